Source: an optimization exercise on an open RTL-to-GDS flow (aim: small area, a short achievable clock period and few clock cycles). Production flows keep margins and buffers that such runs may drop. Only simulation tests tie the RTL to the original design; equivalence was not proved. The runs stand in the order in which they began. Some may have run side by side, so a run need not build on the results above it, and the first need not be the original design. Some runs may be left out. An edit can pass the tests and still lose a function that they never use.

### flow/run.sh
#!/bin/bash
# synth_recipe.tcl (not shown) runs the flow's synth.tcl, then flattens the netlist and writes it again
# the make line also repeats each setting of config.mk as NAME=value (left out here)
make -C /OpenROAD-flow-scripts/flow DESIGN_CONFIG=/design/flow/config.mk WORK_HOME=/design/flow/orfs CLKGATE_MAP_FILE= SYNTH_SCRIPT=/design/flow/synth_recipe.tcl finish
### flow/config.mk
export PLATFORM = sky130hd
export DESIGN_NAME = approximate_substring_match_score
export DESIGN_NICKNAME = approximate_substring_match_score
export VERILOG_FILES = /design/flow/design.v
export SDC_FILE = /design/flow/constraint.sdc
export NUM_CORES = 4
export LEC_CHECK = 0
export CAP_MARGIN = 20
export CORE_MARGIN = 2
export CORE_UTILIZATION = 40
export SLEW_MARGIN = 20
### flow/constraint.sdc
create_clock -name core_clock -period 5.5 [get_ports {clk}]
set_input_delay 1.1000 -clock core_clock [delete_from_list [all_inputs] [get_ports {clk}]]
set_output_delay 1.1000 -clock core_clock [all_outputs]
set_load 0.01 [all_outputs]
### flow/design.v
`timescale 1ns / 1ps
package asms_pkg;
    localparam int CHAR_W   = 8;
    localparam int RESULT_W = 6;
    localparam logic CMD_QUERY  = 1'b0;
    localparam logic CMD_SOURCE = 1'b1;
    typedef struct packed {
        logic              valid;
        logic              last;
        logic [CHAR_W-1:0] ch;
    } tok_ctrl_t;
endpackage
`timescale 1ns / 1ps
module asms_cell #(
    parameter int COST_W = 6,
    parameter int IDX    = 0
) (
    input  logic              clk,
    input  logic              rst_n,
    input  logic              advance,
    input  logic              clear_all,
    input  logic              load_en,
    input  logic [asms_pkg::CHAR_W-1:0] load_char,
    input  logic [COST_W-1:0] qlen,
    input  logic [asms_pkg::CHAR_W+1:0] tok_in_bits,
    input  logic [COST_W-1:0] above_in,
    input  logic [COST_W-1:0] diag_in,
    output logic [asms_pkg::CHAR_W+1:0] tok_out_bits,
    output logic [COST_W-1:0] above_out,
    output logic [COST_W-1:0] diag_out
);
    localparam logic [COST_W-1:0] IdxC   = COST_W'(IDX);
    localparam logic [COST_W-1:0] ClearC = COST_W'(IDX + 1);
    logic [asms_pkg::CHAR_W-1:0] char_reg;
    logic [COST_W-1:0] cost_reg;
    logic [COST_W-1:0] cost_next;
    asms_pkg::tok_ctrl_t         tok_reg;
    asms_pkg::tok_ctrl_t         tok_in;
    logic [COST_W-1:0] above_reg;
    logic [COST_W-1:0] diag_reg;
    logic              active;
    logic              sub;
    logic [COST_W:0]   del_cost;
    logic [COST_W:0]   ins_cost;
    logic [COST_W:0]   sub_cost;
    logic [COST_W:0]   min_ab;
    logic [COST_W:0]   min_all;
    logic [COST_W-1:0] v;
    assign active = tok_in.valid && (IdxC < qlen);
    assign sub    = (char_reg != tok_in.ch);
    always_comb
    begin
        del_cost = {1'b0, cost_reg} + (COST_W+1)'(1);
        ins_cost = {1'b0, above_in} + (COST_W+1)'(1);
        sub_cost = {1'b0, diag_in} + (COST_W+1)'(sub);
        min_ab   = (del_cost < ins_cost) ? del_cost : ins_cost;
        min_all  = (min_ab < sub_cost) ? min_ab : sub_cost;
        v        = min_all[COST_W-1:0];
    end
    always_comb
    begin
        cost_next = cost_reg;
        if (clear_all)
        begin
            cost_next = ClearC;
        end
        else if (advance && active)
        begin
            cost_next = tok_in.last ? ClearC : v;
        end
    end
    always_ff @(posedge clk or negedge rst_n)
    begin
        if (!rst_n)
        begin
            cost_reg <= ClearC;
            tok_reg  <= '0;
        end
        else
        begin
            cost_reg <= cost_next;
            if (advance)
            begin
                tok_reg <= tok_in;
            end
        end
    end
    always_ff @(posedge clk)
    begin
        if (advance)
        begin
            above_reg <= active ? v : above_in;
            diag_reg  <= cost_reg;
        end
    end
    always_ff @(posedge clk)
    begin
        if (load_en)
        begin
            char_reg <= load_char;
        end
    end
    assign tok_in       = tok_in_bits;
    assign tok_out_bits = tok_reg;
    assign above_out = above_reg;
    assign diag_out  = diag_reg;
endmodule
`timescale 1ns / 1ps
module approximate_substring_match_score #(
    parameter int MAX_QUERY = 32
) (
    input  logic                clk,
    input  logic                rst_n,
    input  logic                item_valid,
    output logic                item_ready,
    input  logic                command,
    input  logic [asms_pkg::CHAR_W-1:0] char_code,
    input  logic                last_char,
    output logic                result_valid,
    input  logic                result_ready,
    output logic [asms_pkg::RESULT_W-1:0] match_count,
    output logic [asms_pkg::RESULT_W-1:0] min_distance,
    output logic                query_overflow
);
    localparam int COST_W = $clog2(MAX_QUERY + 1);
    localparam int CNT_W  = $clog2(MAX_QUERY + 2);
    localparam logic [COST_W-1:0] MaxLenC = COST_W'(MAX_QUERY);
    logic [asms_pkg::CHAR_W+1:0] tok_bits    [0:MAX_QUERY];
    logic [COST_W-1:0] above_chain [0:MAX_QUERY];
    logic [COST_W-1:0] diag_chain  [0:MAX_QUERY];
    logic [MAX_QUERY-1:0] load_en;
    logic [COST_W-1:0] qlen_reg, qlen_next;
    logic              ovf_reg, ovf_next;
    logic              complete_reg, complete_next;
    logic [COST_W-1:0] best_reg, best_next;
    logic [CNT_W-1:0]  inflight_reg, inflight_next;
    logic              out_valid_reg;
    logic [asms_pkg::RESULT_W-1:0] match_reg, dist_reg;
    logic              out_ovf_reg;
    logic              advance;
    logic              accept;
    logic              src_accept;
    logic              qry_accept;
    logic              exit_tok;
    logic              exit_last;
    logic              do_store;
    logic [COST_W-1:0] base_len;
    logic [COST_W-1:0] nb;
    assign exit_tok  = tok_bits[MAX_QUERY][asms_pkg::CHAR_W+1];
    assign exit_last = exit_tok && tok_bits[MAX_QUERY][asms_pkg::CHAR_W];
    assign advance   = !(out_valid_reg && !result_ready && exit_last);
    assign item_ready = advance && ((command == asms_pkg::CMD_SOURCE) || (inflight_reg == '0));
    assign accept     = item_valid && item_ready;
    assign src_accept = accept && (command == asms_pkg::CMD_SOURCE);
    assign qry_accept = accept && (command == asms_pkg::CMD_QUERY);
    assign tok_bits[0]    = {src_accept, last_char, char_code};
    assign above_chain[0] = '0;
    assign diag_chain[0]  = '0;
    assign base_len = complete_reg ? '0 : qlen_reg;
    assign do_store = qry_accept && (base_len < MaxLenC);
    always_comb
    begin
        qlen_next     = qlen_reg;
        ovf_next      = ovf_reg;
        complete_next = complete_reg;
        if (qry_accept)
        begin
            ovf_next      = complete_reg ? 1'b0 : ovf_reg;
            complete_next = last_char;
            if (base_len < MaxLenC)
            begin
                qlen_next = base_len + COST_W'(1);
            end
            else
            begin
                qlen_next = base_len;
                ovf_next  = 1'b1;
            end
        end
    end
    genvar g;
    generate
        for (g = 0; g < MAX_QUERY; g++)
        begin : g_cell
            assign load_en[g] = do_store && (base_len == COST_W'(g));
            asms_cell #(
                .COST_W (COST_W),
                .IDX    (g)
            ) u_cell (
                .clk       (clk),
                .rst_n     (rst_n),
                .advance   (advance),
                .clear_all (qry_accept),
                .load_en   (load_en[g]),
                .load_char (char_code),
                .qlen      (qlen_reg),
                .tok_in_bits (tok_bits[g]),
                .above_in  (above_chain[g]),
                .diag_in   (diag_chain[g]),
                .tok_out_bits(tok_bits[g+1]),
                .above_out (above_chain[g+1]),
                .diag_out  (diag_chain[g+1])
            );
        end
    endgenerate
    assign nb = ((qlen_reg != '0) && (above_chain[MAX_QUERY] < best_reg)) ?
                above_chain[MAX_QUERY] : best_reg;
    always_comb
    begin
        best_next = best_reg;
        if (qry_accept)
        begin
            best_next = qlen_next;
        end
        else if (advance && exit_tok)
        begin
            best_next = exit_last ? qlen_reg : nb;
        end
    end
    always_comb
    begin
        inflight_next = inflight_reg;
        if (src_accept && !(advance && exit_tok))
        begin
            inflight_next = inflight_reg + CNT_W'(1);
        end
        else if (!src_accept && advance && exit_tok)
        begin
            inflight_next = inflight_reg - CNT_W'(1);
        end
    end
    always_ff @(posedge clk or negedge rst_n)
    begin
        if (!rst_n)
        begin
            qlen_reg      <= '0;
            ovf_reg       <= 1'b0;
            complete_reg  <= 1'b0;
            best_reg      <= '0;
            inflight_reg  <= '0;
            out_valid_reg <= 1'b0;
        end
        else
        begin
            qlen_reg     <= qlen_next;
            ovf_reg      <= ovf_next;
            complete_reg <= complete_next;
            best_reg     <= best_next;
            inflight_reg <= inflight_next;
            if (advance && exit_last)
            begin
                out_valid_reg <= 1'b1;
            end
            else if (result_ready)
            begin
                out_valid_reg <= 1'b0;
            end
        end
    end
    always_ff @(posedge clk)
    begin
        if (advance && exit_last)
        begin
            match_reg   <= asms_pkg::RESULT_W'(qlen_reg - nb);
            dist_reg    <= asms_pkg::RESULT_W'(nb);
            out_ovf_reg <= ovf_reg;
        end
    end
    assign result_valid   = out_valid_reg;
    assign match_count    = match_reg;
    assign min_distance   = dist_reg;
    assign query_overflow = out_ovf_reg;
endmodule
==> out/metrics.cfg, run 1 <==
[synthesis]
yosysWarningCount=39
synth_top_area_share=0.2856
synth_largest_area_cell=edfxtp_1
synth.avg_cell_area_um2=10.28
ys.flop_type=edfxtp_1
ys_seq_elements=1172
netlist_area_um2=68020
synthCells=6619
synth_edf_count=647
synth.top_cells.by_area=edfxtp_1, dfrtp_1, ha_1
synth.distinct_cells=76
ys_seq_area_frac=0.4803
synth-async-reset-ratio=0.4480

[flow_run]
max-cap-violations=0

[cells_and_area]
finalNonFillerCells=9017
synthToLayoutAreaGrowth_pct=10.72
largest_reg_flops=312
layout-drive-gt1-share=0.08267
nNetsFinal=7201
n_fill_cell=15859
fin_area_um2=75310

[worst_setup_path]
r2r_end=g_cell[10].u_cell.above_reg[2]$_DFFE_PN_
cp_data_arrival_time_ns=5.43
critPathMaxFanout=8
ff2ff_path_depth=18
worst-r2r-setup-slack_ns=0.58
path_class=reg2reg
required_ns=6.02
r2r_start=g_cell[10].u_cell.cost_reg[0]$_DFFE_PN1P_
cp-end-kind=register
critPathLaunchType=register

[clock_tree]
cts_root_buf=clkbuf_16
holdBufCountCts=0
cts_resized=0
cts_sinks=1172
clk_latency_ns=0.76
cts_tree=built
clk_pin_slew_ns=0.06
cts_made_buffers=132
htreeDepth=4
ctsLongestPathBuffers=3
post-cts-setup-buffer-count=0

[detailed_routing]
drtPass1Iterations=8
antenna_left=0
vias=48234
via_per_inst=5.349
drt_iter0_markers=3251
drcViolationCount=0
wl_um=165700
wl_per_cell_um=18.37

[global_route]
track_usage=0.1912
grt-ovfl-total=0
grt_max_degree=175
grt_pass1_wl_um=267300
grt_pass1_vias=48589
antenna_found_initial=2

[place]
hpwlAfterDp_um=118000
placed_cell_area_um2=70950
port_buffers=28
dp_cells=8770
gp_congestion=0.8774

[floorplan]
row_count=151
die_area_um2=173400
ios=29
die_w_um=416.4
die_h_um=416.4
start_util=0.4022
core_area_um2=169100

[sta]
worst_slew_pin_slew_ns=1.081
finalCritPeriodShare=0.8939
rsz0062_at_grt=no
finalHoldViolations=0
setup-violations-final=0
fmax_ghz=0.2034
fin_setup_tns_ns=0
report.final.slew_viol_count=0
post-route-min-period_ns=4.916
maxSlewHeadroom=0.2748
skew_ns=0.02889

[run_status]
status=no timing/DRC/antenna violations

[hold_path]
hp-class=in2async

## area by class of cell
type | count | area (um2) | share of cell area
antenna | 1 | 2.502 | 0.00003323
clock buffer | 192 | 3769 | 0.05004
clock inverter | 54 | 568.0 | 0.007543
inverter | 328 | 1239 | 0.01645
multi-input combinational | 4983 | 33620 | 0.4465
sequential | 1172 | 32670 | 0.4338
tap | 2218 | 2775 | 0.03685
timing repair buffer | 69 | 665.6 | 0.008839
## cells in the final DEF (no fill, tap or decap), types with 179 or more instances in the layout
cell      Yosys  final
nand2_1    1410   1409
edfxtp_1    647    647
ha_1        499    499
xor2_1      454    454
dfrtp_1     444    444
inv_1       326    326
nand3_1     310    310
nor2_1      242    240
a21oi_1     230    230
mux2i_1     220    220
xnor2_1     194    194
o21ai_1     185    187
o21ai_0     187    179
## metal layers
layer	wire, um	GRT usage	up-vias	part of all wire
li1	-	-	23648	-
met5	0	0	-	0
met4	3942	0.05393	0	0.024
met1	76930	0.2613	23438	0.46
met3	6230	0.02545	255	0.038
met2	78570	0.3173	893	0.47
## worst max-delay path, stage by stage (launching register included)
cell and delay [ns]:
dfstp_2 0.62, ha_1 0.23, nand3_1 0.11, xor2_1 0.23
inv_1 0.08, ha_1 0.28, o21a_1 0.11, o21a_1 0.23
a21o_1 0.32, mux2_2 0.39, inv_1 0.06, ha_1 0.23
a21o_1 0.16, a21o_1 0.17, a211o_1 0.36, a2111oi_4 0.39
a211oi_4 0.13, mux2_4 0.33, mux2_2 0.26
## per-stage QoR
step           hold WS, ns    util  setup slack, ns
3_5_place_dp        0.4450  0.4196           0.6187
4_1_cts             0.2509  0.4453           0.5780
5_1_grt             0.2772  0.4454           0.3553
3_3_place_gp        0.4421  0.4195           0.5891
6_report            0.2632  0.4454           0.5836
2_1_floorplan       0.4249       -           0.4641
## logic make-up after synthesis
kind of cell,after synthesis,synth area share
AOI/OAI and AO/OA,1045,0.1035
xor gates and xnor gates,648,0.08344
adders and majority gates,501,0.09238
buffers and inverters,468,0.02627
DFF,1172,0.4803
muxes,341,0.05268
other,1,0.00005513
and+or+nand+nor,2443,0.1613
## how the worst max path moves through the flow
stage	startpoint	end	slack, ns	cells after the start
floorplan	result_ready	g_cell[0].u_cell.above_reg[0]$_SDFFCE_PN0N_	0.46	5
detailed placement	g_cell[10].u_cell.cost_reg[0]$_DFFE_PN1P_	g_cell[10].u_cell.above_reg[2]$_DFFE_PN_	0.62	18
CTS	g_cell[10].u_cell.cost_reg[0]$_DFFE_PN1P_	g_cell[10].u_cell.above_reg[2]$_DFFE_PN_	0.58	18
global route	g_cell[10].u_cell.cost_reg[0]$_DFFE_PN1P_	g_cell[10].u_cell.above_reg[2]$_DFFE_PN_	0.36	18
global placement	g_cell[10].u_cell.cost_reg[0]$_DFFE_PN1P_	g_cell[10].u_cell.above_reg[2]$_DFFE_PN_	0.59	18
finish	g_cell[10].u_cell.cost_reg[0]$_DFFE_PN1P_	g_cell[10].u_cell.above_reg[2]$_DFFE_PN_	0.58	18
## cells in the mapped netlist (14+ instances only)
library cell,number
nand3_1,310
nand2_1,1410
dfstp_2,81
nor4_1,93
xnor2_1,194
a21oi_1,230
dfrtp_1,444
a31oi_1,22
nand4_1,37
o2111ai_1,17
a211oi_1,68
mux2i_1,220
xor2_1,454
clkbuf_1,124
o211ai_1,27
nand2b_1,37
o21a_1,41
inv_1,326
nor3_1,48
or3_1,26
nor3_4,20
o22a_1,18
o21ai_1,185
and3_1,151
and2_1,20
mux2_2,103
a211oi_4,14
edfxtp_1,647
a21o_1,69
a211o_1,14
o21ai_0,187
or2_2,18
a22o_1,23
nor2_1,242
ha_1,499
Testbench counts, summed over its fixed seeds: cycles 9,520.
Power of run 1 is not shown: the default activity estimate is doubtful for this run.
==> run 2: changes to the inputs <==
==> flow/design.v (replaced) <==
`timescale 1ns / 1ps
package asms_pkg;
    localparam int CHAR_W   = 8;
    localparam int RESULT_W = 6;
    localparam int MAX_Q    = 32;
    localparam logic CMD_QUERY  = 1'b0;
    localparam logic CMD_SOURCE = 1'b1;
endpackage
`timescale 1ns / 1ps
module asms_cell (
    input  logic                         clk,
    input  logic                         rst_n,
    input  logic                         shift_en,
    input  logic                         restart,
    input  logic                         top,
    input  logic [asms_pkg::CHAR_W-1:0]  char_in,
    input  logic                         valid_in,
    input  logic [asms_pkg::CHAR_W-1:0]  src_char,
    output logic [asms_pkg::CHAR_W-1:0]  char_out,
    output logic                         valid_out,
    output logic                         eq
);
    logic [asms_pkg::CHAR_W-1:0] char_reg;
    logic                        valid_reg;
    always_ff @(posedge clk or negedge rst_n)
    begin
        if (!rst_n)
        begin
            valid_reg <= 1'b0;
        end
        else if (shift_en)
        begin
            valid_reg <= restart ? top : valid_in;
        end
    end
    always_ff @(posedge clk)
    begin
        if (shift_en)
        begin
            char_reg <= char_in;
        end
    end
    assign eq        = valid_reg && (char_reg == src_char);
    assign char_out  = char_reg;
    assign valid_out = valid_reg;
endmodule
`timescale 1ns / 1ps
module approximate_substring_match_score (
    input  logic                clk,
    input  logic                rst_n,
    input  logic                item_valid,
    output logic                item_ready,
    input  logic                command,
    input  logic [asms_pkg::CHAR_W-1:0] char_code,
    input  logic                last_char,
    output logic                result_valid,
    input  logic                result_ready,
    output logic [asms_pkg::RESULT_W-1:0] match_count,
    output logic [asms_pkg::RESULT_W-1:0] min_distance,
    output logic                query_overflow
);
    localparam int N  = asms_pkg::MAX_Q;
    localparam int CW = asms_pkg::CHAR_W;
    localparam int RW = asms_pkg::RESULT_W;
    logic [1:0] res_cnt;        
    logic       accept;
    logic       qry_accept;
    logic       src_accept;
    logic       fin_accept;
    logic       pop;
    logic       out_valid;
    assign item_ready = !res_cnt[1];
    assign accept     = item_valid && item_ready;
    assign qry_accept = accept && (command == asms_pkg::CMD_QUERY);
    assign src_accept = accept && (command == asms_pkg::CMD_SOURCE);
    assign fin_accept = src_accept && last_char;
    assign pop        = out_valid && result_ready;
    always_ff @(posedge clk or negedge rst_n)
    begin
        if (!rst_n)
        begin
            res_cnt <= '0;
        end
        else if (fin_accept && !pop)
        begin
            res_cnt <= res_cnt + 2'd1;
        end
        else if (!fin_accept && pop)
        begin
            res_cnt <= res_cnt - 2'd1;
        end
    end
    logic          complete_reg;
    logic          full;
    logic          q_shift;
    logic [CW-1:0] q_char  [0:N];
    logic [N:0]    q_valid;
    logic [N-1:0]  eq;
    assign full    = q_valid[0];
    assign q_shift = qry_accept && (complete_reg || !full);
    assign q_char[N]  = char_code;
    assign q_valid[N] = 1'b1;
    genvar g;
    generate
        for (g = 0; g < N; g++)
        begin : g_slot
            asms_cell u_cell (
                .clk       (clk),
                .rst_n     (rst_n),
                .shift_en  (q_shift),
                .restart   (complete_reg),
                .top       (g == N - 1),
                .char_in   (q_char[g+1]),
                .valid_in  (q_valid[g+1]),
                .src_char  (char_code),
                .char_out  (q_char[g]),
                .valid_out (q_valid[g]),
                .eq        (eq[g])
            );
        end
    endgenerate
    always_ff @(posedge clk or negedge rst_n)
    begin
        if (!rst_n)
        begin
            complete_reg <= 1'b0;
        end
        else if (qry_accept)
        begin
            complete_reg <= last_char;
        end
    end
    logic         e_v, e_cmd, e_f1, e_f2;
    logic [N-1:0] eq_r;
    always_ff @(posedge clk or negedge rst_n)
    begin
        if (!rst_n)
        begin
            e_v <= 1'b0;
        end
        else
        begin
            e_v <= accept;
        end
    end
    always_ff @(posedge clk)
    begin
        e_cmd <= command;
        e_f1  <= command ? last_char : complete_reg;
        e_f2  <= !complete_reg && full;
        eq_r  <= eq;
    end
    logic [N-1:0] pv_reg, mv_reg;
    logic [N-1:0] xv, xh, sum, ph, mh, ph_s, mh_s, pv_n, mv_n;
    always_comb
    begin
        xv   = eq_r | mv_reg;
        sum  = (eq_r & pv_reg) + pv_reg;
        xh   = (sum ^ pv_reg) | eq_r;
        ph   = mv_reg | ~(xh | pv_reg);
        mh   = pv_reg & xh;
        ph_s = {ph[N-2:0], 1'b0};
        mh_s = {mh[N-2:0], 1'b0};
        pv_n = mh_s | ~(xv | ph_s);
        mv_n = ph_s & xv;
    end
    always_ff @(posedge clk or negedge rst_n)
    begin
        if (!rst_n)
        begin
            pv_reg <= '1;
            mv_reg <= '0;
        end
        else if (e_v)
        begin
            if (!e_cmd || e_f1)
            begin
                pv_reg <= '1;
                mv_reg <= '0;
            end
            else
            begin
                pv_reg <= pv_n;
                mv_reg <= mv_n;
            end
        end
    end
    logic m_v, m_cmd, m_f1, m_f2, m_ph, m_mh;
    always_ff @(posedge clk or negedge rst_n)
    begin
        if (!rst_n)
        begin
            m_v <= 1'b0;
        end
        else
        begin
            m_v <= e_v;
        end
    end
    always_ff @(posedge clk)
    begin
        m_cmd <= e_cmd;
        m_f1  <= e_f1;
        m_f2  <= e_f2;
        m_ph  <= ph[N-1];
        m_mh  <= mh[N-1];
    end
    logic [RW-1:0] qlen_reg;    
    logic          ovf_reg;
    logic [RW-1:0] gap_reg;     
    logic [RW-1:0] mbest_reg;   
    logic          dec;
    logic [RW-1:0] mbest_a;
    logic          push;
    logic [RW-1:0] new_match, new_dist;
    assign dec       = m_mh && (gap_reg == '0);
    assign mbest_a   = mbest_reg + RW'(dec);
    assign push      = m_v && m_cmd && m_f1;
    assign new_match = mbest_a;
    assign new_dist  = qlen_reg - mbest_a;
    always_ff @(posedge clk or negedge rst_n)
    begin
        if (!rst_n)
        begin
            qlen_reg  <= '0;
            ovf_reg   <= 1'b0;
            gap_reg   <= '0;
            mbest_reg <= '0;
        end
        else if (m_v)
        begin
            if (!m_cmd)
            begin
                if (m_f1)
                begin
                    qlen_reg <= RW'(1);
                    ovf_reg  <= 1'b0;
                end
                else if (m_f2)
                begin
                    ovf_reg <= 1'b1;
                end
                else
                begin
                    qlen_reg <= qlen_reg + RW'(1);
                end
                gap_reg   <= '0;
                mbest_reg <= '0;
            end
            else if (m_f1)
            begin
                gap_reg   <= '0;
                mbest_reg <= '0;
            end
            else
            begin
                mbest_reg <= mbest_a;
                if (m_ph)
                begin
                    gap_reg <= gap_reg + RW'(1);
                end
                else if (m_mh && !dec)
                begin
                    gap_reg <= gap_reg - RW'(1);
                end
            end
        end
    end
    logic          skid_valid;
    logic [RW-1:0] out_match, out_dist, skid_match, skid_dist;
    logic          out_ovf, skid_ovf;
    always_ff @(posedge clk or negedge rst_n)
    begin
        if (!rst_n)
        begin
            out_valid  <= 1'b0;
            skid_valid <= 1'b0;
        end
        else
        begin
            if (pop)
            begin
                out_valid  <= skid_valid || push;
                skid_valid <= skid_valid && push;
            end
            else if (push)
            begin
                out_valid  <= 1'b1;
                skid_valid <= out_valid;
            end
        end
    end
    always_ff @(posedge clk)
    begin
        if (pop ? skid_valid : !out_valid)
        begin
            out_match <= pop ? skid_match : new_match;
            out_dist  <= pop ? skid_dist  : new_dist;
            out_ovf   <= pop ? skid_ovf   : ovf_reg;
        end
        else if (pop && push)
        begin
            out_match <= new_match;
            out_dist  <= new_dist;
            out_ovf   <= ovf_reg;
        end
        if (push && out_valid && !(pop && !skid_valid))
        begin
            skid_match <= new_match;
            skid_dist  <= new_dist;
            skid_ovf   <= ovf_reg;
        end
    end
    assign result_valid   = out_valid;
    assign match_count    = out_match;
    assign min_distance   = out_dist;
    assign query_overflow = out_ovf;
endmodule
==> out/metrics.cfg, run 2 <==
[worst_setup_path]
critPathLaunchType=primary input
cp_data_arrival_time_ns=3.34
critPathMaxFanout=96
ff2ff_path_depth=10
worst-r2r-setup-slack_ns=2.41
r2r_start=pv_reg[0]$_DFFE_PN1P_
cp-end-kind=register
r2r_end=mv_reg[29]$_DFFE_PN0P_
path_class=in2reg
required_ns=5.74

[clock_tree]
cts_root_buf=clkbuf_16
htreeDepth=2
post-cts-setup-buffer-count=0
ctsLongestPathBuffers=3
holdBufCountCts=0
cts_tree=built
clk_pin_slew_ns=0.06
clk_latency_ns=0.61
cts_made_buffers=48
cts_resized=0
cts_sinks=443

[sta]
finalHoldViolations=0
worst_slew_pin_slew_ns=0.9487
rsz0062_at_grt=no
maxSlewHeadroom=0.3675
post-route-min-period_ns=3.095
fmax_ghz=0.3231
finalCritPeriodShare=0.5628
report.final.slew_viol_count=0
skew_ns=0.04860
setup-violations-final=0

[detailed_routing]
antenna_left=0
vias=12070
wl_per_cell_um=18.25
drcViolationCount=0
drt_iter0_markers=924
wl_um=42000
drtPass1Iterations=5
via_per_inst=5.246

[floorplan]
row_count=81
start_util=0.4040
core_area_um2=48750
die_h_um=225.9
die_area_um2=51030
ios=29
die_w_um=225.9

[synthesis]
ys_top_cells_by_count=edfxtp_1, xor2_1, xnor2_1
synth.avg_cell_area_um2=12.43
ys.flop_type=edfxtp_1
synth_top_area_share=0.4300
netlist_area_um2=19700
synth-async-reset-ratio=0.2731
synth_largest_area_cell=edfxtp_1
ys_seq_elements=443
ys_seq_area_frac=0.6264
synth.top_cells.by_area=edfxtp_1, dfrtp_1, xor2_1
yosysWarningCount=4
yosysMostFrequentCell=edfxtp_1
synthCells=1585
synth.distinct_cells=83
synth_edf_count=282

[place]
port_buffers=28
hpwlAfterDp_um=26730
dp_cells=2212
gp_congestion=0.8008

[cells_and_area]
nNetsFinal=1628
layout-drive-gt1-share=0.09896
fin_util=0.4551
finalNonFillerCells=2301
final_common_cell=edfxtp_1
n_fill_cell=4396
largest_reg_flops=256
final_cell_mix=edfxtp_1, xor2_1, xnor2_1
synthToLayoutAreaGrowth_pct=12.65
diodes=0

[run_status]
status=no timing/DRC/antenna violations

[global_route]
grt_pass1_wl_um=67110
antenna_found_initial=1
grt_pass1_vias=12154
track_usage=0.1683
grt_max_degree=97
grt-ovfl-total=0

[hold_path]
worstHoldPathCells=0
min_from=e_f2$_DFF_P_
hold-path-endpoint=m_f2$_DFF_P_
hp-class=reg2reg

[flow_run]
max-cap-violations=0

[run 2: changes by cell type in the layout (fill, tap and decap cells not counted), sizes merged, moves of 293 or more]
cell / before / now
o21ai: 377 / 84
dfrtp: 444 / 89
edfxtp: 647 / 282
ha: 499 / 14
nand2: 1410 / 102
[run 2: logic make-up (layout without fill, tap and decap cells)]
kind of cell,count (synthesis),count (layout),share of synthesized area
flip-flops,443,443,0.6264
AND/OR/NAND/NOR,371,371,0.09472
AO/OA/AOI/OAI,319,319,0.1046
XOR/XNOR,276,276,0.1227
buffers and inverters,132,184,0.02579
adder cells (fa/ha/maj),35,35,0.02065
multiplexers,9,9,0.005082
[run 2: worst max-delay path, stage by stage]
cell	delay, ns
clkdlybuf4s50_1	0.56
nand2_8	0.07
or3_2	0.57
clkinvlp_4	0.47
buf_12	0.45
[run 2: routing by layer]
layer | track usage | vias to the layer above | share of wire
met4 | 0.05383 | 0 | 0.022
met1 | 0.2366 | 6031 | 0.48
met5 | 0 | - | 0
met2 | 0.2660 | 212 | 0.46
li1 | - | 5760 | -
met3 | 0.02823 | 67 | 0.039
[run 2: final cells by class]
class | count | area (um2) | area share
timing repair buffer | 47 | 417.9 | 0.01883
inverter | 48 | 183.9 | 0.008290
sequential | 443 | 12340 | 0.5561
multi-input combinational | 1010 | 6877 | 0.3099
clock inverter | 20 | 198.9 | 0.008966
clock buffer | 69 | 1341 | 0.06045
tap | 664 | 830.8 | 0.03744
[run 2: how the worst max path moves through the flow]
stage / start / end / slack, ns / cells after the start
global placement: item_valid / g_slot[10].u_cell.char_reg[2]$_DFFE_PP_ / 1.80 / 5
CTS: gap_reg[5]$_DFFE_PN0P_ / out_dist[5]$_DFFE_PP_ / 2.40 / 11
finish: item_valid / g_slot[7].u_cell.char_reg[4]$_DFFE_PP_ / 2.40 / 5
detailed placement: item_valid / g_slot[12].u_cell.char_reg[2]$_DFFE_PP_ / 1.80 / 5
global route: gap_reg[5]$_DFFE_PN0P_ / out_dist[5]$_DFFE_PP_ / 2.19 / 11
floorplan: item_valid / g_slot[0].u_cell.char_reg[0]$_DFFE_PP_ / -0.25 / 5
[run 2: per-stage QoR]
| step | setup TNS [ns] | setup WS, ns | hold WS [ns] | instance area, um2 |
|---|---|---|---|---|
| after CTS | 0 | 2.395 | 0.3407 | 22180 |
| after global routing | 0 | 2.187 | 0.3602 | 22190 |
| after detailed placement | 0 | 1.802 | 0.3227 | 20640 |
| final | 0 | 2.405 | 0.3420 | 22190 |
| after floorplan | -64.22 | -0.2509 | 0.3096 | 19740 |
| after global placement | 0 | 1.795 | 0.3195 | 20640 |
Testbench counts for the RTL of run 2, summed over its fixed seeds: cycles 7,491.
Power of run 2 is not shown: the default activity estimate is doubtful for this run.
==> run 3: changes to the inputs <==
--- a/flow/design.v
+++ b/flow/design.v
@@ -9,30 +9,14 @@
 `timescale 1ns / 1ps
 module asms_cell (
     input  logic                         clk,
-    input  logic                         rst_n,
     input  logic                         shift_en,
-    input  logic                         restart,
-    input  logic                         top,
+    input  logic                         valid,
     input  logic [asms_pkg::CHAR_W-1:0]  char_in,
-    input  logic                         valid_in,
     input  logic [asms_pkg::CHAR_W-1:0]  src_char,
     output logic [asms_pkg::CHAR_W-1:0]  char_out,
-    output logic                         valid_out,
     output logic                         eq
 );
     logic [asms_pkg::CHAR_W-1:0] char_reg;
-    logic                        valid_reg;
-    always_ff @(posedge clk or negedge rst_n)
-    begin
-        if (!rst_n)
-        begin
-            valid_reg <= 1'b0;
-        end
-        else if (shift_en)
-        begin
-            valid_reg <= restart ? top : valid_in;
-        end
-    end
     always_ff @(posedge clk)
     begin
         if (shift_en)
@@ -40,12 +24,13 @@
             char_reg <= char_in;
         end
     end
-    assign eq        = valid_reg && (char_reg == src_char);
-    assign char_out  = char_reg;
-    assign valid_out = valid_reg;
+    assign eq       = valid && (char_reg == src_char);
+    assign char_out = char_reg;
 endmodule
 `timescale 1ns / 1ps
-module approximate_substring_match_score (
+module approximate_substring_match_score #(
+    parameter int MYERS_BLOCKS = 2
+) (
     input  logic                clk,
     input  logic                rst_n,
     input  logic                item_valid,
@@ -91,30 +76,25 @@
         end
     end
     logic          complete_reg;
+    logic [RW-1:0] elen_reg;     
     logic          full;
     logic          q_shift;
     logic [CW-1:0] q_char  [0:N];
-    logic [N:0]    q_valid;
     logic [N-1:0]  eq;
-    assign full    = q_valid[0];
+    assign full    = elen_reg[RW-1];
     assign q_shift = qry_accept && (complete_reg || !full);
-    assign q_char[N]  = char_code;
-    assign q_valid[N] = 1'b1;
+    assign q_char[N] = char_code;
     genvar g;
     generate
         for (g = 0; g < N; g++)
         begin : g_slot
             asms_cell u_cell (
                 .clk       (clk),
-                .rst_n     (rst_n),
                 .shift_en  (q_shift),
-                .restart   (complete_reg),
-                .top       (g == N - 1),
+                .valid     (elen_reg >= RW'(N - g)),
                 .char_in   (q_char[g+1]),
-                .valid_in  (q_valid[g+1]),
                 .src_char  (char_code),
                 .char_out  (q_char[g]),
-                .valid_out (q_valid[g]),
                 .eq        (eq[g])
             );
         end
@@ -124,10 +104,19 @@
         if (!rst_n)
         begin
             complete_reg <= 1'b0;
+            elen_reg     <= '0;
         end
         else if (qry_accept)
         begin
             complete_reg <= last_char;
+            if (complete_reg)
+            begin
+                elen_reg <= RW'(1);
+            end
+            else if (!full)
+            begin
+                elen_reg <= elen_reg + RW'(1);
+            end
         end
     end
     logic         e_v, e_cmd, e_f1, e_f2;
@@ -150,74 +139,137 @@
         e_f2  <= !complete_reg && full;
         eq_r  <= eq;
     end
-    logic [N-1:0] pv_reg, mv_reg;
-    logic [N-1:0] xv, xh, sum, ph, mh, ph_s, mh_s, pv_n, mv_n;
-    always_comb
-    begin
-        xv   = eq_r | mv_reg;
-        sum  = (eq_r & pv_reg) + pv_reg;
-        xh   = (sum ^ pv_reg) | eq_r;
-        ph   = mv_reg | ~(xh | pv_reg);
-        mh   = pv_reg & xh;
-        ph_s = {ph[N-2:0], 1'b0};
-        mh_s = {mh[N-2:0], 1'b0};
-        pv_n = mh_s | ~(xv | ph_s);
-        mv_n = ph_s & xv;
-    end
-    always_ff @(posedge clk or negedge rst_n)
-    begin
-        if (!rst_n)
-        begin
-            pv_reg <= '1;
-            mv_reg <= '0;
-        end
-        else if (e_v)
-        begin
-            if (!e_cmd || e_f1)
+    localparam int NB = MYERS_BLOCKS;
+    localparam int BS = N / NB;
+    logic [NB:0]         t_v, t_cmd, t_f1, t_f2;   
+    logic [NB:0]         t_c, t_ph, t_mh;          
+    logic [N-1:0]        t_eq;                     
+    assign t_v[0]   = e_v;
+    assign t_cmd[0] = e_cmd;
+    assign t_f1[0]  = e_f1;
+    assign t_f2[0]  = e_f2;
+    assign t_c[0]   = 1'b0;
+    assign t_ph[0]  = 1'b0;
+    assign t_mh[0]  = 1'b0;
+    assign t_eq[BS-1:0] = eq_r[BS-1:0];
+    genvar b;
+    generate
+        for (b = 0; b < NB; b++)
+        begin : g_blk
+            logic [BS-1:0] npv_reg, pv_reg, mv_reg;    
+            assign pv_reg = ~npv_reg;
+            logic [BS-1:0] xv, xh, ph, mh, ph_s, mh_s, pv_n, mv_n;
+            logic [BS-1:0] cin;     
+            logic          cout;
+            always_comb
             begin
-                pv_reg <= '1;
-                mv_reg <= '0;
+                logic [BS:0] gg, pp;
+                gg = {t_eq[b*BS +: BS] & pv_reg, t_c[b]};
+                pp = {pv_reg, 1'b0};
+                for (int s = 1; s <= BS; s = s * 2)
+                begin
+                    for (int i = BS; i >= s; i--)
+                    begin
+                        gg[i] = gg[i] | (pp[i] & gg[i-s]);
+                        pp[i] = pp[i] & pp[i-s];
+                    end
+                end
+                cin  = gg[BS-1:0];
+                cout = gg[BS];
             end
-            else
+            always_comb
             begin
-                pv_reg <= pv_n;
-                mv_reg <= mv_n;
+                xv   = t_eq[b*BS +: BS] | mv_reg;
+                xh   = t_eq[b*BS +: BS] | cin;
+                ph   = mv_reg | ~(xh | pv_reg);
+                mh   = pv_reg & xh;
+                ph_s = {ph[BS-2:0], t_ph[b]};
+                mh_s = {mh[BS-2:0], t_mh[b]};
+                pv_n = mh_s | ~(xv | ph_s);
+                mv_n = ph_s & xv;
+            end
+            always_ff @(posedge clk or negedge rst_n)
+            begin
+                if (!rst_n)
+                begin
+                    npv_reg <= '0;
+                    mv_reg  <= '0;
+                end
+                else if (t_v[b])
+                begin
+                    if (!t_cmd[b] || t_f1[b])
+                    begin
+                        npv_reg <= '0;
+                        mv_reg  <= '0;
+                    end
+                    else
+                    begin
+                        npv_reg <= ~pv_n;
+                        mv_reg  <= mv_n;
+                    end
+                end
+            end
+            always_ff @(posedge clk or negedge rst_n)
+            begin
+                if (!rst_n)
+                begin
+                    t_v[b+1] <= 1'b0;
+                end
+                else
+                begin
+                    t_v[b+1] <= t_v[b];
+                end
+            end
+            always_ff @(posedge clk)
+            begin
+                t_cmd[b+1] <= t_cmd[b];
+                t_f1[b+1]  <= t_f1[b];
+                t_f2[b+1]  <= t_f2[b];
+                t_c[b+1]   <= cout;
+                t_ph[b+1]  <= ph[BS-1];
+                t_mh[b+1]  <= mh[BS-1];
+            end
+            if (b > 0)
+            begin : g_eqd
+                logic [b*BS-1:0] eqd;
+                if (b == 1)
+                begin : g_one
+                    always_ff @(posedge clk)
+                    begin
+                        eqd <= eq_r[b*BS +: BS];
+                    end
+                end
+                else
+                begin : g_more
+                    always_ff @(posedge clk)
+                    begin
+                        eqd <= {eqd[(b-1)*BS-1:0], eq_r[b*BS +: BS]};
+                    end
+                end
+                assign t_eq[b*BS +: BS] = eqd[b*BS-1 -: BS];
             end
         end
-    end
+    endgenerate
     logic m_v, m_cmd, m_f1, m_f2, m_ph, m_mh;
-    always_ff @(posedge clk or negedge rst_n)
-    begin
-        if (!rst_n)
-        begin
-            m_v <= 1'b0;
-        end
-        else
-        begin
-            m_v <= e_v;
-        end
-    end
-    always_ff @(posedge clk)
-    begin
-        m_cmd <= e_cmd;
-        m_f1  <= e_f1;
-        m_f2  <= e_f2;
-        m_ph  <= ph[N-1];
-        m_mh  <= mh[N-1];
-    end
+    assign m_v   = t_v[NB];
+    assign m_cmd = t_cmd[NB];
+    assign m_f1  = t_f1[NB];
+    assign m_f2  = t_f2[NB];
+    assign m_ph  = t_ph[NB];
+    assign m_mh  = t_mh[NB];
     logic [RW-1:0] qlen_reg;    
     logic          ovf_reg;
     logic [RW-1:0] gap_reg;     
+    logic          gz_reg;      
+    logic [RW-1:0] best_reg;    
     logic [RW-1:0] mbest_reg;   
     logic          dec;
-    logic [RW-1:0] mbest_a;
     logic          push;
     logic [RW-1:0] new_match, new_dist;
-    assign dec       = m_mh && (gap_reg == '0);
-    assign mbest_a   = mbest_reg + RW'(dec);
+    assign dec       = m_mh && gz_reg;
     assign push      = m_v && m_cmd && m_f1;
-    assign new_match = mbest_a;
-    assign new_dist  = qlen_reg - mbest_a;
+    assign new_match = mbest_reg + RW'(dec);
+    assign new_dist  = best_reg - RW'(dec);
     always_ff @(posedge clk or negedge rst_n)
     begin
         if (!rst_n)
@@ -225,6 +277,8 @@
             qlen_reg  <= '0;
             ovf_reg   <= 1'b0;
             gap_reg   <= '0;
+            gz_reg    <= 1'b1;
+            best_reg  <= '0;
             mbest_reg <= '0;
         end
         else if (m_v)
@@ -234,34 +288,43 @@
                 if (m_f1)
                 begin
                     qlen_reg <= RW'(1);
+                    best_reg <= RW'(1);
                     ovf_reg  <= 1'b0;
                 end
                 else if (m_f2)
                 begin
-                    ovf_reg <= 1'b1;
+                    best_reg <= qlen_reg;
+                    ovf_reg  <= 1'b1;
                 end
                 else
                 begin
                     qlen_reg <= qlen_reg + RW'(1);
+                    best_reg <= qlen_reg + RW'(1);
                 end
                 gap_reg   <= '0;
+                gz_reg    <= 1'b1;
                 mbest_reg <= '0;
             end
             else if (m_f1)
             begin
                 gap_reg   <= '0;
+                gz_reg    <= 1'b1;
+                best_reg  <= qlen_reg;
                 mbest_reg <= '0;
             end
             else
             begin
-                mbest_reg <= mbest_a;
+                best_reg  <= new_dist;
+                mbest_reg <= new_match;
                 if (m_ph)
                 begin
                     gap_reg <= gap_reg + RW'(1);
+                    gz_reg  <= 1'b0;
                 end
-                else if (m_mh && !dec)
+                else if (m_mh && !gz_reg)
                 begin
                     gap_reg <= gap_reg - RW'(1);
+                    gz_reg  <= (gap_reg == RW'(1));
                 end
             end
         end
--- a/flow/config.mk
+++ b/flow/config.mk
@@ -5,7 +5,9 @@
 export SDC_FILE = /design/flow/constraint.sdc
 export NUM_CORES = 4
 export LEC_CHECK = 0
+export ABC_CLOCK_PERIOD_IN_PS = 2000
 export CAP_MARGIN = 20
 export CORE_MARGIN = 2
-export CORE_UTILIZATION = 40
+export CORE_UTILIZATION = 65
+export SETUP_SLACK_MARGIN = 3.5
 export SLEW_MARGIN = 20
==> out/metrics.cfg, run 3 <==
[run_status]
status=no timing/DRC/antenna violations

[sta]
finalHoldViolations=0
worst_slew_pin_slew_ns=0.7326
fmax_ghz=0.4602
whs_ns=0.3145
setup-violations-final=0
fin_setup_tns_ns=0
report.final.slew_viol_count=0
skew_ns=0.01997
finalCritPeriodShare=0.3951
rsz0062_at_grt=yes
maxSlewHeadroom=0.5116
post-route-min-period_ns=2.173
setup_ws_ns=3.327

[cells_and_area]
final_cell_mix=edfxtp_1, xnor2_1, a21oi_1
final_common_cell=edfxtp_1
regArea_um2=12310
layout-drive-gt1-share=0.1727
n_fill_cell=1784
multi_input_area_um2=7051
diodes=0
fin_util=0.7722
largest_reg_flops=256
synthToLayoutAreaGrowth_pct=17.66
nNetsFinal=1639

[worst_setup_path]
r2r_end=g_blk[0].npv_reg[9]$_DFFE_PN0P_
cp_top_family=flip-flops
cp_data_arrival_time_ns=1.07
ff2ff_path_depth=7
worst-r2r-setup-slack_ns=3.36
max_stage_delay_ns=0.39
crit_chain=buf_2
critPathLaunchType=register
required_ns=4.40
cp_num_buf_inv=1
r2r_start=g_blk[0].npv_reg[2]$_DFFE_PN0P_
critPathSlowestCell=dfrtp_1
critPathMaxFanout=2
cp-end-kind=primary output
path_class=reg2out

[global_route]
grt-ovfl-total=0
antenna_found_initial=1
grt_pass1_wl_um=65380
grt_max_degree=75
track_usage=0.2709
grt_pass1_vias=11967

[clock_tree]
cts_sinks=447
clk_pin_slew_ns=0.06
ctsLongestPathBuffers=3
holdBufCountCts=0
cts_root_buf=clkbuf_16
cts_tree=built
clk_latency_ns=0.55
htreeDepth=2
cts_made_buffers=45

[synthesis]
yosysMostFrequentCell=edfxtp_1
ys_seq_elements=447
synth-async-reset-ratio=0.2304
synth_largest_area_cell=edfxtp_1
synth_edf_count=282
ys_seq_area_frac=0.6368
synth.top_cells.by_area=edfxtp_1, dfrtp_1, xnor2_1
synth.avg_cell_area_um2=12.53
synth.distinct_cells=78
ys_top_cells_by_count=edfxtp_1, xnor2_1, a21oi_1, dfrtp_1, nor2_1
synthCells=1540
ys.flop_type=edfxtp_1
synth_top_area_share=0.4388
yosysWarningCount=4
netlist_area_um2=19300

[hold_path]
hold-path-endpoint=g_blk[1].g_eqd.eqd[2]$_DFF_P_
worstHoldPathCells=0
hp-class=reg2reg
min_from=eq_r[18]$_DFF_P_

[detailed_routing]
drcViolationCount=0
vias=12345
wl_um=42620
drtPass1Iterations=5
via_per_inst=6.051
antenna_left=0
wl_per_cell_um=20.89
drt_iter0_markers=1078

[flow_run]
max-cap-violations=0

[floorplan]
core_area_um2=29400
die_h_um=176.3
ios=29
die_area_um2=31080
row_count=63
start_util=0.6563
die_w_um=176.3

[place]
hpwlAfterDp_um=24690
port_buffers=28
place_ws_ns=2.034
gp_congestion=0.8097

## run 3: cell types whose count changed after synthesis, moves of 15 or more
cell | previous run | this run
xnor2_1 | 112 | 208
xor2_1 | 164 | 68
nand2_1 | 101 | 53
dfstp_2 | 32 | 1
nor4_1 | 49 | 23
nand4_1 | 19 | 44
a21o_1 | 30 | 6
dfxtp_1 | 40 | 62
o21ai_0 | 83 | 63
and3_1 | 21 | 3
o22a_1 | 17 | 2
## run 3: how the worst max path moves through the flow
stage                                                from                                     end  slack (ns)  depth (start not counted)
after floorplan                                item_valid  g_slot[0].u_cell.char_reg[0]$_DFFE_PP_       -0.09                          5
after global routing      g_blk[0].npv_reg[2]$_DFFE_PN0P_         g_blk[0].npv_reg[9]$_DFFE_PN0P_        3.26                          7
after detailed placement                       item_valid  g_slot[7].u_cell.char_reg[3]$_DFFE_PP_        2.03                          6
final                               out_valid$_DFFE_PN0P_                            result_valid        3.33                          1
after CTS                          res_cnt[1]$_DFFE_PN0P_                              item_ready        3.31                          2
after global placement                         item_valid  g_slot[8].u_cell.char_reg[1]$_DFFE_PP_        2.07                          6
## run 3: per-layer routing
| layer | track usage | up-vias | part of all wire |
|---|---|---|---|
| met1 | 0.3925 | 6144 | 0.44 |
| met4 | 0.06612 | 0 | 0.020 |
| met2 | 0.4397 | 412 | 0.48 |
| met5 | 0 | - | 0 |
| met3 | 0.03725 | 66 | 0.067 |
| li1 | - | 5723 | - |
## run 3: stage by stage
stage / instances / cell area, um2
after global routing: 2040 / 22710
final: 2040 / 22710
after global placement: 1894 / 19900
after detailed placement: 1894 / 19900
after floorplan: 1540 / 19660
after CTS: 2020 / 22180
## run 3: cells by family after synthesis
| logic type | after synthesis | synth area share |
|---|---|---|
| compound gates | 295 | 0.09726 |
| flops | 447 | 0.6368 |
| xor+xnor | 276 | 0.1253 |
| buf+inv | 137 | 0.02756 |
| simple gates | 351 | 0.09350 |
| fa+ha+maj | 23 | 0.01355 |
| mux | 11 | 0.006095 |
## run 3: area by class of cell
type	instances	area share
multi-input combinational	956	0.3105
timing repair buffer	100	0.04937
clock buffer	71	0.06001
clock inverter	13	0.005566
tap	390	0.02149
sequential	447	0.5420
inverter	62	0.01086
timing repair inverter	1	0.0002204
## run 3: timing repair
action / in CTS / in global routing
setup endpoints to repair: 400 / 179
resized for setup: 155 / 71
pin swaps: 18 / 23
cloned: 9 / 3
setup buffers: 33 / 17
Testbench counts for the RTL of run 3, summed over its fixed seeds: cycles 7,501.
Power of run 3 is not shown: the default activity estimate is doubtful for this run.
==> run 4: changes to the inputs <==
--- a/flow/design.v
+++ b/flow/design.v
@@ -28,9 +28,7 @@
     assign char_out = char_reg;
 endmodule
 `timescale 1ns / 1ps
-module approximate_substring_match_score #(
-    parameter int MYERS_BLOCKS = 2
-) (
+module approximate_substring_match_score (
     input  logic                clk,
     input  logic                rst_n,
     input  logic                item_valid,
@@ -47,32 +45,51 @@
     localparam int N  = asms_pkg::MAX_Q;
     localparam int CW = asms_pkg::CHAR_W;
     localparam int RW = asms_pkg::RESULT_W;
-    logic [1:0] res_cnt;        
+    localparam int NB = 2;           
+    localparam int BS = N / NB;      
+    logic [1:0] credits;        
+    logic [1:0] credits_next;
+    logic       busy_q;         
+    logic       can_take;
     logic       accept;
     logic       qry_accept;
     logic       src_accept;
     logic       fin_accept;
     logic       pop;
     logic       out_valid;
-    assign item_ready = !res_cnt[1];
-    assign accept     = item_valid && item_ready;
+    logic       out_empty;      
+    logic       rv_q;           
+    assign can_take   = (credits != 2'd0);
+    assign item_ready = !busy_q;
+    assign accept     = item_valid && can_take;
     assign qry_accept = accept && (command == asms_pkg::CMD_QUERY);
     assign src_accept = accept && (command == asms_pkg::CMD_SOURCE);
     assign fin_accept = src_accept && last_char;
+    assign out_valid  = !out_empty;
     assign pop        = out_valid && result_ready;
-    always_ff @(posedge clk or negedge rst_n)
+    always_comb
     begin
-        if (!rst_n)
+        credits_next = credits;
+        if (fin_accept && !pop)
         begin
-            res_cnt <= '0;
+            credits_next = credits - 2'd1;
         end
-        else if (fin_accept && !pop)
+        else if (!fin_accept && pop)
         begin
-            res_cnt <= res_cnt + 2'd1;
+            credits_next = credits + 2'd1;
         end
-        else if (!fin_accept && pop)
+    end
+    always_ff @(posedge clk or negedge rst_n)
+    begin
+        if (!rst_n)
+        begin
+            credits <= 2'd2;
+            busy_q  <= 1'b0;
+        end
+        else
         begin
-            res_cnt <= res_cnt - 2'd1;
+            credits <= credits_next;
+            busy_q  <= (credits_next == 2'd0);
         end
     end
     logic          complete_reg;
@@ -80,6 +97,7 @@
     logic          full;
     logic          q_shift;
     logic [CW-1:0] q_char  [0:N];
+    logic [CW-1:0] char_r;       
     logic [N-1:0]  eq;
     assign full    = elen_reg[RW-1];
     assign q_shift = qry_accept && (complete_reg || !full);
@@ -93,7 +111,7 @@
                 .shift_en  (q_shift),
                 .valid     (elen_reg >= RW'(N - g)),
                 .char_in   (q_char[g+1]),
-                .src_char  (char_code),
+                .src_char  ((g < BS) ? char_code : char_r),
                 .char_out  (q_char[g]),
                 .eq        (eq[g])
             );
@@ -138,9 +156,8 @@
         e_f1  <= command ? last_char : complete_reg;
         e_f2  <= !complete_reg && full;
         eq_r  <= eq;
+        char_r <= char_code;
     end
-    localparam int NB = MYERS_BLOCKS;
-    localparam int BS = N / NB;
     logic [NB:0]         t_v, t_cmd, t_f1, t_f2;   
     logic [NB:0]         t_c, t_ph, t_mh;          
     logic [N-1:0]        t_eq;                     
@@ -151,7 +168,7 @@
     assign t_c[0]   = 1'b0;
     assign t_ph[0]  = 1'b0;
     assign t_mh[0]  = 1'b0;
-    assign t_eq[BS-1:0] = eq_r[BS-1:0];
+    assign t_eq = eq_r;
     genvar b;
     generate
         for (b = 0; b < NB; b++)
@@ -188,26 +205,13 @@
                 pv_n = mh_s | ~(xv | ph_s);
                 mv_n = ph_s & xv;
             end
-            always_ff @(posedge clk or negedge rst_n)
+            logic keep, load;
+            assign keep = !t_v[b];
+            assign load = t_v[b] && t_cmd[b] && !t_f1[b];
+            always_ff @(posedge clk)
             begin
-                if (!rst_n)
-                begin
-                    npv_reg <= '0;
-                    mv_reg  <= '0;
-                end
-                else if (t_v[b])
-                begin
-                    if (!t_cmd[b] || t_f1[b])
-                    begin
-                        npv_reg <= '0;
-                        mv_reg  <= '0;
-                    end
-                    else
-                    begin
-                        npv_reg <= ~pv_n;
-                        mv_reg  <= mv_n;
-                    end
-                end
+                npv_reg <= (npv_reg & {BS{keep}}) | (~pv_n & {BS{load}});
+                mv_reg  <= (mv_reg & {BS{keep}}) | (mv_n & {BS{load}});
             end
             always_ff @(posedge clk or negedge rst_n)
             begin
@@ -229,45 +233,32 @@
                 t_ph[b+1]  <= ph[BS-1];
                 t_mh[b+1]  <= mh[BS-1];
             end
-            if (b > 0)
-            begin : g_eqd
-                logic [b*BS-1:0] eqd;
-                if (b == 1)
-                begin : g_one
-                    always_ff @(posedge clk)
-                    begin
-                        eqd <= eq_r[b*BS +: BS];
-                    end
-                end
-                else
-                begin : g_more
-                    always_ff @(posedge clk)
-                    begin
-                        eqd <= {eqd[(b-1)*BS-1:0], eq_r[b*BS +: BS]};
-                    end
-                end
-                assign t_eq[b*BS +: BS] = eqd[b*BS-1 -: BS];
-            end
         end
     endgenerate
     logic m_v, m_cmd, m_f1, m_f2, m_ph, m_mh;
+    logic qz_reg;     
     assign m_v   = t_v[NB];
     assign m_cmd = t_cmd[NB];
     assign m_f1  = t_f1[NB];
     assign m_f2  = t_f2[NB];
-    assign m_ph  = t_ph[NB];
-    assign m_mh  = t_mh[NB];
+    assign m_ph  = t_ph[NB] && !qz_reg;
+    assign m_mh  = t_mh[NB] && !qz_reg;
     logic [RW-1:0] qlen_reg;    
     logic          ovf_reg;
     logic [RW-1:0] gap_reg;     
     logic          gz_reg;      
     logic [RW-1:0] best_reg;    
     logic [RW-1:0] mbest_reg;   
+    logic          parked;      
     logic          dec;
     logic          push;
+    logic          full_out;
+    logic          unpark;
     logic [RW-1:0] new_match, new_dist;
     assign dec       = m_mh && gz_reg;
     assign push      = m_v && m_cmd && m_f1;
+    assign full_out  = out_valid && !pop;
+    assign unpark    = pop && parked;
     assign new_match = mbest_reg + RW'(dec);
     assign new_dist  = best_reg - RW'(dec);
     always_ff @(posedge clk or negedge rst_n)
@@ -275,16 +266,27 @@
         if (!rst_n)
         begin
             qlen_reg  <= '0;
+            qz_reg    <= 1'b1;
             ovf_reg   <= 1'b0;
             gap_reg   <= '0;
             gz_reg    <= 1'b1;
             best_reg  <= '0;
             mbest_reg <= '0;
+            parked    <= 1'b0;
+        end
+        else if (unpark)
+        begin
+            parked    <= 1'b0;
+            gap_reg   <= '0;
+            gz_reg    <= 1'b1;
+            best_reg  <= qlen_reg;
+            mbest_reg <= '0;
         end
         else if (m_v)
         begin
             if (!m_cmd)
             begin
+                qz_reg <= 1'b0;
                 if (m_f1)
                 begin
                     qlen_reg <= RW'(1);
@@ -305,7 +307,7 @@
                 gz_reg    <= 1'b1;
                 mbest_reg <= '0;
             end
-            else if (m_f1)
+            else if (m_f1 && !full_out)
             begin
                 gap_reg   <= '0;
                 gz_reg    <= 1'b1;
@@ -314,6 +316,7 @@
             end
             else
             begin
+                parked    <= m_f1;
                 best_reg  <= new_dist;
                 mbest_reg <= new_match;
                 if (m_ph)
@@ -329,52 +332,33 @@
             end
         end
     end
-    logic          skid_valid;
-    logic [RW-1:0] out_match, out_dist, skid_match, skid_dist;
-    logic          out_ovf, skid_ovf;
+    logic [RW-1:0] out_match, out_dist;
+    logic          out_ovf;
     always_ff @(posedge clk or negedge rst_n)
     begin
         if (!rst_n)
         begin
-            out_valid  <= 1'b0;
-            skid_valid <= 1'b0;
+            out_empty <= 1'b1;
+            rv_q      <= 1'b0;
         end
         else
         begin
-            if (pop)
-            begin
-                out_valid  <= skid_valid || push;
-                skid_valid <= skid_valid && push;
-            end
-            else if (push)
-            begin
-                out_valid  <= 1'b1;
-                skid_valid <= out_valid;
-            end
+            out_empty <= !(full_out || push || unpark);
+            rv_q      <= full_out || push || unpark;
         end
     end
+    logic take_new, hold;
+    assign take_new = !out_valid || (pop && !parked);
+    assign hold     = full_out;
     always_ff @(posedge clk)
     begin
-        if (pop ? skid_valid : !out_valid)
-        begin
-            out_match <= pop ? skid_match : new_match;
-            out_dist  <= pop ? skid_dist  : new_dist;
-            out_ovf   <= pop ? skid_ovf   : ovf_reg;
-        end
-        else if (pop && push)
-        begin
-            out_match <= new_match;
-            out_dist  <= new_dist;
-            out_ovf   <= ovf_reg;
-        end
-        if (push && out_valid && !(pop && !skid_valid))
-        begin
-            skid_match <= new_match;
-            skid_dist  <= new_dist;
-            skid_ovf   <= ovf_reg;
-        end
+        out_match <= (mbest_reg & {RW{unpark}}) | (new_match & {RW{take_new}}) |
+                     (out_match & {RW{hold}});
+        out_dist  <= (best_reg & {RW{unpark}}) | (new_dist & {RW{take_new}}) |
+                     (out_dist & {RW{hold}});
+        out_ovf   <= (ovf_reg & unpark) | (ovf_reg & take_new) | (out_ovf & hold);
     end
-    assign result_valid   = out_valid;
+    assign result_valid   = rv_q;
     assign match_count    = out_match;
     assign min_distance   = out_dist;
     assign query_overflow = out_ovf;
--- a/flow/config.mk
+++ b/flow/config.mk
@@ -9,5 +9,7 @@
 export CAP_MARGIN = 20
 export CORE_MARGIN = 2
 export CORE_UTILIZATION = 65
-export SETUP_SLACK_MARGIN = 3.5
+export CTS_CLUSTER_DIAMETER = 60
+export CTS_CLUSTER_SIZE = 30
+export SETUP_SLACK_MARGIN = 3.4
 export SLEW_MARGIN = 20
==> out/metrics.cfg, run 4 <==
[run_status]
status=no timing/DRC/antenna violations

[floorplan]
die_area_um2=29920
row_count=61
die_h_um=173.0
core_area_um2=27930
ios=29
start_util=0.6644
die_w_um=173.0

[synthesis]
synth_edf_count=256
synth_fa_ha_area_frac=0.009236
synth-async-reset-ratio=0.1000
yosysMostFrequentCell=edfxtp_1
ys.flop_type=edfxtp_1
yosys.area_share.simple=0.1067
yosys.area_share.xor_xnor=0.1269
ys_top_cells_by_count=edfxtp_1, xnor2_1, dfxtp_1
yosysWarningCount=4
synth-compound-area-share=0.1124
synth.distinct_cells=70
synth_comb_area_leader=XOR/XNOR gates
ys_seq_elements=430
synthCells=1578
synth_largest_area_cell=edfxtp_1
synth_top_area_share=0.4142
synthMuxAreaShare=0.003910
netlist_area_um2=18560
synth.avg_cell_area_um2=11.76
synth.top_cells.by_area=edfxtp_1, dfxtp_1, xnor2_1
ys_seq_area_frac=0.6138

[global_route]
track_usage=0.2726
grt_max_degree=78
grt-ovfl-total=0
grt_pass1_wl_um=65190
grt_pass1_vias=12165
antenna_found_initial=0

[cells_and_area]
fin_util=0.7673
largest_reg_flops=256
fin_area_um2=21430
layout-drive-gt1-share=0.1591
nNetsFinal=1667
final_common_cell=edfxtp_1
synthToLayoutAreaGrowth_pct=15.49
diodes=0
final_cell_mix=edfxtp_1, xnor2_1, a21oi_1

[clock_tree]
cts_made_buffers=35
clk_pin_slew_ns=0.08
ctsLongestPathBuffers=3
cts_sinks=430
cts_root_buf=clkbuf_16
cts_tree=built
htreeDepth=2
clk_latency_ns=0.52

[detailed_routing]
drtPass1Iterations=5
antenna_left=0
wl_um=41440
drt_iter0_markers=1145
drcViolationCount=0
via_per_inst=6.099
vias=12467
wl_per_cell_um=20.27

[sta]
setup-violations-final=0
skew_ns=0.01763
maxSlewHeadroom=0.4687
setup_ws_ns=3.166
finalHoldViolations=0
fin_setup_tns_ns=0
rsz0062_at_grt=yes
post-route-min-period_ns=2.334
finalCritPeriodShare=0.4244
worst_slew_pin_slew_ns=0.7941
report.final.slew_viol_count=0
fmax_ghz=0.4284

[place]
place_ws_ns=1.648
placed_cell_area_um2=19300
port_buffers=28
gp_congestion=0.8576
hpwlAfterDp_um=26080

[worst_setup_path]
path_class=reg2reg
critPathMaxFanout=2
critPathLaunchType=register
cp-end-kind=register
required_ns=5.91
cp_data_arrival_time_ns=2.74

[flow_run]
max-cap-violations=0

[hold_path]
hp-class=reg2reg

## run 4: final timing paths
path                                             start                            to  slack (ns)  cells after the start
max in group asynchronous                        rst_n              t_v[2]$_DFF_PN0_        4.49                      1
setup reg to reg           g_blk[1].npv_reg[8]$_DFF_P_  g_blk[1].npv_reg[14]$_DFF_P_        3.17                      7
hold reg to reg                        t_f2[1]$_DFF_P_               t_f2[2]$_DFF_P_        0.34                      0
min in group asynchronous                        rst_n                 e_v$_DFF_PN0_        0.57                      1
hold / removal                         t_f2[1]$_DFF_P_               t_f2[2]$_DFF_P_        0.34                      0
setup / recovery           g_blk[1].npv_reg[8]$_DFF_P_  g_blk[1].npv_reg[14]$_DFF_P_        3.17                      7
## run 4: logic make-up (layout without fill, tap and decap cells)
kind of cell	count (synthesis)	count (layout)
muxes	7	7
buffers and inverters	134	222
DFF	430	430
adders and majority gates	14	14
and+or+nand+nor	387	387
xor gates and xnor gates	269	269
AOI/OAI and AO/OA	337	337
## run 4: final cells by class
class	count	area (um2)
flip-flops and latches	430	11440
multi-input cells	1014	7081
fillers	1811	6501
repair buffers	101	1102
clock buffers	40	904.6
well taps	378	473.0
inverters	59	229.0
clock inverters	22	203.9
## run 4: metrics by stage
step	hold slack [ns]	cells
floorplan	0.3096	1578
global placement	0.3128	1930
detailed placement	0.3121	1930
CTS	0.3409	2030
global route	0.3499	2044
finish	0.3401	2044
## run 4: critical path: stages, from the launching register on
cell     delay (ns)
dfxtp_4        0.34
or3_4          0.38
or3_4          0.34
o41a_1         0.39
a31oi_4        0.19
o41ai_2        0.10
maj3_2         0.30
a22o_1         0.19
## run 4: what timing repair did
item,in CTS,in global routing
setup buffers,29,12
resized for setup,172,61
hold buffers,0,0
setup endpoints to repair,378,125
hold endpoints to repair,0,0
pin swaps,19,23
cloned,9,2
## run 4: routing by layer
layer / GRT usage / routed length, um / up-vias
li1: - / - / 5825
met1: 0.3861 / 18600 / 6182
met2: 0.4480 / 19850 / 389
met3: 0.03892 / 2047 / 71
met4: 0.06921 / 935 / 0
met5: 0 / 0 / -
Testbench counts for the RTL of run 4, summed over its fixed seeds: cycles 7,501.
Power of run 4 is not shown: the default activity estimate is doubtful for this run.
==> run 5: changes to the inputs <==
--- a/flow/design.v
+++ b/flow/design.v
@@ -173,45 +173,62 @@
     generate
         for (b = 0; b < NB; b++)
         begin : g_blk
-            logic [BS-1:0] npv_reg, pv_reg, mv_reg;    
-            assign pv_reg = ~npv_reg;
-            logic [BS-1:0] xv, xh, ph, mh, ph_s, mh_s, pv_n, mv_n;
+            logic [BS-1:0] pv_reg, mv_reg;
             logic [BS-1:0] cin;     
             logic          cout;
             always_comb
             begin
-                logic [BS:0] gg, pp;
-                gg = {t_eq[b*BS +: BS] & pv_reg, t_c[b]};
-                pp = {pv_reg, 1'b0};
-                for (int s = 1; s <= BS; s = s * 2)
+                logic [BS-1:0] gg, pp;
+                gg = t_eq[b*BS +: BS] & pv_reg;
+                pp = pv_reg;
+                gg[0] = gg[0] | (pp[0] & t_c[b]);
+                for (int l = 0; (1 << l) < BS; l++)
                 begin
-                    for (int i = BS; i >= s; i--)
+                    for (int i = BS - 1; i >= 0; i--)
                     begin
-                        gg[i] = gg[i] | (pp[i] & gg[i-s]);
-                        pp[i] = pp[i] & pp[i-s];
+                        if (((i >> l) & 1) == 1)
+                        begin
+                            gg[i] = gg[i] | (pp[i] & gg[((i >> l) << l) - 1]);
+                            pp[i] = pp[i] & pp[((i >> l) << l) - 1];
+                        end
                     end
                 end
-                cin  = gg[BS-1:0];
-                cout = gg[BS];
+                cin  = {gg[BS-2:0], t_c[b]};
+                cout = gg[BS-1];
             end
+            logic [BS-1:0] eqb, ph1, mh1, ph0, mh0, xv;
+            logic [BS-1:0] ph_in1, mh_in1, ph_in0, mh_in0, sel;
+            logic [BS-1:0] pv1, pv0, mv1, mv0;
+            logic          keep, load;
+            assign keep = !t_v[b];
+            assign load = t_v[b] && t_cmd[b] && !t_f1[b];
             always_comb
             begin
-                xv   = t_eq[b*BS +: BS] | mv_reg;
-                xh   = t_eq[b*BS +: BS] | cin;
-                ph   = mv_reg | ~(xh | pv_reg);
-                mh   = pv_reg & xh;
-                ph_s = {ph[BS-2:0], t_ph[b]};
-                mh_s = {mh[BS-2:0], t_mh[b]};
-                pv_n = mh_s | ~(xv | ph_s);
-                mv_n = ph_s & xv;
+                eqb = t_eq[b*BS +: BS];
+                xv  = eqb | mv_reg;
+                ph1 = mv_reg;
+                mh1 = pv_reg;
+                ph0 = mv_reg | ~(eqb | pv_reg);
+                mh0 = pv_reg & eqb;
+                ph_in1 = {ph1[BS-2:0], t_ph[b]};
+                mh_in1 = {mh1[BS-2:0], t_mh[b]};
+                ph_in0 = {ph0[BS-2:0], t_ph[b]};
+                mh_in0 = {mh0[BS-2:0], t_mh[b]};
+                sel    = {cin[BS-2:0], 1'b0};
+                pv1 = (pv_reg & {BS{keep}}) | ((mh_in1 | ~(xv | ph_in1)) & {BS{load}}) |
+                      {BS{!keep && !load}};
+                pv0 = (pv_reg & {BS{keep}}) | ((mh_in0 | ~(xv | ph_in0)) & {BS{load}}) |
+                      {BS{!keep && !load}};
+                mv1  = (mv_reg & {BS{keep}}) | (ph_in1 & xv & {BS{load}});
+                mv0  = (mv_reg & {BS{keep}}) | (ph_in0 & xv & {BS{load}});
             end
-            logic keep, load;
-            assign keep = !t_v[b];
-            assign load = t_v[b] && t_cmd[b] && !t_f1[b];
             always_ff @(posedge clk)
             begin
-                npv_reg <= (npv_reg & {BS{keep}}) | (~pv_n & {BS{load}});
-                mv_reg  <= (mv_reg & {BS{keep}}) | (mv_n & {BS{load}});
+                for (int i = 0; i < BS; i++)
+                begin
+                    pv_reg[i]  <= sel[i] ? pv1[i] : pv0[i];
+                    mv_reg[i]  <= sel[i] ? mv1[i] : mv0[i];
+                end
             end
             always_ff @(posedge clk or negedge rst_n)
             begin
@@ -230,8 +247,8 @@
                 t_f1[b+1]  <= t_f1[b];
                 t_f2[b+1]  <= t_f2[b];
                 t_c[b+1]   <= cout;
-                t_ph[b+1]  <= ph[BS-1];
-                t_mh[b+1]  <= mh[BS-1];
+                t_ph[b+1]  <= cin[BS-1] ? ph1[BS-1] : ph0[BS-1];
+                t_mh[b+1]  <= cin[BS-1] ? mh1[BS-1] : mh0[BS-1];
             end
         end
     endgenerate
@@ -246,7 +263,7 @@
     logic [RW-1:0] qlen_reg;    
     logic          ovf_reg;
     logic [RW-1:0] gap_reg;     
-    logic          gz_reg;      
+    logic          gnz_reg;     
     logic [RW-1:0] best_reg;    
     logic [RW-1:0] mbest_reg;   
     logic          parked;      
@@ -255,12 +272,12 @@
     logic          full_out;
     logic          unpark;
     logic [RW-1:0] new_match, new_dist;
-    assign dec       = m_mh && gz_reg;
+    assign dec       = m_mh && !gnz_reg;
     assign push      = m_v && m_cmd && m_f1;
     assign full_out  = out_valid && !pop;
     assign unpark    = pop && parked;
-    assign new_match = mbest_reg + RW'(dec);
-    assign new_dist  = best_reg - RW'(dec);
+    assign new_match = dec ? (mbest_reg + RW'(1)) : mbest_reg;
+    assign new_dist  = dec ? (best_reg - RW'(1)) : best_reg;
     always_ff @(posedge clk or negedge rst_n)
     begin
         if (!rst_n)
@@ -269,7 +286,7 @@
             qz_reg    <= 1'b1;
             ovf_reg   <= 1'b0;
             gap_reg   <= '0;
-            gz_reg    <= 1'b1;
+            gnz_reg   <= 1'b0;
             best_reg  <= '0;
             mbest_reg <= '0;
             parked    <= 1'b0;
@@ -278,7 +295,7 @@
         begin
             parked    <= 1'b0;
             gap_reg   <= '0;
-            gz_reg    <= 1'b1;
+            gnz_reg   <= 1'b0;
             best_reg  <= qlen_reg;
             mbest_reg <= '0;
         end
@@ -304,13 +321,13 @@
                     best_reg <= qlen_reg + RW'(1);
                 end
                 gap_reg   <= '0;
-                gz_reg    <= 1'b1;
+                gnz_reg   <= 1'b0;
                 mbest_reg <= '0;
             end
             else if (m_f1 && !full_out)
             begin
                 gap_reg   <= '0;
-                gz_reg    <= 1'b1;
+                gnz_reg   <= 1'b0;
                 best_reg  <= qlen_reg;
                 mbest_reg <= '0;
             end
@@ -322,12 +339,12 @@
                 if (m_ph)
                 begin
                     gap_reg <= gap_reg + RW'(1);
-                    gz_reg  <= 1'b0;
+                    gnz_reg <= 1'b1;
                 end
-                else if (m_mh && !gz_reg)
+                else if (m_mh && gnz_reg)
                 begin
                     gap_reg <= gap_reg - RW'(1);
-                    gz_reg  <= (gap_reg == RW'(1));
+                    gnz_reg <= (gap_reg != RW'(1));
                 end
             end
         end
--- a/flow/config.mk
+++ b/flow/config.mk
@@ -9,7 +9,7 @@
 export CAP_MARGIN = 20
 export CORE_MARGIN = 2
 export CORE_UTILIZATION = 65
-export CTS_CLUSTER_DIAMETER = 60
+export CTS_CLUSTER_DIAMETER = 100
 export CTS_CLUSTER_SIZE = 30
 export SETUP_SLACK_MARGIN = 3.4
 export SLEW_MARGIN = 20
==> out/metrics.cfg, run 5 <==
[floorplan]
die_w_um=173.5
row_count=62
die_area_um2=30090
start_util=0.6557
die_h_um=173.5
core_area_um2=28470
ios=29

[sta]
finalHoldViolations=0
fmax_ghz=0.4582
setup_ws_ns=3.318
maxSlewHeadroom=0.3552
skew_ns=0.02322
finalCritPeriodShare=0.3968
setup-violations-final=0
rsz0062_at_grt=yes
post-route-min-period_ns=2.182
worst_slew_pin_slew_ns=0.9659
fin_setup_tns_ns=0
report.final.slew_viol_count=0

[detailed_routing]
drtPass1Iterations=6
wl_um=40320
drt_iter0_markers=1308
drcViolationCount=0
vias=12293
wl_per_cell_um=20.13
antenna_left=0
via_per_inst=6.137

[hold_path]
hp-class=reg2reg
worstHoldPathCells=0

[worst_setup_path]
critPathLaunchType=register
ff2ff_path_depth=6
critPathMaxFanout=1
path_class=reg2out
required_ns=4.40
cp-end-kind=primary output
cp_data_arrival_time_ns=1.08

[cells_and_area]
final_cell_mix=edfxtp_1, xnor2_1, dfxtp_1
regArea_um2=11410
synthToLayoutAreaGrowth_pct=11.78
fin_area_um2=20870
final_common_cell=edfxtp_1
n_fill_cell=1979
nNetsFinal=1631
layout-drive-gt1-share=0.1211
fin_util=0.7330
largest_reg_flops=256
multi_input_area_um2=6934

[place]
placed_cell_area_um2=19380
gp_congestion=0.8011
port_buffers=28
hpwlAfterDp_um=25780
place_ws_ns=1.851

[synthesis]
synth.avg_cell_area_um2=11.97
yosysWarningCount=4
yosysMostFrequentCell=edfxtp_1
synth_largest_area_cell=edfxtp_1
ys.flop_type=edfxtp_1
synth-async-reset-ratio=0.1000
synth.top_cells.by_area=edfxtp_1, dfxtp_1, xnor2_1
synth_edf_count=256
synth.distinct_cells=78
synth_top_area_share=0.4118
ys_seq_elements=430
ys_top_cells_by_count=edfxtp_1, xnor2_1, dfxtp_1
ys_seq_area_frac=0.6101
synthCells=1559
netlist_area_um2=18670

[clock_tree]
cts_sinks=430
clk_latency_ns=0.54
cts_tree=built
ctsLongestPathBuffers=3
cts_made_buffers=18
htreeDepth=1
cts_root_buf=clkbuf_16
clk_pin_slew_ns=0.11

[global_route]
antenna_found_initial=0
grt-ovfl-total=0
use_met2=0.4387
grt_pass1_vias=11694
track_usage=0.2650
met3_usage=0.02917
grt_max_degree=51
grt_use_met1=0.3900
top_usage_layer=met2
grt_pass1_wl_um=63630

[run_status]
status=no timing/DRC/antenna violations

[flow_run]
max-cap-violations=0

==> run 5: changes by cell type after synthesis, moves of 8 or more <==
| cell | previous run | this run |
|---|---|---|
| nor3_1 | 52 | 73 |
| a21oi_1 | 122 | 102 |
| inv_1 | 58 | 42 |
| nor2_1 | 91 | 75 |
| nand2_1 | 62 | 49 |
| o22a_1 | 4 | 16 |
| or3_1 | 18 | 9 |
| and2_1 | 9 | 1 |
==> run 5: layout make-up <==
type | instances | area share
flip-flops and latches | 430 | 0.5470
multi-input cells | 1001 | 0.3323
repair buffers | 114 | 0.06386
clock buffers | 28 | 0.02440
well taps | 384 | 0.02302
inverters | 42 | 0.007555
clock inverters | 3 | 0.001739
diodes | 1 | 0.0001199
==> run 5: through the flow <==
| stage | cells | hold WS, ns |
|---|---|---|
| floorplan | 1559 | 0.3096 |
| global placement | 1910 | 0.3192 |
| detailed placement | 1910 | 0.3220 |
| CTS | 1989 | 0.3480 |
| global route | 2002 | 0.3480 |
| finish | 2003 | 0.3454 |
==> run 5: final timing paths <==
path	from	end	slack [ns]
max	busy_q$_DFF_PN0_	item_ready	3.32
min	t_f2[1]$_DFF_P_	t_f2[2]$_DFF_P_	0.35
max reg2reg	parked$_DFFE_PN0P_	best_reg[5]$_DFFE_PN0P_	3.41
min reg2reg	t_f2[1]$_DFF_P_	t_f2[2]$_DFF_P_	0.35
max in group asynchronous	rst_n	gap_reg[3]$_DFFE_PN0P_	4.45
min in group asynchronous	rst_n	credits[0]$_DFF_PN0_	0.64
==> run 5: layer usage <==
layer | vias up | share of wire
met5 | - | 0
met4 | 0 | 0.012
met3 | 33 | 0.059
met2 | 389 | 0.48
met1 | 6084 | 0.45
li1 | 5787 | -
==> run 5: cell families after synthesis <==
| family | after synthesis | share of synthesized area |
|---|---|---|
| buffers and inverters | 130 | 0.02654 |
| and+or+nand+nor | 354 | 0.09946 |
| DFF | 430 | 0.6101 |
| adders and majority gates | 15 | 0.009383 |
| muxes | 8 | 0.004825 |
| xor gates and xnor gates | 273 | 0.1281 |
| AOI/OAI and AO/OA | 349 | 0.1216 |
==> run 5: worst max-delay path: stages (launching register included) <==
cell	delay, ns
dfrtp_1	0.38
inv_1	0.06
buf_2	0.12
==> run 5: repair_timing <==
action	4_1_cts	5_1_grt
endpoints found under the hold margin	0	0
setup endpoints to repair	329	90
resized for setup	143	21
hold buffers	0	0
pin swaps	7	7
gates cloned	6	1
setup buffers	42	12
Testbench counts for the RTL of run 5, summed over its fixed seeds: cycles 7,501.
Power of run 5 is not shown: the default activity estimate is doubtful for this run.
==> run 6: changes to the inputs <==
--- a/flow/config.mk
+++ b/flow/config.mk
@@ -11,5 +11,6 @@
 export CORE_UTILIZATION = 65
 export CTS_CLUSTER_DIAMETER = 100
 export CTS_CLUSTER_SIZE = 30
-export SETUP_SLACK_MARGIN = 3.4
+export PLACE_DENSITY = 0.75
+export SETUP_SLACK_MARGIN = 3.3
 export SLEW_MARGIN = 20
==> out/metrics.cfg, run 6 <==
[detailed_routing]
wl_per_cell_um=20.02
via_per_inst=6.152
wl_um=39700
antenna_left=0
drcViolationCount=0
vias=12200
drt_iter0_markers=1341
drtPass1Iterations=7

[floorplan]
start_util=0.6557
core_area_um2=28470
die_h_um=173.5
ios=29
row_count=62
die_area_um2=30090
die_w_um=173.5

[sta]
finalHoldViolations=0
report.final.slew_viol_count=0
rsz0062_at_grt=yes
post-route-min-period_ns=2.216
finalCritPeriodShare=0.4029
fin_setup_tns_ns=0
setup-violations-final=0
worst_slew_pin_slew_ns=1.021
maxSlewHeadroom=0.3184
fmax_ghz=0.4512
skew_ns=0.03972

[worst_setup_path]
path_class=reg2out
critPathLaunchType=register
cp_data_arrival_time_ns=1.12
critPathMaxFanout=1
cp-end-kind=primary output
required_ns=4.40

[run_status]
status=no timing/DRC/antenna violations

[synthesis]
netlist_area_um2=18670
ys_seq_elements=430
yosysMostFrequentCell=edfxtp_1
synth.avg_cell_area_um2=11.97
ys_top_cells_by_count=edfxtp_1, xnor2_1, dfxtp_1
synth_edf_count=256
synth.distinct_cells=78
synth_top_area_share=0.4118
synth.top_cells.by_area=edfxtp_1, dfxtp_1, xnor2_1
synth_largest_area_cell=edfxtp_1
ys_seq_area_frac=0.6101
synthCells=1559
synth-async-reset-ratio=0.1000
ys.flop_type=edfxtp_1
yosysWarningCount=4

[global_route]
antenna_found_initial=1
grt_pass1_vias=11930
grt-ovfl-total=0
grt_pass1_wl_um=63420
grt_max_degree=58
track_usage=0.2630

[cells_and_area]
synthToLayoutAreaGrowth_pct=9.853
final_cell_mix=edfxtp_1, xnor2_1, dfxtp_1
diodes=0
final_common_cell=edfxtp_1
layout-drive-gt1-share=0.1032
largest_reg_flops=256
finalNonFillerCells=1983
nNetsFinal=1611

[clock_tree]
htreeDepth=1
clk_latency_ns=0.56
cts_root_buf=clkbuf_16
clk_pin_slew_ns=0.11
cts_made_buffers=18
holdBufCountCts=0
cts_tree=built
ctsLongestPathBuffers=3
cts_sinks=430

[place]
gp_congestion=0.7979
port_buffers=28
dp_cells=1903
hpwlAfterDp_um=25260

[flow_run]
max-cap-violations=0

[hold_path]
hp-class=reg2reg

==> run 6: cell types whose count changed in the layout (fill, tap and decap cells not counted), moves of 4 or more <==
cell and change:
buf_12 -10, buf_2 +14, buf_4 -7, buf_6 -17, clkdlybuf4s15_2 -4, clkdlybuf4s50_1 +4
dfxtp_1 +4, dfxtp_2 -4, dlygate4sd2_1 -4
==> run 6: cells by family (layout without fill, tap and decap cells) <==
kind of cell	after synthesis	in the layout	synth area share
and+or+nand+nor	354	354	0.09946
buffers and inverters	130	169	0.02654
xor gates and xnor gates	273	273	0.1281
AOI/OAI and AO/OA	349	350	0.1216
DFF	430	430	0.6101
adders and majority gates	15	15	0.009383
muxes	8	8	0.004825
==> run 6: area by class of cell <==
class,count,area (um2)
clock buffer,28,488.0
clock inverter,4,66.31
timing repair buffer,95,1006
tap,384,480.5
sequential,430,11410
inverter,42,157.7
fill,1984,7963
multi-input combinational,1000,6899
==> run 6: final timing paths <==
kind                                         start                      end  slack, ns  cells past startpoint
min reg2reg                        t_f2[1]$_DFF_P_          t_f2[2]$_DFF_P_       0.35                      0
max reg2reg                elen_reg[0]$_DFFE_PN0P_         eq_r[31]$_DFF_P_       3.38                      6
max in group asynchronous                    rst_n  elen_reg[1]$_DFFE_PN0P_       4.11                      1
min                                t_f2[1]$_DFF_P_          t_f2[2]$_DFF_P_       0.35                      0
min in group asynchronous                    rst_n         busy_q$_DFF_PN0_       0.71                      1
max                               busy_q$_DFF_PN0_               item_ready       3.28                      2
==> run 6: timing repair <==
item	4_1_cts	5_1_grt
setup buffers	22	19
endpoints found under the hold margin	0	0
gates cloned	6	1
endpoints found under the setup margin	322	220
pin swaps	3	5
resized for setup	102	31
==> run 6: through the flow <==
stage	hold WS [ns]	utilization	instance area (um2)	setup slack, ns
finish	0.3467	0.7203	20510	3.284
CTS	0.3432	0.7116	20260	3.259
detailed placement	0.3164	0.6767	19260	1.775
global placement	0.3165	0.6768	19270	1.871
global route	0.3496	0.7203	20510	3.228
floorplan	0.3096	-	18720	-0.1521
==> run 6: per-layer routing <==
| layer | global-route usage | part of all wire | vias up |
|---|---|---|---|
| li1 | - | - | 5748 |
| met1 | 0.3756 | 0.43 | 6022 |
| met2 | 0.4455 | 0.49 | 386 |
| met3 | 0.02610 | 0.056 | 44 |
| met5 | 0 | 0 | - |
| met4 | 0.05226 | 0.016 | 0 |
==> run 6: worst max-delay path, cell delays in order, from the launching register on <==
cell	delay (ns)
dfrtp_1	0.40
inv_2	0.07
buf_6	0.10
Power of run 6 is not shown: the default activity estimate is doubtful for this run.

static timing again, ports no longer ideal:
How much do the figures lean on ideal ports? The routed layouts below were timed once more, with nothing changed but the port constraints. Step 1 assumes that a clkbuf_16 drives the clock port and a buf_2 every other input. Step 2 moves the port delays by t, midway between the first and last clock arrival at a register: inputs arrive t later, outputs are due t later. That takes back most of the time a late clock gives input paths. Slacks: ideal ports / drivers / drivers and shift; pairs: ideal ports / drivers.
| run | t, ns | setup WS [ns] | worst setup path after step 2 | worst register clock-pin slew, ns |
|---|---|---|---|---|
| run 1 | 0.839 | 0.584 / 0.584 / 0.584 | register to register | 0.07 / 0.07 |
| run 2 | 0.639 | 2.405 / 2.405 / 1.800 | input to register | 0.07 / 0.07 |
| run 3 | 0.590 | 3.327 / 3.276 / 2.952 | input to register | 0.07 / 0.07 |
| run 4 | 0.567 | 3.166 / 3.166 / 2.805 | input to register | 0.09 / 0.09 |
| run 5 | 0.583 | 3.318 / 3.267 / 2.808 | input to register | 0.12 / 0.12 |
| run 6 | 0.593 | 3.284 / 3.233 / 2.766 | input to register | 0.12 / 0.12 |
After both steps setup and hold are still met in every run listed. The setup slack of run 2, which loses most, moves by 0.000 ns with the drivers and by -0.605 ns with both steps.
